This is an optimization exercise on Yosys and OpenROAD, whose aim is small area, not a production implementation.
RTL that was checked went through simulation tests only; none was proved equivalent to the original.
The runs stand in the order in which they began. Some may have run side by side, so a run need not build on the results above it, and the first need not be the original design.
Some runs may be left out. An edit can pass the tests and still lose a function that they never use.
No functional check of the RTL was part of runs 6 and 8.
No activity file was given, so power comes from the tool's default toggle rates. No driver is modelled on the clock port, so clocking that relies on it looks cheaper here than on a real chip.

File: design/flow/run.sh
#!/bin/bash
# synth_recipe.tcl (not shown) runs the flow's synth.tcl, then flattens the netlist and writes it again
# the make line also repeats each setting of config.mk as NAME=value (left out here)
make -C /OpenROAD-flow-scripts/flow DESIGN_CONFIG=/design/flow/config.mk WORK_HOME=/design/flow/orfs CLKGATE_MAP_FILE= SYNTH_SCRIPT=/design/flow/synth_recipe.tcl finish
File: design/flow/config.mk
export PLATFORM = sky130hd
export DESIGN_NAME = rob_top
export DESIGN_NICKNAME = rob_top
export VERILOG_FILES = /design/flow/design.v
export SDC_FILE = /design/flow/constraint.sdc
export NUM_CORES = 4
export LEC_CHECK = 0
export CAP_MARGIN = 20
export CORE_MARGIN = 2
export CORE_UTILIZATION = 40
export PLACE_DENSITY = 0.6
export SLEW_MARGIN = 20
File: design/flow/constraint.sdc
create_clock -name core_clock -period 5.0 [get_ports {clk}]
set_input_delay 1.0000 -clock core_clock [delete_from_list [all_inputs] [get_ports {clk}]]
set_output_delay 1.0000 -clock core_clock [all_outputs]
set_load 0.01 [all_outputs]
File: design/flow/design.v
package rob_cfg_pkg;
  localparam int rob_depth       = 8;
  localparam int rob_index_width = 3;
  typedef logic [rob_index_width-1:0] rob_index_t;
  typedef logic [rob_index_width:0] rob_ptr_t;
endpackage
package rob_entry_pkg;
  localparam int addr_width     = 32;
  localparam int data_width     = 32;
  localparam int reg_addr_width = 5;
  localparam int exc_code_width = 5;
  typedef logic [addr_width-1:0]     addr_t;
  typedef logic [data_width-1:0]     data_t;
  typedef logic [reg_addr_width-1:0] reg_addr_t;
  typedef logic [exc_code_width-1:0] exc_code_t;
  localparam int entry_width = 2 + reg_addr_width + data_width + exc_code_width + addr_width;
  typedef struct packed {
    logic      done;
    logic      reg_write_en;
    reg_addr_t reg_addr;
    data_t     result;
    exc_code_t exc_code;
    addr_t     pc;
  } rob_entry_t;
endpackage
`timescale 1ns/1ps
module rob_ptr_ctrl (
  input  logic                    clk,
  input  logic                    rst,
  input  logic                    write_en,
  input  logic                    read_en,
  input  logic                    commit_en,
  input  logic                    update_en,
  input  logic                    erase_en,
  input  rob_cfg_pkg::rob_index_t update_addr,
  input  rob_cfg_pkg::rob_index_t erase_addr,
  output logic                    can_write,
  output logic                    can_read,
  output logic                    can_commit,
  output rob_cfg_pkg::rob_index_t issue_tag,
  output rob_cfg_pkg::rob_index_t commit_tag,
  output logic                    ptr_wr_en,
  output rob_cfg_pkg::rob_index_t ptr_wr_index,
  output rob_cfg_pkg::rob_index_t ptr_issue_index,
  output rob_cfg_pkg::rob_index_t ptr_commit_index,
  input  logic                    ptr_head_done
);
  localparam int iw = rob_cfg_pkg::rob_index_width;
  rob_cfg_pkg::rob_ptr_t head_ptr;
  rob_cfg_pkg::rob_ptr_t read_ptr;
  rob_cfg_pkg::rob_ptr_t tail_ptr;
  logic empty;
  logic full;
  logic do_alloc;
  logic do_read;
  logic do_commit;
  rob_cfg_pkg::rob_ptr_t read_next;
  rob_cfg_pkg::rob_ptr_t erase_tail;
  rob_cfg_pkg::rob_ptr_t erase_count;
  rob_cfg_pkg::rob_ptr_t read_dist;
  logic                  erase_wrap;
  logic                  pull_back;
  assign empty      = head_ptr == tail_ptr;
  assign full       = (head_ptr[iw-1:0] == tail_ptr[iw-1:0]) && (head_ptr[iw] != tail_ptr[iw]);
  assign can_write  = !full;
  assign can_read   = read_ptr != tail_ptr;
  assign can_commit = !empty && ptr_head_done;
  assign do_alloc  = write_en && can_write && !erase_en;
  assign do_read   = read_en && can_read;
  assign do_commit = commit_en && can_commit;
  assign ptr_wr_en    = do_alloc || update_en;
  assign ptr_wr_index = do_alloc ? tail_ptr[iw-1:0] : update_addr;
  assign ptr_issue_index  = read_ptr[iw-1:0];
  assign ptr_commit_index = head_ptr[iw-1:0];
  assign issue_tag        = read_ptr[iw-1:0];
  assign commit_tag       = head_ptr[iw-1:0];
  always_comb begin
    erase_wrap  = (erase_addr >= head_ptr[iw-1:0]) ? head_ptr[iw] : !head_ptr[iw];
    erase_tail  = {erase_wrap, erase_addr};
    erase_count = erase_tail - head_ptr;
    read_next   = read_ptr + rob_cfg_pkg::rob_ptr_t'(do_read);
    read_dist   = read_next - head_ptr;
    pull_back   = read_dist > erase_count;
  end
  always_ff @(posedge clk) begin
    if (!rst) begin
      head_ptr <= '0;
    end else if (do_commit) begin
      head_ptr <= head_ptr + 1'b1;
    end
  end
  always_ff @(posedge clk) begin
    if (!rst) begin
      read_ptr <= '0;
    end else if (erase_en && pull_back) begin
      read_ptr <= erase_tail;
    end else begin
      read_ptr <= read_next;
    end
  end
  always_ff @(posedge clk) begin
    if (!rst) begin
      tail_ptr <= '0;
    end else if (erase_en) begin
      tail_ptr <= erase_tail;
    end else if (do_alloc) begin
      tail_ptr <= tail_ptr + 1'b1;
    end
  end
endmodule
`timescale 1ns/1ps
module rob_entry_array (
  input  logic                      clk,
  input  logic                      rst,
  input  rob_entry_pkg::rob_entry_t wr_data,
  output rob_entry_pkg::rob_entry_t issue_entry,
  output rob_entry_pkg::rob_entry_t commit_entry,
  input  logic                      ptr_wr_en,
  input  rob_cfg_pkg::rob_index_t   ptr_wr_index,
  input  rob_cfg_pkg::rob_index_t   ptr_issue_index,
  input  rob_cfg_pkg::rob_index_t   ptr_commit_index,
  output logic                      ptr_head_done
);
  logic [rob_entry_pkg::entry_width-1:0] entries [0:rob_cfg_pkg::rob_depth-1];
  always_ff @(posedge clk) begin
    if (!rst) begin
      for (int i = 0; i < rob_cfg_pkg::rob_depth; i++) begin
        entries[i] <= '0;
      end
    end else if (ptr_wr_en) begin
      entries[ptr_wr_index] <= wr_data;
    end
  end
  assign issue_entry  = entries[ptr_issue_index];
  assign commit_entry = entries[ptr_commit_index];
  assign ptr_head_done = commit_entry.done;
endmodule
`timescale 1ns/1ps
module rob_top (
  input  logic                     clk,
  input  logic                     rst,
  input  logic                     write_en,
  input  logic                     read_en,
  input  logic                     update_en,
  input  logic                     commit_en,
  input  logic                     erase_en,
  input  rob_cfg_pkg::rob_index_t  update_addr,
  input  rob_cfg_pkg::rob_index_t  erase_addr,
  input  logic                     in_done,
  input  logic                     in_reg_write_en,
  input  rob_entry_pkg::reg_addr_t in_reg_addr,
  input  rob_entry_pkg::data_t     in_result,
  input  rob_entry_pkg::exc_code_t in_exc_code,
  input  rob_entry_pkg::addr_t     in_pc,
  output logic                     can_write,
  output logic                     can_read,
  output logic                     can_commit,
  output rob_cfg_pkg::rob_index_t  issue_tag,
  output rob_entry_pkg::addr_t     issue_pc,
  output rob_entry_pkg::exc_code_t issue_exc_code,
  output rob_cfg_pkg::rob_index_t  commit_tag,
  output logic                     commit_reg_write_en,
  output rob_entry_pkg::reg_addr_t commit_reg_addr,
  output rob_entry_pkg::data_t     commit_result,
  output rob_entry_pkg::exc_code_t commit_exc_code,
  output rob_entry_pkg::addr_t     commit_pc
);
  rob_entry_pkg::rob_entry_t wr_data;
  rob_entry_pkg::rob_entry_t issue_entry;
  rob_entry_pkg::rob_entry_t commit_entry;
  logic                    ptr_wr_en;
  rob_cfg_pkg::rob_index_t ptr_wr_index;
  rob_cfg_pkg::rob_index_t ptr_issue_index;
  rob_cfg_pkg::rob_index_t ptr_commit_index;
  logic                    ptr_head_done;
  assign wr_data.done         = in_done;
  assign wr_data.reg_write_en = in_reg_write_en;
  assign wr_data.reg_addr     = in_reg_addr;
  assign wr_data.result       = in_result;
  assign wr_data.exc_code     = in_exc_code;
  assign wr_data.pc           = in_pc;
  rob_ptr_ctrl u_ptr_ctrl (
    .clk         (clk),
    .rst         (rst),
    .write_en    (write_en),
    .read_en     (read_en),
    .commit_en   (commit_en),
    .update_en   (update_en),
    .erase_en    (erase_en),
    .update_addr (update_addr),
    .erase_addr  (erase_addr),
    .can_write   (can_write),
    .can_read    (can_read),
    .can_commit  (can_commit),
    .issue_tag   (issue_tag),
    .commit_tag  (commit_tag),
    .ptr_wr_en        (ptr_wr_en),
    .ptr_wr_index     (ptr_wr_index),
    .ptr_issue_index  (ptr_issue_index),
    .ptr_commit_index (ptr_commit_index),
    .ptr_head_done    (ptr_head_done)
  );
  rob_entry_array u_entry_array (
    .clk          (clk),
    .rst          (rst),
    .wr_data      (wr_data),
    .issue_entry  (issue_entry),
    .commit_entry (commit_entry),
    .ptr_wr_en        (ptr_wr_en),
    .ptr_wr_index     (ptr_wr_index),
    .ptr_issue_index  (ptr_issue_index),
    .ptr_commit_index (ptr_commit_index),
    .ptr_head_done    (ptr_head_done)
  );
  assign issue_pc       = issue_entry.pc;
  assign issue_exc_code = issue_entry.exc_code;
  assign commit_reg_write_en = commit_entry.reg_write_en;
  assign commit_reg_addr     = commit_entry.reg_addr;
  assign commit_result       = commit_entry.result;
  assign commit_exc_code     = commit_entry.exc_code;
  assign commit_pc           = commit_entry.pc;
endmodule
==> results of run 1 <==
-- critical path, cell delays in order (launching register included) --
cell and delay (ns):
dfxtp_4 0.88, buf_4 0.52, mux4_2 0.55, mux2_2 0.28, clkdlybuf4s50_1 0.52
-- how the worst max path moves through the flow --
stage	from	endpoint	slack (ns)	depth (start not counted)
after floorplan	u_ptr_ctrl.tail_ptr[1]	u_entry_array.entries[0][0]	-0.24	5
after global placement	read_en	u_ptr_ctrl.read_ptr[1]	0.86	14
after detailed placement	read_en	u_ptr_ctrl.read_ptr[0]	0.89	14
after CTS	register	commit_result[31]	0.49	4
after global routing	register	commit_result[31]	0.41	4
final	register	commit_result[31]	0.60	4
-- sequential cells by signal, summed over array words and instances, names as in the netlist, named ones only --
name / count
u_ptr_ctrl.read_ptr: 4
u_entry_array.entries: 608
u_ptr_ctrl.head_ptr: 4
u_ptr_ctrl.tail_ptr: 4
-- cells by family (layout without fill, tap and decap cells) --
group | after synthesis | in the layout | share of synthesized area [%]
flip-flops | 623 | 623 | 60.9
buffers and inverters | 152 | 388 | 2.04
adder cells (fa/ha/maj) | 16 | 16 | 0.706
AND/OR/NAND/NOR | 685 | 685 | 13.8
multiplexers | 354 | 354 | 21.3
AO/OA/AOI/OAI | 27 | 27 | 0.653
other | 0 | 4 | 0
XOR/XNOR | 20 | 20 | 0.575
-- metrics by stage --
step	setup TNS, ns	instance area [sq um]	hold slack [ns]	power, uW	cells
global placement	0	34000	0.573	9420	2968
CTS	0	36100	0.588	14400	3091
global route	0	36100	0.629	14800	3092
finish	0	36200	0.587	14200	3095
floorplan	-110.43	30500	0.503	8130	1877
detailed placement	0	34000	0.570	9450	2968
-- layout by cell type, fill, tap and decap left out, types with 16 or more instances in the layout --
cell type        count
and2_1             609
edfxtp_1           608
mux4_2             224
clkdlybuf4s50_1    209
mux2_2             112
clkbuf_16           70
buf_4               30
clkbuf_1            23
nand2_1             18
buf_12              16
-- synthesized netlist by cell type, drive strengths merged --
master / count / share of area, %
clkbuf: 92 / 1.1
or4: 1 / 0.037
o21ai: 4 / 0.066
o31ai: 1 / 0.025
a22o: 1 / 0.029
mux2: 112 / 4.1
a21o: 1 / 0.025
nand3b: 4 / 0.099
xor2: 10 / 0.29
xnor2: 10 / 0.29
nor4bb: 2 / 0.066
mux4: 224 / 17
nor2b: 8 / 0.16
edfxtp: 608 / 60
ha: 14 / 0.57
o311ai: 7 / 0.20
a211oi: 2 / 0.049
o41ai: 2 / 0.082
a21oi: 6 / 0.099
nand2b: 4 / 0.082
nor4: 1 / 0.021
mux2i: 18 / 0.59
fa: 2 / 0.13
a31oi: 1 / 0.021
nand2: 18 / 0.22
nor4b: 1 / 0.029
o211a: 1 / 0.033
o211ai: 1 / 0.025
dfxtp: 15 / 0.99
and3: 1 / 0.021
inv: 10 / 0.12
nand4: 4 / 0.082
nor2: 15 / 0.18
and2: 609 / 13
or2: 1 / 0.021
buf: 50 / 0.79
nand3: 15 / 0.29
nand4b: 1 / 0.029
-- power by group --
group	internal (uW)	leakage (uW)	switching, uW
sequential	6070	0.00650	174
combinational	1600	0.00517	1450
clock	2860	0.00104	2050
total	10500	0.0127	3680
-- area by class of cell --
type                    count  area [sq um]  area share, %
multi-input cells        1102         11500           31.9
clock buffers              94          1850           5.12
repair buffers            255          2640           7.29
well taps                 978          1220           3.38
flip-flops and latches    623         18600           51.4
clock inverters            29           284          0.786
inverters                  10          37.5          0.104
diodes                      4          10.0         0.0277
-- layer usage --
| metal | up-vias | track usage [%] |
|---|---|---|
| li1 | 7484 | - |
| met1 | 9034 | 28.6 |
| met2 | 479 | 36.3 |
| met3 | 113 | 4.92 |
| met4 | 20 | 5.57 |
| met5 | - | 0 |
==> flow_summary.toml, run 1 <==
[outcome]
outcome = "no timing/DRC/antenna violations"

[floorplan]
core_sq_um = 75700
ios = 210
start_util_pct = 40.3
row_count = 101
die_h_um = 280
die-area_sq_um = 78400
die_w_um = 280

[timing]
setup_ws_ns = 0.604
worst_pin_slew_ns = 1.02
clock.fmax_mhz = 227
slew_viol_final = 0
hold_viol = 0
finalCritPeriodShare_pct = 87.9
rsz0062_at_grt = "no"
relSlewSlack_pct = 32.1
skew_ns = 0.0245
finalSetupViolCount = 0
period_needed_ns = 4.40

[routing]
drt_iter0_drc = 1290
wl_mm = 83.7
ant_nets = 0
wl_per_cell_um = 27.1
dr_total_vias = 17100
dr.pass1.iters = 5
wl_met1_mm = 35.2
top_layer_used = "met5"
wl_met2_mm = 41.4
dr_wl_met3_mm = 5.64
vias_per_cell = 5.53
post-route-drc-count = 0

[critical_path]
arrival_ns = 3.40
ff2ff_path_depth = 15
crit_path_max_fanout = 37
r2r-start = "u_ptr_ctrl.tail_ptr[2]"
required_ns = 4.00
rrSetupSlack_ns = 1.08
critPathKind = "reg -> out"
worstSetupEndpointType = "output pin"
reg2reg_to = "u_ptr_ctrl.read_ptr[0]"
cp-start-kind = "register"

[final_layout]
fillers = 6391
nets = 2166
syn_to_final_growth_pct = 18.6
drive_gt1_share_pct = 23.6
final_util_pct = 47.8

[cts]
ctsHoldBuffers = 0
insertion_delay_ns = 0.60
numCtsBuffers = 69
cts_root_buf = "clkbuf_16"
cts_sinks = 623
htree_levels = 3
cts_setup_buffers = 0
clkTransAtPathRegs_ns = 0.06
cts_tree = "built"
clock_path_buffers = 3
post_cts_resized = 0

[logic_synthesis]
netlist_area_sq_um = 30500
synth_nets = 1982
seq_area_frac_synth_pct = 60.9
netlist_instances = 1877
ys_ff_latch = 623
syn_area_per_cell_sq_um = 16.2
yosysWarnings = 2
ys_types = 42

[hold_path]
holdPathStages = 2
hold_path.class = "reg -> reg"
hp-start = "u_ptr_ctrl.head_ptr[2]"

[global_route]
grt_max_degree = 77
gr-total-overflow = 0
grt_pass1_vias = 18400
antenna_found_initial = 14
grt_pass1_wl_mm = 123
globalRouteTotalUtil_pct = 21.7

[power_and_ir_drop]
leakage_uw = 0.0127
peakVddDrop_v = 0.000262
power.density_nw_per_um2 = 393

[job]
cap_viol_max_count = 0

[placement]
place_congestion = 0.762
place_ws_ns = 0.886
io_buffers = 209
dp_hpwl_mm = 45.1
==> inputs of run 2 (changes only) <==
--- a/design/flow/design.v
+++ b/design/flow/design.v
@@ -43,4 +43,4 @@
   output rob_cfg_pkg::rob_index_t ptr_wr_index,
-  output rob_cfg_pkg::rob_index_t ptr_issue_index,
-  output rob_cfg_pkg::rob_index_t ptr_commit_index,
+  output logic [rob_cfg_pkg::rob_depth-1:0] ptr_issue_sel,
+  output logic [rob_cfg_pkg::rob_depth-1:0] ptr_commit_sel,
   input  logic                    ptr_head_done
@@ -72,4 +72,2 @@
   assign ptr_wr_index = do_alloc ? tail_ptr[iw-1:0] : update_addr;
-  assign ptr_issue_index  = read_ptr[iw-1:0];
-  assign ptr_commit_index = head_ptr[iw-1:0];
   assign issue_tag        = read_ptr[iw-1:0];
@@ -83,2 +81,19 @@
     pull_back   = read_dist > erase_count;
+  end
+  rob_cfg_pkg::rob_ptr_t head_new;
+  rob_cfg_pkg::rob_ptr_t read_new;
+  always_comb begin
+    head_new = do_commit ? head_ptr + 1'b1 : head_ptr;
+    read_new = (erase_en && pull_back) ? erase_tail : read_next;
+  end
+  always_ff @(posedge clk) begin
+    for (int i = 0; i < rob_cfg_pkg::rob_depth; i++) begin
+      if (!rst) begin
+        ptr_commit_sel[i] <= (i == 0);
+        ptr_issue_sel[i]  <= (i == 0);
+      end else begin
+        ptr_commit_sel[i] <= (head_new[iw-1:0] == i[iw-1:0]);
+        ptr_issue_sel[i]  <= (read_new[iw-1:0] == i[iw-1:0]);
+      end
+    end
   end
@@ -119,18 +134,30 @@
   input  rob_cfg_pkg::rob_index_t   ptr_wr_index,
-  input  rob_cfg_pkg::rob_index_t   ptr_issue_index,
-  input  rob_cfg_pkg::rob_index_t   ptr_commit_index,
+  input  logic [rob_cfg_pkg::rob_depth-1:0] ptr_issue_sel,
+  input  logic [rob_cfg_pkg::rob_depth-1:0] ptr_commit_sel,
   output logic                      ptr_head_done
 );
-  logic [rob_entry_pkg::entry_width-1:0] entries [0:rob_cfg_pkg::rob_depth-1];
-  always_ff @(posedge clk) begin
-    if (!rst) begin
-      for (int i = 0; i < rob_cfg_pkg::rob_depth; i++) begin
-        entries[i] <= '0;
-      end
-    end else if (ptr_wr_en) begin
-      entries[ptr_wr_index] <= wr_data;
-    end
-  end
-  assign issue_entry  = entries[ptr_issue_index];
-  assign commit_entry = entries[ptr_commit_index];
+  localparam int depth = rob_cfg_pkg::rob_depth;
+  localparam int ew    = rob_entry_pkg::entry_width;
+  logic [depth-1:0][ew-1:0] entries;
+  logic [depth-1:0] wr_sel;
+  logic [depth-1:0] wr_hold;
+  always_comb begin
+    for (int i = 0; i < depth; i++) begin
+      wr_sel[i]  = ptr_wr_en && (ptr_wr_index == i[2:0]);
+      wr_hold[i] = !ptr_wr_en || (ptr_wr_index != i[2:0]);
+    end
+  end
+  always_ff @(posedge clk) begin
+    for (int i = 0; i < depth; i++) begin
+      entries[i] <= (wr_data & {ew{wr_sel[i]}}) | (entries[i] & {ew{wr_hold[i]}});
+    end
+  end
+  always_comb begin
+    issue_entry  = '0;
+    commit_entry = '0;
+    for (int i = 0; i < depth; i++) begin
+      issue_entry  = issue_entry  | (entries[i] & {ew{ptr_issue_sel[i]}});
+      commit_entry = commit_entry | (entries[i] & {ew{ptr_commit_sel[i]}});
+    end
+  end
   assign ptr_head_done = commit_entry.done;
@@ -172,4 +199,4 @@
   rob_cfg_pkg::rob_index_t ptr_wr_index;
-  rob_cfg_pkg::rob_index_t ptr_issue_index;
-  rob_cfg_pkg::rob_index_t ptr_commit_index;
+  logic [rob_cfg_pkg::rob_depth-1:0] ptr_issue_sel;
+  logic [rob_cfg_pkg::rob_depth-1:0] ptr_commit_sel;
   logic                    ptr_head_done;
@@ -198,4 +225,4 @@
     .ptr_wr_index     (ptr_wr_index),
-    .ptr_issue_index  (ptr_issue_index),
-    .ptr_commit_index (ptr_commit_index),
+    .ptr_issue_sel    (ptr_issue_sel),
+    .ptr_commit_sel   (ptr_commit_sel),
     .ptr_head_done    (ptr_head_done)
@@ -210,4 +237,4 @@
     .ptr_wr_index     (ptr_wr_index),
-    .ptr_issue_index  (ptr_issue_index),
-    .ptr_commit_index (ptr_commit_index),
+    .ptr_issue_sel    (ptr_issue_sel),
+    .ptr_commit_sel   (ptr_commit_sel),
     .ptr_head_done    (ptr_head_done)
==> flow_summary.toml, run 2 <==
[final_layout]
nets = 1784
final_cell_mix = "edfxtp_1 (608), a22oi_1 (452), clkdlybuf4s50_1 (209), nand4_1 (116), clkbuf_16 (73)"
final_common_cell = "edfxtp_1"
syn_to_final_growth_pct = 21.8
fillers = 4962
final_cell_count_no_fill = 2511
drive_gt1_share_pct = 9.44

[floorplan]
row_count = 90
die-area_sq_um = 63500
start_util_pct = 40.6
core_sq_um = 60600
ios = 210
die_h_um = 252
die_w_um = 252

[timing]
clock.fmax_mhz = 241
worst_pin_slew_ns = 1.02
finalSetupViolCount = 0
skew_ns = 0.0246
period_needed_ns = 4.15
relSlewSlack_pct = 31.8
rsz0062_at_grt = "no"
hold_viol = 0
slew_viol_final = 0
finalCritPeriodShare_pct = 83.0
fin_setup_tns_ns = 0

[cts]
clkTransAtPathRegs_ns = 0.06
cts_sinks = 636
insertion_delay_ns = 0.60
cts_setup_buffers = 0
cts_tree = "built"
numCtsBuffers = 68
ctsHoldBuffers = 0
htree_levels = 3
post_cts_resized = 0
cts_root_buf = "clkbuf_16"
clock_path_buffers = 3

[global_route]
globalRouteTotalUtil_pct = 22.3
antenna_found_initial = 10
grt_pass1_wl_mm = 104
grt_pass1_vias = 16100
gr-total-overflow = 0
grt_max_degree = 77

[routing]
wl_mm = 71.6
post-route-drc-count = 0
wl_per_cell_um = 28.5
vias_per_cell = 6.23
ant_nets = 0
dr.pass1.iters = 6
dr_total_vias = 15600
drt_iter0_drc = 1778

[hold_path]
hold_path.class = "reg -> reg"
holdPathEnd = "u_ptr_ctrl.head_ptr[3]"
hp-start = "u_ptr_ctrl.head_ptr[3]"
holdPathStages = 2

[placement]
io_buffers = 209
dp.cells = 2391
place_congestion = 0.799
dp_hpwl_mm = 36.6

[logic_synthesis]
synth_nets = 1582
yosysMostFrequentCell = "edfxtp_1"
netlist_area_sq_um = 24600
synth_ff_type = "edfxtp_1"
synth_edf_count = 608
async_reset_ff_share_pct = 0
netlist_instances = 1477
netlist.area_leader.share_pct = 74.2
ys_ff_latch = 636
yosysWarnings = 2
seq_area_frac_synth_pct = 76.5
syn_area_per_cell_sq_um = 16.7
yosys.area.top_type = "edfxtp_1"
synth.area.top_cells = "edfxtp_1 (74%), a22oi_1 (14%), nand4_1 (2.9%)"
ys_types = 50
yosys-top-cells-count = "edfxtp_1 (608), a22oi_1 (452), nand4_1 (116)"

[critical_path]
r2r-start = "u_ptr_ctrl.tail_ptr[0]"
required_ns = 5.50
rrSetupSlack_ns = 0.85
reg2reg_to = "u_ptr_ctrl.ptr_issue_sel[1]"
worstSetupEndpointType = "register"
ff2ff_path_depth = 15
arrival_ns = 4.65
crit_path_max_fanout = 11
critPathKind = "reg -> reg"
cp-start-kind = "register"

[job]
cap_viol_max_count = 0

[power_and_ir_drop]
leakage_uw = 0.00927
power.density_nw_per_um2 = 466
peakVddDrop_v = 0.000242

[outcome]
outcome = "no timing/DRC/antenna violations"
run 2: kinds of logic after synthesis:
kind of cell	synth area share, %
fa+ha+maj	0.875
xor+xnor	0.671
buf+inv	2.15
compound gates	14.8
mux	0.544
simple gates	4.46
flops	76.5
run 2: worst max-delay path: stages, from the launching register on:
cell	delay, ns
dfxtp_1	0.60
xnor2_1	0.17
nand4_1	0.14
and2_1	0.19
ha_1	0.19
ha_1	0.19
xor2_1	0.31
ha_1	0.32
a21oi_1	0.18
xnor2_1	0.14
ha_1	0.28
nand4_1	0.11
nand2_1	0.07
a21oi_2	0.47
mux2i_1	0.43
nor3b_1	0.25
run 2: how the worst max path moves through the flow:
stage / from / end / slack [ns] / cells past startpoint
3_5_place_dp: read_en / u_ptr_ctrl.ptr_issue_sel[1] / 0.38 / 14
4_1_cts: u_ptr_ctrl.tail_ptr[0] / u_ptr_ctrl.ptr_issue_sel[1] / 0.81 / 15
3_3_place_gp: read_en / u_ptr_ctrl.ptr_issue_sel[5] / 0.49 / 14
2_1_floorplan: u_ptr_ctrl.head_ptr[0] / register / -1.20 / 6
5_1_grt: u_ptr_ctrl.tail_ptr[0] / u_ptr_ctrl.ptr_issue_sel[1] / 0.43 / 15
6_report: u_ptr_ctrl.tail_ptr[0] / u_ptr_ctrl.ptr_issue_sel[1] / 0.85 / 15
run 2: layout make-up:
class                   instances  area [sq um]  share of cell area [%]
inverters                      17          63.8                   0.213
clock buffers                  89          1920                    6.39
multi-input cells             716          5400                    18.0
well taps                     782           978                    3.26
flip-flops and latches        636         18900                    62.9
clock inverters                28           312                    1.04
diodes                          3          7.51                  0.0250
repair buffers                240          2440                    8.13
run 2: routing by layer:
metal	vias up	track usage (%)	share of wire (%)
met1	7990	29.9	40
met2	817	35.7	48
met5	-	0	0.11
met3	144	4.64	8.7
li1	6669	-	-
met4	12	9.03	3.1
run 2: metrics by stage:
stage	hold slack, ns	setup WS, ns	power [uW]	utilization (%)	instance area, sq um
finish	0.606	0.849	14000	49.5	30000
global route	0.630	0.430	14400	49.5	30000
CTS	0.592	0.813	14000	49.5	30000
detailed placement	0.578	0.384	9020	45.8	27700
global placement	0.574	0.489	8980	45.8	27700
floorplan	0.508	-1.20	7600	-	24700
run 2: report_power, final:
part	internal [uW]	switching, uW	total [uW]
clock	3050	1970	5020
combinational	1180	1330	2510
sequential	6060	360	6420
total	10300	3660	14000
==> inputs of run 3 (changes only) <==
--- a/design/flow/design.v
+++ b/design/flow/design.v
@@ -41,4 +41,4 @@
   output rob_cfg_pkg::rob_index_t commit_tag,
-  output logic                    ptr_wr_en,
-  output rob_cfg_pkg::rob_index_t ptr_wr_index,
+  output logic [rob_cfg_pkg::rob_depth-1:0] ptr_wr_sel,
+  output logic [rob_cfg_pkg::rob_depth-1:0] ptr_wr_hold,
   output logic [rob_cfg_pkg::rob_depth-1:0] ptr_issue_sel,
@@ -47,3 +47,4 @@
 );
-  localparam int iw = rob_cfg_pkg::rob_index_width;
+  localparam int iw    = rob_cfg_pkg::rob_index_width;
+  localparam int depth = rob_cfg_pkg::rob_depth;
   rob_cfg_pkg::rob_ptr_t head_ptr;
@@ -56,8 +57,10 @@
   logic do_commit;
-  rob_cfg_pkg::rob_ptr_t read_next;
-  rob_cfg_pkg::rob_ptr_t erase_tail;
-  rob_cfg_pkg::rob_ptr_t erase_count;
-  rob_cfg_pkg::rob_ptr_t read_dist;
-  logic                  erase_wrap;
-  logic                  pull_back;
+  rob_cfg_pkg::rob_ptr_t   read_next;
+  rob_cfg_pkg::rob_ptr_t   erase_tail;
+  rob_cfg_pkg::rob_ptr_t   erase_count;
+  rob_cfg_pkg::rob_ptr_t   read_dist;
+  rob_cfg_pkg::rob_index_t wr_index;
+  logic                    wr_en;
+  logic                    erase_wrap;
+  logic                    pull_back;
   assign empty      = head_ptr == tail_ptr;
@@ -70,6 +73,14 @@
   assign do_commit = commit_en && can_commit;
-  assign ptr_wr_en    = do_alloc || update_en;
-  assign ptr_wr_index = do_alloc ? tail_ptr[iw-1:0] : update_addr;
-  assign issue_tag        = read_ptr[iw-1:0];
-  assign commit_tag       = head_ptr[iw-1:0];
+  assign wr_en    = do_alloc || update_en;
+  assign wr_index = do_alloc ? tail_ptr[iw-1:0] : update_addr;
+  assign issue_tag  = read_ptr[iw-1:0];
+  assign commit_tag = head_ptr[iw-1:0];
+  always_comb begin
+    for (int i = 0; i < depth; i++) begin
+      ptr_wr_sel[i]     = wr_en && (wr_index == i[iw-1:0]);
+      ptr_wr_hold[i]    = !ptr_wr_sel[i];
+      ptr_issue_sel[i]  = (read_ptr[iw-1:0] == i[iw-1:0]);
+      ptr_commit_sel[i] = (head_ptr[iw-1:0] == i[iw-1:0]);
+    end
+  end
   always_comb begin
@@ -81,19 +92,2 @@
     pull_back   = read_dist > erase_count;
-  end
-  rob_cfg_pkg::rob_ptr_t head_new;
-  rob_cfg_pkg::rob_ptr_t read_new;
-  always_comb begin
-    head_new = do_commit ? head_ptr + 1'b1 : head_ptr;
-    read_new = (erase_en && pull_back) ? erase_tail : read_next;
-  end
-  always_ff @(posedge clk) begin
-    for (int i = 0; i < rob_cfg_pkg::rob_depth; i++) begin
-      if (!rst) begin
-        ptr_commit_sel[i] <= (i == 0);
-        ptr_issue_sel[i]  <= (i == 0);
-      end else begin
-        ptr_commit_sel[i] <= (head_new[iw-1:0] == i[iw-1:0]);
-        ptr_issue_sel[i]  <= (read_new[iw-1:0] == i[iw-1:0]);
-      end
-    end
   end
@@ -126,2 +120,62 @@
 `timescale 1ns/1ps
+module rob_slot #(
+  parameter int W = 76
+) (
+  input  logic         clk,
+  input  logic [W-1:0] d,
+  input  logic         sel,
+  input  logic         hold,
+  output logic [W-1:0] q
+);
+  always_ff @(posedge clk) begin
+    q <= (d & {W{sel}}) | (q & {W{hold}});
+  end
+endmodule
+module rob_aoi222 #(
+  parameter int W = 76
+) (
+  input  logic [W-1:0] a,
+  input  logic [W-1:0] b,
+  input  logic [W-1:0] c,
+  input  logic         sa,
+  input  logic         sb,
+  input  logic         sc,
+  output logic [W-1:0] y
+);
+  assign y = ~((a & {W{sa}}) | (b & {W{sb}}) | (c & {W{sc}}));
+endmodule
+module rob_aoi22 #(
+  parameter int W = 76
+) (
+  input  logic [W-1:0] a,
+  input  logic [W-1:0] b,
+  input  logic         sa,
+  input  logic         sb,
+  output logic [W-1:0] y
+);
+  assign y = ~((a & {W{sa}}) | (b & {W{sb}}));
+endmodule
+module rob_nand3 #(
+  parameter int W = 76
+) (
+  input  logic [W-1:0] a,
+  input  logic [W-1:0] b,
+  input  logic [W-1:0] c,
+  output logic [W-1:0] y
+);
+  assign y = ~(a & b & c);
+endmodule
+module rob_rd_mux #(
+  parameter int W = 76
+) (
+  input  logic [7:0][W-1:0] e,
+  input  logic [7:0]        sel,
+  output logic [W-1:0]      y
+);
+  logic [W-1:0] y0, y1, y2;
+  rob_aoi222 #(.W(W)) u_g0 (.a(e[0]), .b(e[1]), .c(e[2]), .sa(sel[0]), .sb(sel[1]), .sc(sel[2]), .y(y0));
+  rob_aoi222 #(.W(W)) u_g1 (.a(e[3]), .b(e[4]), .c(e[5]), .sa(sel[3]), .sb(sel[4]), .sc(sel[5]), .y(y1));
+  rob_aoi22  #(.W(W)) u_g2 (.a(e[6]), .b(e[7]), .sa(sel[6]), .sb(sel[7]), .y(y2));
+  rob_nand3  #(.W(W)) u_or (.a(y0), .b(y1), .c(y2), .y(y));
+endmodule
 module rob_entry_array (
@@ -132,4 +186,4 @@
   output rob_entry_pkg::rob_entry_t commit_entry,
-  input  logic                      ptr_wr_en,
-  input  rob_cfg_pkg::rob_index_t   ptr_wr_index,
+  input  logic [rob_cfg_pkg::rob_depth-1:0] ptr_wr_sel,
+  input  logic [rob_cfg_pkg::rob_depth-1:0] ptr_wr_hold,
   input  logic [rob_cfg_pkg::rob_depth-1:0] ptr_issue_sel,
@@ -140,23 +194,22 @@
   localparam int ew    = rob_entry_pkg::entry_width;
+  localparam int iw    = rob_entry_pkg::exc_code_width + rob_entry_pkg::addr_width;
   logic [depth-1:0][ew-1:0] entries;
-  logic [depth-1:0] wr_sel;
-  logic [depth-1:0] wr_hold;
+  logic [depth-1:0][iw-1:0] issue_words;
+  logic [iw-1:0]            issue_low;
+  for (genvar i = 0; i < depth; i++) begin : g_slot
+    rob_slot #(.W(ew)) u_slot (
+      .clk  (clk),
+      .d    (wr_data),
+      .sel  (ptr_wr_sel[i]),
+      .hold (ptr_wr_hold[i]),
+      .q    (entries[i])
+    );
+    assign issue_words[i] = entries[i][iw-1:0];
+  end
+  rob_rd_mux #(.W(ew)) u_commit_mux (.e(entries),     .sel(ptr_commit_sel), .y(commit_entry));
+  rob_rd_mux #(.W(iw)) u_issue_mux  (.e(issue_words), .sel(ptr_issue_sel),  .y(issue_low));
   always_comb begin
-    for (int i = 0; i < depth; i++) begin
-      wr_sel[i]  = ptr_wr_en && (ptr_wr_index == i[2:0]);
-      wr_hold[i] = !ptr_wr_en || (ptr_wr_index != i[2:0]);
-    end
-  end
-  always_ff @(posedge clk) begin
-    for (int i = 0; i < depth; i++) begin
-      entries[i] <= (wr_data & {ew{wr_sel[i]}}) | (entries[i] & {ew{wr_hold[i]}});
-    end
-  end
-  always_comb begin
-    issue_entry  = '0;
-    commit_entry = '0;
-    for (int i = 0; i < depth; i++) begin
-      issue_entry  = issue_entry  | (entries[i] & {ew{ptr_issue_sel[i]}});
-      commit_entry = commit_entry | (entries[i] & {ew{ptr_commit_sel[i]}});
-    end
+    issue_entry          = '0;
+    issue_entry.exc_code = issue_low[iw-1:rob_entry_pkg::addr_width];
+    issue_entry.pc       = issue_low[rob_entry_pkg::addr_width-1:0];
   end
@@ -197,4 +250,4 @@
   rob_entry_pkg::rob_entry_t commit_entry;
-  logic                    ptr_wr_en;
-  rob_cfg_pkg::rob_index_t ptr_wr_index;
+  logic [rob_cfg_pkg::rob_depth-1:0] ptr_wr_sel;
+  logic [rob_cfg_pkg::rob_depth-1:0] ptr_wr_hold;
   logic [rob_cfg_pkg::rob_depth-1:0] ptr_issue_sel;
@@ -223,4 +276,4 @@
     .commit_tag  (commit_tag),
-    .ptr_wr_en        (ptr_wr_en),
-    .ptr_wr_index     (ptr_wr_index),
+    .ptr_wr_sel       (ptr_wr_sel),
+    .ptr_wr_hold      (ptr_wr_hold),
     .ptr_issue_sel    (ptr_issue_sel),
@@ -235,4 +288,4 @@
     .commit_entry (commit_entry),
-    .ptr_wr_en        (ptr_wr_en),
-    .ptr_wr_index     (ptr_wr_index),
+    .ptr_wr_sel       (ptr_wr_sel),
+    .ptr_wr_hold      (ptr_wr_hold),
     .ptr_issue_sel    (ptr_issue_sel),
--- a/design/flow/config.mk
+++ b/design/flow/config.mk
@@ -12 +12,2 @@
 export SLEW_MARGIN = 20
+export SYNTH_HIERARCHICAL = 1
==> flow_summary.toml, run 3 <==
[outcome]
outcome = "no timing/DRC/antenna violations"

[final_layout]
fin_area_sq_um = 29100
final_cell_mix = "dfxtp_1 (620), a22o_1 (608), a222oi_1 (226), clkdlybuf4s50_1 (209), nand3_1 (117)"
final_common_cell = "dfxtp_1"
largest_register_ff_count = 608
drive_gt1_share_pct = 12.5
top_register = "u_entry_array.g_slot.u_slot.q"
syn_to_final_growth_pct = 17.3
nets = 2286

[power_and_ir_drop]
swShare_pct = 31.5
p_seq_share_pct = 42.7
intPower_uw = 11800
p_clk_share_pct = 29.0
peakVddDrop_v = 0.000329
combPwrFrac_pct = 28.3
leakage_uw = 0.0118
switchingPower_uw = 5420
power.density_nw_per_um2 = 591

[cts]
cts_setup_buffers = 0
cts_sinks = 620
post_cts_resized = 0
clock_path_buffers = 3
clkTransAtPathRegs_ns = 0.06
ctsHoldBuffers = 0
htree_levels = 3
numCtsBuffers = 67
cts_tree = "built"
cts_root_buf = "clkbuf_16"
insertion_delay_ns = 0.61

[floorplan]
core_sq_um = 61500
ios = 210
row_count = 91
die_w_um = 253
die_h_um = 253
die-area_sq_um = 63900
start_util_pct = 40.3

[global_route]
grt_busiest_layer = "met2"
gr-total-overflow = 0
grt_pass1_vias = 21100
grt_max_degree = 77
met2_usage_pct = 43.6
antenna_found_initial = 6
grt_pass1_wl_mm = 132
use_met3_pct = 5.67
grtUsageMet1_pct = 34.5
globalRouteTotalUtil_pct = 26.9

[logic_synthesis]
yosysWarnings = 9
synth_nets = 2191
syn_area_per_cell_sq_um = 11.9
netlist_area_sq_um = 24800
netlist_instances = 2081

[placement]
place_area_sq_um = 26900
dp_hpwl_mm = 48.7
place_congestion = 0.816
io_buffers = 209

[hold_path]
holdPathStages = 1
hold_path.class = "reg -> reg"
hp-start = "u_entry_array.g_slot[3].u_slot.q[44]"
holdPathEnd = "u_entry_array.g_slot[3].u_slot.q[44]"

[critical_path]
reg2reg_to = "u_entry_array.g_slot[5].u_slot.q[44]"
required_ns = 4.00
worstSetupEndpointType = "output pin"
rrSetupSlack_ns = 1.12
crit_path_max_fanout = 37
ff2ff_path_depth = 7
arrival_ns = 3.61
cp-start-kind = "register"
critPathKind = "reg -> out"
r2r-start = "u_ptr_ctrl.head_ptr[2]"

[routing]
dr.pass1.iters = 8
dr_total_vias = 21000
wl_mm = 89.6
wl_per_cell_um = 29.7
post-route-drc-count = 0
drt_iter0_drc = 3123
ant_nets = 0
vias_per_cell = 6.96

[timing]
worst_pin_slew_ns = 0.937
finalSetupViolCount = 0
slew_viol_final = 0
rsz0062_at_grt = "no"
hold_viol = 0
skew_ns = 0.0160
finalCritPeriodShare_pct = 92.2
fin_setup_tns_ns = 0
period_needed_ns = 4.61
clock.fmax_mhz = 217
relSlewSlack_pct = 37.4

[job]
cap_viol_max_count = 0
==> run 3: worst max-delay path, stage by stage (launching register included) <==
cell	delay, ns
dfxtp_1	0.73
inv_1	0.27
ha_4	0.44
buf_4	0.34
a222oi_1	0.39
nand3_1	0.27
clkdlybuf4s50_1	0.55
==> run 3: stage by stage <==
step / std cells / util [%] / setup WS [ns] / total power (uW) / hold WS, ns
detailed placement: 2897 / 43.7 / 0.888 / 12200 / 0.453
finish: 3015 / 47.3 / 0.389 / 17200 / 0.472
global placement: 2897 / 43.7 / 0.860 / 12000 / 0.451
global route: 3014 / 47.3 / 0.252 / 17900 / 0.477
floorplan: 2081 / - / 1.44 / 9980 / 0.439
CTS: 3012 / 47.3 / 0.367 / 17200 / 0.472
==> run 3: worst max-delay path by stage <==
stage                                 from                endpoint  slack [ns]  cells past startpoint
detailed placement                 read_en  u_ptr_ctrl.read_ptr[2]        0.89                     14
finish              u_ptr_ctrl.head_ptr[2]            commit_pc[1]        0.39                      6
CTS                 u_ptr_ctrl.head_ptr[2]           commit_pc[10]        0.37                      6
global placement                   read_en  u_ptr_ctrl.read_ptr[1]        0.86                     14
floorplan           u_ptr_ctrl.tail_ptr[0]  u_ptr_ctrl.read_ptr[1]        1.44                     16
global route        u_ptr_ctrl.head_ptr[2]           commit_pc[10]        0.25                      6
==> run 3: layout make-up <==
cell class / count / area (sq um)
antenna: 3 / 7.51
clock buffer: 92 / 1910
clock inverter: 23 / 265
fill: 5474 / 32400
inverter: 15 / 56.3
multi-input combinational: 1203 / 10700
sequential: 620 / 12400
tap: 790 / 988
timing repair buffer: 269 / 2680
==> run 3: metal layers <==
layer	up-vias	part of all wire, %
met5	-	0.038
met4	6	3.4
met3	226	9.3
met2	1307	47
met1	10600	41
li1	8852	-
==> run 3: power by group through the flow <==
stage,Combinational (uW),Sequential [uW],Clock [uW]
floorplan,2880,7100,0
global placement,4740,7290,0
detailed placement,4800,7370,0
CTS,4830,7290,5040
global route,5150,7480,5240
finish,4860,7350,4980
==> inputs of run 4 (changes only) <==
==> design/flow/design.v: back to that of run 2 <==
==> design/flow/flow/run.sh (new file) <==
#!/bin/bash
# standard layout, with ports buffered by the smallest buffer
export BUFFER_PORTS_ARGS="-buffer_cell sky130_fd_sc_hd__buf_1"
bash standard.sh > standard.log 2>&1
==> design/flow/standard.sh (new file) <==
#!/bin/bash
# synth_recipe.tcl (not shown) runs the flow's synth.tcl, then flattens the netlist and writes it again
# the make line also repeats each setting of config.mk as NAME=value (left out here)
make -C /OpenROAD-flow-scripts/flow DESIGN_CONFIG=/design/flow/config.mk WORK_HOME=/design/flow/orfs CLKGATE_MAP_FILE= SYNTH_SCRIPT=/design/flow/synth_recipe.tcl "${@:-finish}"
--- a/design/flow/config.mk
+++ b/design/flow/config.mk
@@ -10,4 +10,4 @@
 export CORE_UTILIZATION = 40
+export CTS_BUF_LIST = sky130_fd_sc_hd__clkbuf_4 sky130_fd_sc_hd__clkbuf_8
 export PLACE_DENSITY = 0.6
 export SLEW_MARGIN = 20
-export SYNTH_HIERARCHICAL = 1
removed: design/flow/run.sh
==> flow_summary.toml, run 4 <==
[outcome]
outcome = "no timing/DRC/antenna violations"

[power_and_ir_drop]
peakVddDrop_v = 0.000329
switchingPower_uw = 3690
finalPower_uw = 13000
p_seq_share_pct = 48.9
leakage_uw = 0.00873
power.density_nw_per_um2 = 455
swShare_pct = 28.3
p_clk_share_pct = 35.0
intPower_uw = 9320
combPwrFrac_pct = 16.1

[logic_synthesis]
ys_types = 50
yosysWarnings = 2
async_reset_ff_share_pct = 0
ys_ff_latch = 636
yosys-top-cells-count = "edfxtp_1 (608), a22oi_1 (452), nand4_1 (116)"
netlist_instances = 1477
netlist.area_leader.share_pct = 74.2
netlist_area_sq_um = 24600
synth.area.top_cells = "edfxtp_1 (74%), a22oi_1 (14%), nand4_1 (2.9%)"
synth_nets = 1582
yosysMostFrequentCell = "edfxtp_1"
synth_edf_count = 608
syn_area_per_cell_sq_um = 16.7
seq_area_frac_synth_pct = 76.5
synth_ff_type = "edfxtp_1"
yosys.area.top_type = "edfxtp_1"

[final_layout]
nets = 1822
final_cell_mix = "edfxtp_1 (608), a22oi_1 (452), buf_1 (209), nand4_1 (116), clkbuf_8 (108)"
final_util_pct = 47.1
fillers = 5225
drive_gt1_share_pct = 13.0
syn_to_final_growth_pct = 16.1
final_common_cell = "edfxtp_1"
fin_area_sq_um = 28600

[cts]
clock_path_buffers = 3
cts_sinks = 636
cts_tree = "built"
cts_root_buf = "clkbuf_8"
cts_setup_buffers = 0
clkTransAtPathRegs_ns = 0.06
post_cts_resized = 0
htree_levels = 3
ctsHoldBuffers = 0
numCtsBuffers = 104
insertion_delay_ns = 0.70

[floorplan]
start_util_pct = 40.6
die_w_um = 252
core_sq_um = 60600
die_h_um = 252
die-area_sq_um = 63500
ios = 210
row_count = 90

[critical_path]
worstSetupEndpointType = "register"
required_ns = 5.60
crit_top_cell = "ha_1"
r2r-start = "u_ptr_ctrl.tail_ptr[0]"
ff2ff_path_depth = 15
crit_chain = "xnor2_1, nand4_1, and2_1, ha_1, ha_1, xor2_1, ha_1, a21oi_1, xnor2_1, ha_1, nand4_1, nand2_1, a21oi_2, mux2i_1, nor3b_1"
reg2reg_to = "u_ptr_ctrl.ptr_issue_sel[1]"
max_stage_delay_ns = 0.60
startpoint = "u_ptr_ctrl.tail_ptr[0]"
cp_slowest_cell = "dfxtp_1"
crit_path_max_fanout = 11
critPathCapture = "u_ptr_ctrl.ptr_issue_sel[1]"
rrSetupSlack_ns = 0.77
critPathKind = "reg -> reg"
arrival_ns = 4.83
cp-start-kind = "register"

[routing]
post-route-drc-count = 0
dr_total_vias = 16000
wl_mm = 71.9
vias_per_cell = 6.18
dr.pass1.iters = 6
ant_nets = 0
wl_per_cell_um = 27.8
drt_iter0_drc = 1532

[timing]
skew_ns = 0.0347
slew_viol_final = 0
hold_viol = 0
clock.fmax_mhz = 236
worst_pin_slew_ns = 1.22
finalSetupViolCount = 0
finalCritPeriodShare_pct = 84.7
fin_setup_tns_ns = 0
relSlewSlack_pct = 18.9
period_needed_ns = 4.23
rsz0062_at_grt = "no"

[global_route]
gr-total-overflow = 0
globalRouteTotalUtil_pct = 22.1
grt_pass1_wl_mm = 103
antenna_found_initial = 7
grt_pass1_vias = 16200
grt_max_degree = 77

[hold_path]
hp-start = "u_ptr_ctrl.head_ptr[3]"
hold_path.class = "reg -> reg"

[placement]
place_congestion = 0.810
place_area_sq_um = 26500
io_buffers = 209
dp_hpwl_mm = 37.7

[job]
cap_viol_max_count = 0
[run 4: critical path, delay by kind of cell (launching register included)]
family | cells | cell delay, ns
flops | 1 | 0.60
compound gates | 2 | 0.66
simple gates | 5 | 0.75
fa+ha+maj | 4 | 1.02
mux | 1 | 0.44
xor+xnor | 3 | 0.66
[run 4: layer usage]
metal	routed length, um	GRT usage [%]
met4	1890	8.40
met1	29300	29.4
met2	34300	35.3
met5	38	0
met3	6430	4.94
[run 4: final cells by class]
class	count	area, sq um	share of cell area [%]
Sequential cell	636	18900	66.0
Clock inverter	50	385	1.35
Multi-Input combinational cell	716	5400	18.9
Tap cell	782	978	3.43
Antenna cell	4	10.0	0.0350
Inverter	17	63.8	0.223
Clock buffer	138	1710	5.99
Timing Repair Buffer	242	1150	4.02
[run 4: power by group through the flow]
| stage | clock (uW) | sequential, uW | combinational, uW |
|---|---|---|---|
| 3_5_place_dp | 0 | 6450 | 2100 |
| 6_report | 4560 | 6360 | 2090 |
| 2_1_floorplan | 0 | 6260 | 1350 |
| 3_3_place_gp | 0 | 6440 | 2060 |
| 4_1_cts | 4640 | 6340 | 2110 |
| 5_1_grt | 4870 | 6370 | 2260 |
[run 4: stage by stage]
step                setup slack [ns]  hold WS (ns)  std cells
detailed placement             0.668         0.584       2393
global placement               0.811         0.564       2392
floorplan                      -1.20         0.508       1477
finish                         0.767         0.601       2585
global route                   0.434         0.627       2583
CTS                            0.761         0.571       2581
[run 4: kinds of logic (layout without fill, tap and decap cells)]
kind of cell,after synthesis,in the layout,synth area share (%)
XOR/XNOR,18,18,0.671
multiplexers,13,13,0.544
other,0,4,0
AO/OA/AOI/OAI,485,485,14.8
buffers and inverters,125,447,2.15
AND/OR/NAND/NOR,184,184,4.46
adder cells (fa/ha/maj),16,16,0.875
flip-flops,636,636,76.5
[run 4: how the worst min path moves through the flow]
| stage | to | slack (ns) | depth (start not counted) |
|---|---|---|---|
| finish | u_ptr_ctrl.head_ptr[3] | 0.60 | 2 |
| detailed placement | u_ptr_ctrl.head_ptr[3] | 0.58 | 2 |
| global placement | u_ptr_ctrl.head_ptr[3] | 0.56 | 2 |
| floorplan | u_ptr_ctrl.head_ptr[3] | 0.51 | 2 |
| global route | register | 0.63 | 1 |
| CTS | register | 0.57 | 1 |
==> inputs of run 5 (changes only) <==
--- a/design/flow/design.v
+++ b/design/flow/design.v
@@ -41,4 +41,4 @@
   output rob_cfg_pkg::rob_index_t commit_tag,
-  output logic                    ptr_wr_en,
-  output rob_cfg_pkg::rob_index_t ptr_wr_index,
+  output logic [rob_cfg_pkg::rob_depth-1:0] ptr_wr_sel,
+  output logic [rob_cfg_pkg::rob_depth-1:0] ptr_wr_hold,
   output logic [rob_cfg_pkg::rob_depth-1:0] ptr_issue_sel,
@@ -47,3 +47,4 @@
 );
-  localparam int iw = rob_cfg_pkg::rob_index_width;
+  localparam int iw    = rob_cfg_pkg::rob_index_width;
+  localparam int depth = rob_cfg_pkg::rob_depth;
   rob_cfg_pkg::rob_ptr_t head_ptr;
@@ -56,8 +57,10 @@
   logic do_commit;
-  rob_cfg_pkg::rob_ptr_t read_next;
-  rob_cfg_pkg::rob_ptr_t erase_tail;
-  rob_cfg_pkg::rob_ptr_t erase_count;
-  rob_cfg_pkg::rob_ptr_t read_dist;
-  logic                  erase_wrap;
-  logic                  pull_back;
+  rob_cfg_pkg::rob_ptr_t   read_next;
+  rob_cfg_pkg::rob_ptr_t   erase_tail;
+  rob_cfg_pkg::rob_ptr_t   erase_count;
+  rob_cfg_pkg::rob_ptr_t   read_dist;
+  rob_cfg_pkg::rob_index_t wr_index;
+  logic                    wr_en;
+  logic                    erase_wrap;
+  logic                    pull_back;
   assign empty      = head_ptr == tail_ptr;
@@ -70,6 +73,14 @@
   assign do_commit = commit_en && can_commit;
-  assign ptr_wr_en    = do_alloc || update_en;
-  assign ptr_wr_index = do_alloc ? tail_ptr[iw-1:0] : update_addr;
-  assign issue_tag        = read_ptr[iw-1:0];
-  assign commit_tag       = head_ptr[iw-1:0];
+  assign wr_en    = do_alloc || update_en;
+  assign wr_index = do_alloc ? tail_ptr[iw-1:0] : update_addr;
+  assign issue_tag  = read_ptr[iw-1:0];
+  assign commit_tag = head_ptr[iw-1:0];
+  always_comb begin
+    for (int i = 0; i < depth; i++) begin
+      ptr_wr_sel[i]     = wr_en && (wr_index == i[iw-1:0]);
+      ptr_wr_hold[i]    = !ptr_wr_sel[i];
+      ptr_issue_sel[i]  = (read_ptr[iw-1:0] == i[iw-1:0]);
+      ptr_commit_sel[i] = (head_ptr[iw-1:0] == i[iw-1:0]);
+    end
+  end
   always_comb begin
@@ -81,19 +92,2 @@
     pull_back   = read_dist > erase_count;
-  end
-  rob_cfg_pkg::rob_ptr_t head_new;
-  rob_cfg_pkg::rob_ptr_t read_new;
-  always_comb begin
-    head_new = do_commit ? head_ptr + 1'b1 : head_ptr;
-    read_new = (erase_en && pull_back) ? erase_tail : read_next;
-  end
-  always_ff @(posedge clk) begin
-    for (int i = 0; i < rob_cfg_pkg::rob_depth; i++) begin
-      if (!rst) begin
-        ptr_commit_sel[i] <= (i == 0);
-        ptr_issue_sel[i]  <= (i == 0);
-      end else begin
-        ptr_commit_sel[i] <= (head_new[iw-1:0] == i[iw-1:0]);
-        ptr_issue_sel[i]  <= (read_new[iw-1:0] == i[iw-1:0]);
-      end
-    end
   end
@@ -126,2 +120,74 @@
 `timescale 1ns/1ps
+module rob_slot #(
+  parameter int W = 76
+) (
+  input  logic         clk,
+  input  logic [W-1:0] d,
+  input  logic         sel,
+  input  logic         hold,
+  output logic [W-1:0] q
+);
+  always_ff @(posedge clk) begin
+    q <= (d & {W{sel}}) | (q & {W{hold}});
+  end
+endmodule
+module rob_aoi222 #(
+  parameter int W = 76
+) (
+  input  logic [W-1:0] a,
+  input  logic [W-1:0] b,
+  input  logic [W-1:0] c,
+  input  logic         sa,
+  input  logic         sb,
+  input  logic         sc,
+  output logic [W-1:0] y
+);
+  assign y = ~((a & {W{sa}}) | (b & {W{sb}}) | (c & {W{sc}}));
+endmodule
+module rob_aoi22 #(
+  parameter int W = 76
+) (
+  input  logic [W-1:0] a,
+  input  logic [W-1:0] b,
+  input  logic         sa,
+  input  logic         sb,
+  output logic [W-1:0] y
+);
+  assign y = ~((a & {W{sa}}) | (b & {W{sb}}));
+endmodule
+module rob_fin (
+  input  logic y0,
+  input  logic y1,
+  input  logic a,
+  input  logic b,
+  input  logic sa,
+  input  logic sb,
+  output logic y
+);
+  assign y = ~(y0 & y1 & ~((a & sa) | (b & sb)));
+endmodule
+module rob_nand3 #(
+  parameter int W = 76
+) (
+  input  logic [W-1:0] a,
+  input  logic [W-1:0] b,
+  input  logic [W-1:0] c,
+  output logic [W-1:0] y
+);
+  assign y = ~(a & b & c);
+endmodule
+module rob_rd_mux #(
+  parameter int W = 76
+) (
+  input  logic [7:0][W-1:0] e,
+  input  logic [7:0]        sel,
+  output logic [W-1:0]      y
+);
+  for (genvar b = 0; b < W; b++) begin : g_bit
+    logic y0, y1, y2;
+    rob_aoi222 #(.W(1)) u_g0 (.a(e[0][b]), .b(e[1][b]), .c(e[2][b]), .sa(sel[0]), .sb(sel[1]), .sc(sel[2]), .y(y0));
+    rob_aoi222 #(.W(1)) u_g1 (.a(e[3][b]), .b(e[4][b]), .c(e[5][b]), .sa(sel[3]), .sb(sel[4]), .sc(sel[5]), .y(y1));
+    rob_fin u_or (.y0(y0), .y1(y1), .a(e[6][b]), .b(e[7][b]), .sa(sel[6]), .sb(sel[7]), .y(y[b]));
+  end
+endmodule
 module rob_entry_array (
@@ -132,4 +198,4 @@
   output rob_entry_pkg::rob_entry_t commit_entry,
-  input  logic                      ptr_wr_en,
-  input  rob_cfg_pkg::rob_index_t   ptr_wr_index,
+  input  logic [rob_cfg_pkg::rob_depth-1:0] ptr_wr_sel,
+  input  logic [rob_cfg_pkg::rob_depth-1:0] ptr_wr_hold,
   input  logic [rob_cfg_pkg::rob_depth-1:0] ptr_issue_sel,
@@ -140,23 +206,22 @@
   localparam int ew    = rob_entry_pkg::entry_width;
+  localparam int iw    = rob_entry_pkg::exc_code_width + rob_entry_pkg::addr_width;
   logic [depth-1:0][ew-1:0] entries;
-  logic [depth-1:0] wr_sel;
-  logic [depth-1:0] wr_hold;
+  logic [depth-1:0][iw-1:0] issue_words;
+  logic [iw-1:0]            issue_low;
+  for (genvar i = 0; i < depth; i++) begin : g_slot
+    rob_slot #(.W(ew)) u_slot (
+      .clk  (clk),
+      .d    (wr_data),
+      .sel  (ptr_wr_sel[i]),
+      .hold (ptr_wr_hold[i]),
+      .q    (entries[i])
+    );
+    assign issue_words[i] = entries[i][iw-1:0];
+  end
+  rob_rd_mux #(.W(ew)) u_commit_mux (.e(entries),     .sel(ptr_commit_sel), .y(commit_entry));
+  rob_rd_mux #(.W(iw)) u_issue_mux  (.e(issue_words), .sel(ptr_issue_sel),  .y(issue_low));
   always_comb begin
-    for (int i = 0; i < depth; i++) begin
-      wr_sel[i]  = ptr_wr_en && (ptr_wr_index == i[2:0]);
-      wr_hold[i] = !ptr_wr_en || (ptr_wr_index != i[2:0]);
-    end
-  end
-  always_ff @(posedge clk) begin
-    for (int i = 0; i < depth; i++) begin
-      entries[i] <= (wr_data & {ew{wr_sel[i]}}) | (entries[i] & {ew{wr_hold[i]}});
-    end
-  end
-  always_comb begin
-    issue_entry  = '0;
-    commit_entry = '0;
-    for (int i = 0; i < depth; i++) begin
-      issue_entry  = issue_entry  | (entries[i] & {ew{ptr_issue_sel[i]}});
-      commit_entry = commit_entry | (entries[i] & {ew{ptr_commit_sel[i]}});
-    end
+    issue_entry          = '0;
+    issue_entry.exc_code = issue_low[iw-1:rob_entry_pkg::addr_width];
+    issue_entry.pc       = issue_low[rob_entry_pkg::addr_width-1:0];
   end
@@ -197,4 +262,4 @@
   rob_entry_pkg::rob_entry_t commit_entry;
-  logic                    ptr_wr_en;
-  rob_cfg_pkg::rob_index_t ptr_wr_index;
+  logic [rob_cfg_pkg::rob_depth-1:0] ptr_wr_sel;
+  logic [rob_cfg_pkg::rob_depth-1:0] ptr_wr_hold;
   logic [rob_cfg_pkg::rob_depth-1:0] ptr_issue_sel;
@@ -223,4 +288,4 @@
     .commit_tag  (commit_tag),
-    .ptr_wr_en        (ptr_wr_en),
-    .ptr_wr_index     (ptr_wr_index),
+    .ptr_wr_sel       (ptr_wr_sel),
+    .ptr_wr_hold      (ptr_wr_hold),
     .ptr_issue_sel    (ptr_issue_sel),
@@ -235,4 +300,4 @@
     .commit_entry (commit_entry),
-    .ptr_wr_en        (ptr_wr_en),
-    .ptr_wr_index     (ptr_wr_index),
+    .ptr_wr_sel       (ptr_wr_sel),
+    .ptr_wr_hold      (ptr_wr_hold),
     .ptr_issue_sel    (ptr_issue_sel),
==> design/flow/run.sh (new file) <==
#!/bin/bash
# synth_recipe.tcl (not shown) runs the flow's synth.tcl, then flattens the netlist and writes it again
# the make line also repeats each setting of config.mk as NAME=value (left out here)
make -C /OpenROAD-flow-scripts/flow DESIGN_CONFIG=/design/flow/config.mk WORK_HOME=/design/flow/orfs CLKGATE_MAP_FILE= SYNTH_SCRIPT=/design/flow/synth_recipe.tcl finish
--- a/design/flow/config.mk
+++ b/design/flow/config.mk
@@ -10,4 +10,4 @@
 export CORE_UTILIZATION = 40
-export CTS_BUF_LIST = sky130_fd_sc_hd__clkbuf_4 sky130_fd_sc_hd__clkbuf_8
 export PLACE_DENSITY = 0.6
 export SLEW_MARGIN = 20
+export SYNTH_HIERARCHICAL = 1
removed: design/flow/flow/run.sh
removed: design/flow/standard.sh
==> flow_summary.toml, run 5 <==
[power_and_ir_drop]
p_seq_share_pct = 42.0
swShare_pct = 31.1
p_clk_share_pct = 29.8
power.density_nw_per_um2 = 601
intPower_uw = 12000
switchingPower_uw = 5390
leakage_uw = 0.0119
combPwrFrac_pct = 28.2
peakVddDrop_v = 0.000272

[placement]
io_buffers = 209
dp_hpwl_mm = 47.9
place_area_sq_um = 26600
place_congestion = 0.830
place_ws_ns = 0.842

[cts]
clock_path_buffers = 3
cts_setup_buffers = 0
cts_sinks = 620
post_cts_resized = 0
cts_tree = "built"
numCtsBuffers = 66
ctsHoldBuffers = 0
htree_levels = 3
clkTransAtPathRegs_ns = 0.06
insertion_delay_ns = 0.60
cts_root_buf = "clkbuf_16"

[timing]
skew_ns = 0.0195
finalSetupViolCount = 0
rsz0062_at_grt = "no"
fin_setup_tns_ns = 0
finalCritPeriodShare_pct = 94.6
period_needed_ns = 4.73
relSlewSlack_pct = 40.0
clock.fmax_mhz = 211
hold_viol = 0
slew_viol_final = 0
worst_pin_slew_ns = 0.898
setup_ws_ns = 0.271

[final_layout]
final_util_pct = 49.2
multi_input_area_sq_um = 10300
drive_gt1_share_pct = 8.87
nets = 2284
final_common_cell = "dfxtp_1"
final_cell_mix = "dfxtp_1 (620), a22o_1 (608), a222oi_1 (226), clkdlybuf4s50_1 (209), nand3_1 (117)"
largest_register_ff_count = 608
fin_area_sq_um = 28900
syn_to_final_growth_pct = 22.1
fillers = 5225
final-seq-area_sq_um = 12400
top_register = "u_entry_array.g_slot.u_slot.q"

[routing]
dr.pass1.iters = 12
vias_per_cell = 7.03
post-route-drc-count = 0
ant_nets = 0
dr_total_vias = 21100
wl_mm = 89.1
wl_per_cell_um = 29.7
drt_iter0_drc = 3938

[logic_synthesis]
netlist_instances = 1985
syn_area_per_cell_sq_um = 11.9
netlist_area_sq_um = 23700
synth_nets = 2095
yosysWarnings = 9

[critical_path]
startpoint = "u_ptr_ctrl.head_ptr[1]"
arrival_ns = 3.73
crit_top_cell = "inv_1"
r2r-start = "u_ptr_ctrl.head_ptr[2]"
required_ns = 4.00
crit_path_max_fanout = 20
crit_chain = "inv_1, ha_1, nor2b_4, a222oi_1, nand3_1, inv_1, a31oi_1, clkdlybuf4s50_1"
cp_num_buf_inv = 3
critPathKind = "reg -> out"
worstSetupEndpointType = "output pin"
max_stage_delay_ns = 0.75
critical_path.top_delay_family = "simple AND/OR/NAND/NOR gates"
cp-start-kind = "register"
cp_slowest_cell = "nor2b_4"

[global_route]
globalRouteTotalUtil_pct = 27.9
grt_max_degree = 77
grt_pass1_vias = 20900
antenna_found_initial = 8
grt_pass1_wl_mm = 131
gr-total-overflow = 0

[floorplan]
die_h_um = 247
die-area_sq_um = 61200
die_w_um = 247
row_count = 89
start_util_pct = 40.3
ios = 210
core_sq_um = 58800

[hold_path]
hold_path.class = "reg -> reg"
hp-start = "u_entry_array.g_slot[0].u_slot.q[39]"

[job]
cap_viol_max_count = 0

[outcome]
outcome = "no timing/DRC/antenna violations"
-- run 5: power groups by stage --
stage,registers [uW],clock network [uW],logic (uW)
finish,7290,5170,4900
global route,7430,5420,5200
detailed placement,7310,0,4840
CTS,7240,5220,4870
floorplan,7060,0,2680
global placement,7240,0,4760
-- run 5: area by class of cell --
type                            count  area share, %
Sequential cell                   620           42.9
Multi-Input combinational cell   1203           35.8
Timing Repair Buffer              268           9.78
Clock buffer                       99           7.03
Tap cell                          773           3.35
Clock inverter                     17          0.879
Inverter                           15          0.195
Antenna cell                        3         0.0260
-- run 5: path summary, 6_finish.rpt --
kind | to | slack, ns | cells after the start
worst max register to register | u_entry_array.g_slot[5].u_slot.q[46] | 1.05 | 7
worst min register to register | u_entry_array.g_slot[0].u_slot.q[39] | 0.47 | 1
worst max-delay path | can_commit | 0.27 | 8
worst min-delay path | u_entry_array.g_slot[0].u_slot.q[39] | 0.47 | 1
-- run 5: per-stage QoR --
| stage | total power, uW | hold slack, ns | instances |
|---|---|---|---|
| floorplan | 9740 | 0.439 | 1985 |
| global placement | 12000 | 0.451 | 2878 |
| detailed placement | 12200 | 0.453 | 2878 |
| CTS | 17300 | 0.472 | 2994 |
| global route | 18100 | 0.480 | 2997 |
| finish | 17400 | 0.470 | 2998 |
-- run 5: per-layer routing --
metal	global-route usage [%]	share of wire, %
met1	38.1	41
met2	42.6	44
met3	6.92	12
met4	10.6	2.7
met5	0	0.095
==> inputs of run 6 (changes only) <==
--- a/design/flow/design.v
+++ b/design/flow/design.v
@@ -49,7 +49,8 @@
   localparam int depth = rob_cfg_pkg::rob_depth;
-  rob_cfg_pkg::rob_ptr_t head_ptr;
-  rob_cfg_pkg::rob_ptr_t read_ptr;
-  rob_cfg_pkg::rob_ptr_t tail_ptr;
+  rob_cfg_pkg::rob_index_t head;
+  rob_cfg_pkg::rob_index_t tail;
+  rob_cfg_pkg::rob_index_t rdp;
+  logic                    full;
+  logic                    all_issued;
   logic empty;
-  logic full;
   logic do_alloc;
@@ -57,22 +58,22 @@
   logic do_commit;
-  rob_cfg_pkg::rob_ptr_t   read_next;
-  rob_cfg_pkg::rob_ptr_t   erase_tail;
-  rob_cfg_pkg::rob_ptr_t   erase_count;
-  rob_cfg_pkg::rob_ptr_t   read_dist;
+  logic wr_en;
   rob_cfg_pkg::rob_index_t wr_index;
-  logic                    wr_en;
-  logic                    erase_wrap;
-  logic                    pull_back;
-  assign empty      = head_ptr == tail_ptr;
-  assign full       = (head_ptr[iw-1:0] == tail_ptr[iw-1:0]) && (head_ptr[iw] != tail_ptr[iw]);
+  rob_cfg_pkg::rob_index_t rd_inc;
+  rob_cfg_pkg::rob_index_t issued;      
+  rob_cfg_pkg::rob_index_t keep;        
+  logic [iw:0]             issued_nx;   
+  logic                    all_full;    
+  logic                    pull_back;   
+  logic                    reach_cut;   
+  assign empty      = (head == tail) && !full;
   assign can_write  = !full;
-  assign can_read   = read_ptr != tail_ptr;
+  assign can_read   = !all_issued;
   assign can_commit = !empty && ptr_head_done;
-  assign do_alloc  = write_en && can_write && !erase_en;
-  assign do_read   = read_en && can_read;
+  assign do_alloc  = write_en && !full && !erase_en;
+  assign do_read   = read_en && !all_issued;
   assign do_commit = commit_en && can_commit;
   assign wr_en    = do_alloc || update_en;
-  assign wr_index = do_alloc ? tail_ptr[iw-1:0] : update_addr;
-  assign issue_tag  = read_ptr[iw-1:0];
-  assign commit_tag = head_ptr[iw-1:0];
+  assign wr_index = do_alloc ? tail : update_addr;
+  assign issue_tag  = rdp;
+  assign commit_tag = head;
   always_comb begin
@@ -81,4 +82,4 @@
       ptr_wr_hold[i]    = !ptr_wr_sel[i];
-      ptr_issue_sel[i]  = (read_ptr[iw-1:0] == i[iw-1:0]);
-      ptr_commit_sel[i] = (head_ptr[iw-1:0] == i[iw-1:0]);
+      ptr_issue_sel[i]  = (rdp == i[iw-1:0]);
+      ptr_commit_sel[i] = (head == i[iw-1:0]);
     end
@@ -86,8 +87,9 @@
   always_comb begin
-    erase_wrap  = (erase_addr >= head_ptr[iw-1:0]) ? head_ptr[iw] : !head_ptr[iw];
-    erase_tail  = {erase_wrap, erase_addr};
-    erase_count = erase_tail - head_ptr;
-    read_next   = read_ptr + rob_cfg_pkg::rob_ptr_t'(do_read);
-    read_dist   = read_next - head_ptr;
-    pull_back   = read_dist > erase_count;
+    rd_inc    = rdp + rob_cfg_pkg::rob_index_t'(do_read);
+    issued    = rdp - head;
+    keep      = erase_addr - head;
+    all_full  = full && all_issued;
+    issued_nx = {1'b0, issued} + {{iw{1'b0}}, do_read};
+    pull_back = all_full || (issued_nx > {1'b0, keep});
+    reach_cut = all_full || (issued_nx >= {1'b0, keep});
   end
@@ -95,23 +97,20 @@
     if (!rst) begin
-      head_ptr <= '0;
-    end else if (do_commit) begin
-      head_ptr <= head_ptr + 1'b1;
-    end
-  end
-  always_ff @(posedge clk) begin
-    if (!rst) begin
-      read_ptr <= '0;
-    end else if (erase_en && pull_back) begin
-      read_ptr <= erase_tail;
+      head       <= '0;
+      tail       <= '0;
+      rdp        <= '0;
+      full       <= 1'b0;
+      all_issued <= 1'b1;
     end else begin
-      read_ptr <= read_next;
-    end
-  end
-  always_ff @(posedge clk) begin
-    if (!rst) begin
-      tail_ptr <= '0;
-    end else if (erase_en) begin
-      tail_ptr <= erase_tail;
-    end else if (do_alloc) begin
-      tail_ptr <= tail_ptr + 1'b1;
+      head <= head + rob_cfg_pkg::rob_index_t'(do_commit);
+      if (erase_en) begin
+        tail       <= erase_addr;
+        rdp        <= pull_back ? erase_addr : rd_inc;
+        full       <= 1'b0;
+        all_issued <= reach_cut;
+      end else begin
+        tail       <= tail + rob_cfg_pkg::rob_index_t'(do_alloc);
+        rdp        <= rd_inc;
+        full       <= !do_commit && (full || (do_alloc && (tail + 1'b1 == head)));
+        all_issued <= all_issued ? !do_alloc : (do_read && !do_alloc && (rd_inc == tail));
+      end
     end
==> design/flow/flow/run.sh (new file) <==
#!/bin/bash
# the standard layout, with two changes:
#  - ports are buffered with the smallest buffer instead of clkdlybuf4s50_1
#  - clock tree: large sink clusters on clkbuf_16, no dummy loads
export BUFFER_PORTS_ARGS="-buffer_cell sky130_fd_sc_hd__buf_1"
export CTS_ARGS="-sink_clustering_enable -repair_clock_nets -dont_use_dummy_load -sink_clustering_size 30 -sink_clustering_max_diameter 80 -buf_list sky130_fd_sc_hd__clkbuf_16"
bash standard.sh > standard.log 2>&1
==> design/flow/standard.sh (new file) <==
#!/bin/bash
# synth_recipe.tcl (not shown) runs the flow's synth.tcl, then flattens the netlist and writes it again
# the make line also repeats each setting of config.mk as NAME=value (left out here)
make -C /OpenROAD-flow-scripts/flow DESIGN_CONFIG=/design/flow/config.mk WORK_HOME=/design/flow/orfs CLKGATE_MAP_FILE= SYNTH_SCRIPT=/design/flow/synth_recipe.tcl "${@:-finish}"
--- a/design/flow/config.mk
+++ b/design/flow/config.mk
@@ -7,7 +7,7 @@
 export LEC_CHECK = 0
-export CAP_MARGIN = 20
+export CAP_MARGIN = 5
 export CORE_MARGIN = 2
-export CORE_UTILIZATION = 40
-export PLACE_DENSITY = 0.6
-export SLEW_MARGIN = 20
+export CORE_UTILIZATION = 60
+export PLACE_DENSITY = 0.7
+export SLEW_MARGIN = 5
 export SYNTH_HIERARCHICAL = 1
removed: design/flow/run.sh
==> flow_summary.toml, run 6 <==
[outcome]
outcome = "no timing/DRC/antenna violations"

[power_and_ir_drop]
power.density_nw_per_um2 = 521
swShare_pct = 32.4
p_seq_share_pct = 55.2
peakVddDrop_v = 0.000382
p_clk_share_pct = 19.3
switchingPower_uw = 4260
leakage_uw = 0.0103
combPwrFrac_pct = 25.4
intPower_uw = 8870

[final_layout]
final-seq-area_sq_um = 12400
final_common_cell = "dfxtp_1"
fillers = 3124
drive_gt1_share_pct = 4.84
multi_input_area_sq_um = 10200
top_register = "u_entry_array.g_slot.u_slot.q"
largest_register_ff_count = 608
nets = 2193
final_cell_mix = "dfxtp_1 (619), a22o_1 (608), a222oi_1 (226), buf_1 (209), nand3_1 (119)"
syn_to_final_growth_pct = 7.57

[floorplan]
row_count = 72
die-area_sq_um = 40600
die_w_um = 202
die_h_um = 202
ios = 210
core_sq_um = 38600
start_util_pct = 60.7

[routing]
dr_total_vias = 20300
wl_mm = 76.4
ant_nets = 0
drt_iter0_drc = 3681
dr.pass1.iters = 15
vias_per_cell = 7.76
wl_per_cell_um = 29.2
post-route-drc-count = 0

[logic_synthesis]
netlist_instances = 1955
yosysWarnings = 9
syn_area_per_cell_sq_um = 12.0
netlist_area_sq_um = 23400
synth_nets = 2058

[timing]
rsz0062_at_grt = "no"
finalSetupViolCount = 0
finalCritPeriodShare_pct = 86.9
relSlewSlack_pct = 12.2
worst_pin_slew_ns = 1.31
clock.fmax_mhz = 230
fin_setup_tns_ns = 0
slew_viol_final = 0
skew_ns = 0.0612
hold_viol = 0
period_needed_ns = 4.34
whs_ns = 0.472

[cts]
numCtsBuffers = 29
cts_setup_buffers = 0
cts_root_buf = "clkbuf_16"
cts_sinks = 619
cts_tree = "built"
insertion_delay_ns = 0.62
clock_path_buffers = 3
clkTransAtPathRegs_ns = 0.08
htree_levels = 1
post_cts_resized = 0
ctsHoldBuffers = 0

[placement]
io_buffers = 209
place_congestion = 0.806
dp_hpwl_mm = 40.5

[critical_path]
path_depth = 7
required_ns = 4.00
reg2reg_to = "u_ptr_ctrl.head[2]"
worstSetupEndpointType = "output pin"
ff2ff_path_depth = 10
startpoint = "u_ptr_ctrl.head[1]"
r2r-start = "u_ptr_ctrl.head[1]"
max_stage_delay_ns = 0.79
critPathKind = "reg -> out"
cp_slowest_cell = "dfxtp_1"
cp-start-kind = "register"
arrival_ns = 3.34
cp_num_buf_inv = 3
critical_path.top_delay_family = "buffers and inverters"
crit_path_max_fanout = 76
crit_chain = "inv_1, nor3b_4, buf_12, a222oi_1, nand3_1, o41a_1, buf_1"
critPathCapture = "can_commit"
rrSetupSlack_ns = 1.52

[global_route]
gr-total-overflow = 0
grt_pass1_wl_mm = 116
grt_max_degree = 77
globalRouteTotalUtil_pct = 35.7
grt_pass1_vias = 19900
antenna_found_initial = 7

[job]
cap_viol_max_count = 0

[hold_path]
hold_path.class = "reg -> reg"
[run 6: worst min path at each step]
stage                                               startpoint                                   end  slack [ns]  cells after the start
final                     u_entry_array.g_slot[3].u_slot.q[48]  u_entry_array.g_slot[3].u_slot.q[48]        0.47                      1
after global routing      u_entry_array.g_slot[5].u_slot.q[51]  u_entry_array.g_slot[5].u_slot.q[51]        0.49                      1
after CTS                 u_entry_array.g_slot[4].u_slot.q[51]  u_entry_array.g_slot[4].u_slot.q[51]        0.48                      1
after detailed placement  u_entry_array.g_slot[0].u_slot.q[70]  u_entry_array.g_slot[0].u_slot.q[70]        0.45                      1
after global placement    u_entry_array.g_slot[0].u_slot.q[49]  u_entry_array.g_slot[0].u_slot.q[49]        0.45                      1
after floorplan           u_entry_array.g_slot[0].u_slot.q[37]  u_entry_array.g_slot[0].u_slot.q[37]        0.44                      1
[run 6: metrics by stage]
step / instance area, sq um / instances / power (uW) / util, % / setup WS [ns]
6_report: 25200 / 2611 / 13100 / 65.3 / 0.655
5_1_grt: 25200 / 2610 / 13700 / 65.3 / 0.505
4_1_cts: 25200 / 2606 / 13000 / 65.3 / 0.719
3_5_place_dp: 24500 / 2577 / 10500 / 63.4 / 1.06
3_3_place_gp: 24500 / 2577 / 10400 / 63.4 / 1.12
2_1_floorplan: 23400 / 1955 / 9290 / - / 0.145
[run 6: area by class of cell]
type                            instances  share of cell area (%)
Tap cell                              518                    2.57
Clock buffer                           29                    2.88
Inverter                               12                   0.179
Sequential cell                       619                    49.2
Multi-Input combinational cell       1186                    40.4
Timing Repair Buffer                  242                    4.74
Antenna cell                            5                  0.0497
[run 6: worst register-to-register path: stages, from the launching register on]
cell      delay [ns]
dfxtp_1         0.79
inv_1           0.33
and3_4          0.48
a222oi_1        0.39
nand3_1         0.29
o41a_1          0.23
and2_4          0.18
ha_1            0.18
ha_1            0.19
xor2_1          0.14
and2_1          0.19
[run 6: power groups by stage]
stage / registers (uW) / clock network (uW) / logic, uW
after floorplan: 7030 / 0 / 2260
after global placement: 7210 / 0 / 3190
after detailed placement: 7280 / 0 / 3270
after CTS: 7190 / 2560 / 3290
after global routing: 7370 / 2720 / 3570
final: 7250 / 2540 / 3340
[run 6: per-layer routing]
| metal | GRT usage (%) | wire length [um] | vias to the layer above |
|---|---|---|---|
| met4 | 13.9 | 2090 | 6 |
| met2 | 57.1 | 35600 | 1340 |
| li1 | - | - | 8585 |
| met5 | 0 | 23 | - |
| met1 | 48.5 | 31000 | 10200 |
| met3 | 6.22 | 7640 | 178 |
==> inputs of run 7 (changes only) <==
==> design/flow/design.v: back to that of run 5 <==
--- a/design/flow/config.mk
+++ b/design/flow/config.mk
@@ -7,3 +7,3 @@
 export LEC_CHECK = 0
-export CAP_MARGIN = 5
+export CAP_MARGIN = 20
 export CORE_MARGIN = 2
@@ -11,3 +11,3 @@
 export PLACE_DENSITY = 0.7
-export SLEW_MARGIN = 5
+export SLEW_MARGIN = 20
 export SYNTH_HIERARCHICAL = 1
==> flow_summary.toml, run 7 <==
[outcome]
outcome = "no timing/DRC/antenna violations"

[cts]
clock_path_buffers = 3
cts_root_buf = "clkbuf_16"
htree_levels = 1
cts_setup_buffers = 0
numCtsBuffers = 28
cts_sinks = 620
clkTransAtPathRegs_ns = 0.08
ctsHoldBuffers = 0
insertion_delay_ns = 0.61
cts_tree = "built"
post_cts_resized = 0

[final_layout]
syn_to_final_growth_pct = 7.42
largest_register_ff_count = 608
nets = 2226
final_cell_mix = "dfxtp_1 (620), a22o_1 (608), a222oi_1 (226), buf_1 (209), nand3_1 (117)"
top_register = "u_entry_array.g_slot.u_slot.q"
drive_gt1_share_pct = 4.82
final_common_cell = "dfxtp_1"
fin_area_sq_um = 25400
fillers = 3080

[hold_path]
hp-start = "u_entry_array.g_slot[4].u_slot.q[46]"
holdPathStages = 1
holdPathEnd = "u_entry_array.g_slot[4].u_slot.q[46]"
hold_path.class = "reg -> reg"

[logic_synthesis]
netlist_area_sq_um = 23700
yosysWarnings = 9
synth_nets = 2095
syn_area_per_cell_sq_um = 11.9
netlist_instances = 1985

[placement]
place_congestion = 0.813
place_ws_ns = 1.11
place_area_sq_um = 24700
dp_hpwl_mm = 41.5
io_buffers = 209

[critical_path]
ff2ff_path_depth = 15
cp-start-kind = "register"
required_ns = 4.00
critPathKind = "reg -> out"
r2r-start = "u_ptr_ctrl.tail_ptr[2]"
rrSetupSlack_ns = 1.18
arrival_ns = 3.35
crit_path_max_fanout = 31
reg2reg_to = "u_ptr_ctrl.read_ptr[0]"
worstSetupEndpointType = "output pin"

[power_and_ir_drop]
power.density_nw_per_um2 = 544
p_seq_share_pct = 52.6
combPwrFrac_pct = 29.2
switchingPower_uw = 4720
swShare_pct = 34.1
peakVddDrop_v = 0.000423
leakage_uw = 0.0104
finalPower_uw = 13800
p_clk_share_pct = 18.2
intPower_uw = 9130

[routing]
ant_nets = 0
post-route-drc-count = 0
wl_per_cell_um = 29.7
wl_mm = 78.1
dr_total_vias = 20500
dr.pass1.iters = 11
vias_per_cell = 7.77
drt_iter0_drc = 3811

[global_route]
grt_pass1_wl_mm = 118
antenna_found_initial = 3
globalRouteTotalUtil_pct = 36.3
grt_pass1_vias = 19800
gr-total-overflow = 0
grt_max_degree = 77

[timing]
relSlewSlack_pct = 22.1
skew_ns = 0.0336
clock.fmax_mhz = 230
fin_setup_tns_ns = 0
finalSetupViolCount = 0
setup_ws_ns = 0.649
slew_viol_final = 0
period_needed_ns = 4.35
finalCritPeriodShare_pct = 87.0
rsz0062_at_grt = "no"
worst_pin_slew_ns = 1.17
hold_viol = 0

[floorplan]
die_h_um = 203
row_count = 72
die-area_sq_um = 41100
start_util_pct = 61.0
ios = 210
core_sq_um = 38800
die_w_um = 203

[job]
cap_viol_max_count = 0
run 7: worst max path at each step:
stage / slack [ns] / from / end
floorplan: 0.04 / u_ptr_ctrl.head_ptr[1] / can_commit
global placement: 1.27 / read_en / u_ptr_ctrl.read_ptr[1]
detailed placement: 1.11 / read_en / u_ptr_ctrl.read_ptr[1]
CTS: 0.73 / u_ptr_ctrl.head_ptr[1] / commit_pc[27]
global route: 0.55 / u_ptr_ctrl.head_ptr[1] / commit_pc[21]
finish: 0.65 / u_ptr_ctrl.head_ptr[1] / commit_pc[27]
run 7: worst max-delay path, stage by stage (launching register included):
cell and delay (ns):
dfxtp_1 0.38, inv_1 0.31, ha_1 0.25, nor2b_4 0.72, buf_4 0.55, a222oi_1 0.17, nand3_1 0.20, buf_1 0.17
run 7: layout make-up:
class                      count  area, sq um  share of cell area, %
antenna                        1         2.50                0.00984
inverter                      15         60.1                  0.236
sequential                   620        12400                   48.8
tap                          518          648                   2.55
timing repair buffer         248         1260                   4.97
multi-input combinational   1203        10300                   40.7
clock buffer                  28          701                   2.75
run 7: layer usage:
layer	share of wire, %	wire, um	GRT usage [%]
met2	45	35300	57.0
met1	40	31500	50.3
met5	0.031	24	0
met3	11	8870	6.66
met4	3.1	2460	12.9
run 7: power by group through the flow:
stage	sequential (uW)	combinational, uW	clock (uW)
floorplan	7060	2680	0
global placement	7260	3850	0
detailed placement	7310	3960	0
CTS	7230	3980	2530
global route	7420	4310	2700
finish	7290	4040	2520
run 7: per-stage QoR:
step / hold slack, ns / instances / util, %
final: 0.477 / 2633 / 65.5
after global routing: 0.488 / 2633 / 65.5
after CTS: 0.479 / 2632 / 65.5
after detailed placement: 0.454 / 2604 / 63.7
after global placement: 0.451 / 2604 / 63.7
after floorplan: 0.439 / 1985 / -
==> inputs of run 8 (changes only) <==
==> design/flow/design.v: back to that of run 6 <==
==> design/flow/flow/run.sh (replaced) <==
#!/bin/bash
# the standard layout, with two changes:
#  - ports are buffered with the smallest buffer instead of clkdlybuf4s50_1
#  - clock tree: large sink clusters on clkbuf_16, no dummy loads
export BUFFER_PORTS_ARGS="-buffer_cell sky130_fd_sc_hd__buf_1"
export CTS_ARGS="-sink_clustering_enable -repair_clock_nets -dont_use_dummy_load -sink_clustering_size 34 -sink_clustering_max_diameter 80 -buf_list sky130_fd_sc_hd__clkbuf_16"
bash standard.sh > standard.log 2>&1
--- a/design/flow/config.mk
+++ b/design/flow/config.mk
@@ -7,7 +7,7 @@
 export LEC_CHECK = 0
-export CAP_MARGIN = 20
+export CAP_MARGIN = 5
 export CORE_MARGIN = 2
-export CORE_UTILIZATION = 60
-export PLACE_DENSITY = 0.7
-export SLEW_MARGIN = 20
+export CORE_UTILIZATION = 70
+export PLACE_DENSITY = 0.8
+export SLEW_MARGIN = 5
 export SYNTH_HIERARCHICAL = 1
==> flow_summary.toml, run 8 <==
[routing]
wl_mm = 73.7
wl_per_cell_um = 29.1
drt_iter0_drc = 4214
dr.pass1.iters = 13
ant_nets = 0
vias_per_cell = 8.17
dr_total_vias = 20700
post-route-drc-count = 0

[final_layout]
final_util_pct = 76.4
final_cell_mix = "dfxtp_1 (619), a22o_1 (608), a222oi_1 (226), buf_1 (209), nand3_1 (119)"
nets = 2194
final_common_cell = "dfxtp_1"
top_register = "u_entry_array.g_slot.u_slot.q"
drive_gt1_share_pct = 4.79
fillers = 2203
largest_register_ff_count = 608
syn_to_final_growth_pct = 6.66

[power_and_ir_drop]
power.density_nw_per_um2 = 518
peakVddDrop_v = 0.000507
leakage_uw = 0.0103
finalPower_uw = 12900

[cts]
ctsHoldBuffers = 0
htree_levels = 1
numCtsBuffers = 25
cts_sinks = 619
insertion_delay_ns = 0.59
cts_tree = "built"
clock_path_buffers = 3
clkTransAtPathRegs_ns = 0.09
cts_root_buf = "clkbuf_16"
cts_setup_buffers = 0
post_cts_resized = 0

[placement]
place_congestion = 0.855
dp_hpwl_mm = 38.7
io_buffers = 209

[timing]
rsz0062_at_grt = "no"
whs_ns = 0.479
finalCritPeriodShare_pct = 88.6
fin_setup_tns_ns = 0
period_needed_ns = 4.43
finalSetupViolCount = 0
slew_viol_final = 0
relSlewSlack_pct = 16.8
hold_viol = 0
skew_ns = 0.0692
clock.fmax_mhz = 226
worst_pin_slew_ns = 1.25

[critical_path]
crit_path_max_fanout = 23
required_ns = 4.00
arrival_ns = 3.43
critPathKind = "reg -> out"
cp_slowest_cell = "nor3b_4"
max_stage_delay_ns = 0.94
crit_chain = "inv_1, nor3b_4, buf_4, a222oi_1, nand3_1, buf_1"
cp-start-kind = "register"
worstSetupEndpointType = "output pin"
rrSetupSlack_ns = 1.53

[global_route]
grt_max_degree = 77
antenna_found_initial = 6
grt_pass1_wl_mm = 113
grt_pass1_vias = 20000
globalRouteTotalUtil_pct = 39.9
gr-total-overflow = 0

[job]
cap_viol_max_count = 0

[floorplan]
die_h_um = 187
row_count = 66
die_w_um = 187
die-area_sq_um = 34900
core_sq_um = 32700
start_util_pct = 71.6
ios = 210

[logic_synthesis]
syn_area_per_cell_sq_um = 12.0
netlist_instances = 1955
yosysWarnings = 9
netlist_area_sq_um = 23400
synth_nets = 2058

[outcome]
outcome = "no timing/DRC/antenna violations"

[hold_path]
hold_path.class = "reg -> reg"
-- run 8: final cells by class --
| class | instances | area (sq um) | share of cell area [%] |
|---|---|---|---|
| diodes | 4 | 10.0 | 0.0401 |
| clock buffers | 25 | 626 | 2.50 |
| inverters | 12 | 45.0 | 0.180 |
| multi-input cells | 1186 | 10200 | 40.7 |
| flip-flops and latches | 619 | 12400 | 49.6 |
| well taps | 442 | 553 | 2.21 |
| repair buffers | 247 | 1180 | 4.73 |
-- run 8: path summary, 6_finish.rpt --
kind	startpoint	to	cells after the start
setup / recovery	u_ptr_ctrl.head[1]	commit_result[16]	6
hold / removal	u_entry_array.g_slot[5].u_slot.q[48]	u_entry_array.g_slot[5].u_slot.q[48]	1
setup reg to reg	u_ptr_ctrl.head[1]	u_ptr_ctrl.head[2]	10
hold reg to reg	u_entry_array.g_slot[5].u_slot.q[48]	u_entry_array.g_slot[5].u_slot.q[48]	1
-- run 8: metrics by stage --
stage	worst slack (ns)	cells	cell area [sq um]
5_1_grt	0.488	2534	25000
3_3_place_gp	1.32	2506	24300
6_report	0.568	2535	25000
4_1_cts	0.692	2531	25000
2_1_floorplan	0.145	1955	23400
3_5_place_dp	1.22	2506	24300
-- run 8: report_power, final --
| group | switching (uW) | leakage, uW | total, uW | internal [uW] |
|---|---|---|---|---|
| Clock | 1450 | 0.000308 | 2350 | 902 |
| Combinational | 1770 | 0.00476 | 3320 | 1550 |
| Sequential | 975 | 0.00519 | 7260 | 6290 |
-- run 8: routing by layer --
metal / part of all wire [%] / global-route usage (%)
met4: 4.4 / 18.8
met1: 38 / 53.6
met2: 45 / 62.7
met3: 12 / 7.26
met5: 0.037 / 0
-- run 8: worst max-delay path, delay by kind of cell, from the launching register on --
kind            cells  cell delay (ns)
compound gates      1             0.16
buf+inv             3             0.93
flops               1             0.71
simple gates        2             1.06
==> inputs of run 9 (changes only) <==
--- a/design/flow/design.v
+++ b/design/flow/design.v
@@ -41,6 +41,6 @@
   output rob_cfg_pkg::rob_index_t commit_tag,
-  output logic [rob_cfg_pkg::rob_depth-1:0] ptr_wr_sel,
-  output logic [rob_cfg_pkg::rob_depth-1:0] ptr_wr_hold,
-  output logic [rob_cfg_pkg::rob_depth-1:0] ptr_issue_sel,
-  output logic [rob_cfg_pkg::rob_depth-1:0] ptr_commit_sel,
+  output logic                    ptr_wr_en,
+  output rob_cfg_pkg::rob_index_t ptr_wr_index,
+  output rob_cfg_pkg::rob_index_t ptr_issue_index,
+  output rob_cfg_pkg::rob_index_t ptr_commit_index,
   input  logic                    ptr_head_done
@@ -61,8 +61,12 @@
   rob_cfg_pkg::rob_index_t rd_inc;
-  rob_cfg_pkg::rob_index_t issued;      
-  rob_cfg_pkg::rob_index_t keep;        
-  logic [iw:0]             issued_nx;   
   logic                    all_full;    
-  logic                    pull_back;   
+  logic                    cut_issued;  
   logic                    reach_cut;   
+  function automatic rob_cfg_pkg::rob_index_t inc3(input rob_cfg_pkg::rob_index_t x, input logic c);
+    inc3 = {x[2] ^ (c & x[1] & x[0]), x[1] ^ (c & x[0]), x[0] ^ c};
+  endfunction
+  function automatic logic lt3(input rob_cfg_pkg::rob_index_t a, input rob_cfg_pkg::rob_index_t b);
+    lt3 = (!a[2] && b[2]) ||
+          ((a[2] == b[2]) && ((!a[1] && b[1]) || ((a[1] == b[1]) && !a[0] && b[0])));
+  endfunction
   assign empty      = (head == tail) && !full;
@@ -78,18 +82,12 @@
   assign commit_tag = head;
+  assign ptr_wr_en        = wr_en;
+  assign ptr_wr_index     = wr_index;
+  assign ptr_issue_index  = rdp;
+  assign ptr_commit_index = head;
   always_comb begin
-    for (int i = 0; i < depth; i++) begin
-      ptr_wr_sel[i]     = wr_en && (wr_index == i[iw-1:0]);
-      ptr_wr_hold[i]    = !ptr_wr_sel[i];
-      ptr_issue_sel[i]  = (rdp == i[iw-1:0]);
-      ptr_commit_sel[i] = (head == i[iw-1:0]);
-    end
-  end
-  always_comb begin
-    rd_inc    = rdp + rob_cfg_pkg::rob_index_t'(do_read);
-    issued    = rdp - head;
-    keep      = erase_addr - head;
-    all_full  = full && all_issued;
-    issued_nx = {1'b0, issued} + {{iw{1'b0}}, do_read};
-    pull_back = all_full || (issued_nx > {1'b0, keep});
-    reach_cut = all_full || (issued_nx >= {1'b0, keep});
+    rd_inc     = inc3(rdp, do_read);
+    all_full   = full && all_issued;
+    if (!lt3(rdp, head)) cut_issued = !lt3(erase_addr, head) && lt3(erase_addr, rdp);
+    else                 cut_issued = !lt3(erase_addr, head) || lt3(erase_addr, rdp);
+    reach_cut  = all_full || cut_issued || (erase_addr == rdp) || (erase_addr == rd_inc);
   end
@@ -103,6 +101,6 @@
     end else begin
-      head <= head + rob_cfg_pkg::rob_index_t'(do_commit);
+      head <= inc3(head, do_commit);
       if (erase_en) begin
         tail       <= erase_addr;
-        rdp        <= pull_back ? erase_addr : rd_inc;
+        rdp        <= reach_cut ? erase_addr : rd_inc;
         full       <= 1'b0;
@@ -110,5 +108,5 @@
       end else begin
-        tail       <= tail + rob_cfg_pkg::rob_index_t'(do_alloc);
+        tail       <= inc3(tail, do_alloc);
         rdp        <= rd_inc;
-        full       <= !do_commit && (full || (do_alloc && (tail + 1'b1 == head)));
+        full       <= !do_commit && (full || (do_alloc && (inc3(tail, 1'b1) == head)));
         all_issued <= all_issued ? !do_alloc : (do_read && !do_alloc && (rd_inc == tail));
@@ -191,2 +189,25 @@
 endmodule
+module rob_wr_dec (
+  input  logic                                en,
+  input  rob_cfg_pkg::rob_index_t             idx,
+  output logic [rob_cfg_pkg::rob_depth-1:0]  sel,
+  output logic [rob_cfg_pkg::rob_depth-1:0]  hold
+);
+  always_comb begin
+    for (int i = 0; i < rob_cfg_pkg::rob_depth; i++) begin
+      sel[i]  = en && (idx == i[rob_cfg_pkg::rob_index_width-1:0]);
+      hold[i] = !sel[i];
+    end
+  end
+endmodule
+module rob_rd_dec (
+  input  rob_cfg_pkg::rob_index_t             idx,
+  output logic [rob_cfg_pkg::rob_depth-1:0]  sel
+);
+  always_comb begin
+    for (int i = 0; i < rob_cfg_pkg::rob_depth; i++) begin
+      sel[i] = (idx == i[rob_cfg_pkg::rob_index_width-1:0]);
+    end
+  end
+endmodule
 module rob_entry_array (
@@ -197,6 +218,6 @@
   output rob_entry_pkg::rob_entry_t commit_entry,
-  input  logic [rob_cfg_pkg::rob_depth-1:0] ptr_wr_sel,
-  input  logic [rob_cfg_pkg::rob_depth-1:0] ptr_wr_hold,
-  input  logic [rob_cfg_pkg::rob_depth-1:0] ptr_issue_sel,
-  input  logic [rob_cfg_pkg::rob_depth-1:0] ptr_commit_sel,
+  input  logic                      ptr_wr_en,
+  input  rob_cfg_pkg::rob_index_t   ptr_wr_index,
+  input  rob_cfg_pkg::rob_index_t   ptr_issue_index,
+  input  rob_cfg_pkg::rob_index_t   ptr_commit_index,
   output logic                      ptr_head_done
@@ -206,17 +227,38 @@
   localparam int iw    = rob_entry_pkg::exc_code_width + rob_entry_pkg::addr_width;
-  logic [depth-1:0][ew-1:0] entries;
+  localparam int lw    = ew / 2;
+  localparam int hw    = ew - lw;
+  logic [depth-1:0][lw-1:0] entries_lo;
+  logic [depth-1:0][hw-1:0] entries_hi;
   logic [depth-1:0][iw-1:0] issue_words;
   logic [iw-1:0]            issue_low;
+  logic [lw-1:0]            commit_lo;
+  logic [hw-1:0]            commit_hi;
+  logic [depth-1:0] wr_sel_lo, wr_hold_lo, wr_sel_hi, wr_hold_hi;
+  logic [depth-1:0] commit_sel_lo, commit_sel_hi, issue_sel;
+  rob_wr_dec u_wr_dec_lo (.en(ptr_wr_en), .idx(ptr_wr_index), .sel(wr_sel_lo), .hold(wr_hold_lo));
+  rob_wr_dec u_wr_dec_hi (.en(ptr_wr_en), .idx(ptr_wr_index), .sel(wr_sel_hi), .hold(wr_hold_hi));
+  rob_rd_dec u_commit_dec_lo (.idx(ptr_commit_index), .sel(commit_sel_lo));
+  rob_rd_dec u_commit_dec_hi (.idx(ptr_commit_index), .sel(commit_sel_hi));
+  rob_rd_dec u_issue_dec     (.idx(ptr_issue_index),  .sel(issue_sel));
   for (genvar i = 0; i < depth; i++) begin : g_slot
-    rob_slot #(.W(ew)) u_slot (
+    rob_slot #(.W(lw)) u_slot_lo (
+      .clk  (clk),
+      .d    (wr_data[lw-1:0]),
+      .sel  (wr_sel_lo[i]),
+      .hold (wr_hold_lo[i]),
+      .q    (entries_lo[i])
+    );
+    rob_slot #(.W(hw)) u_slot_hi (
       .clk  (clk),
-      .d    (wr_data),
-      .sel  (ptr_wr_sel[i]),
-      .hold (ptr_wr_hold[i]),
-      .q    (entries[i])
+      .d    (wr_data[ew-1:lw]),
+      .sel  (wr_sel_hi[i]),
+      .hold (wr_hold_hi[i]),
+      .q    (entries_hi[i])
     );
-    assign issue_words[i] = entries[i][iw-1:0];
+    assign issue_words[i] = {entries_hi[i][iw-lw-1:0], entries_lo[i]};
   end
-  rob_rd_mux #(.W(ew)) u_commit_mux (.e(entries),     .sel(ptr_commit_sel), .y(commit_entry));
-  rob_rd_mux #(.W(iw)) u_issue_mux  (.e(issue_words), .sel(ptr_issue_sel),  .y(issue_low));
+  rob_rd_mux #(.W(lw)) u_commit_mux_lo (.e(entries_lo),  .sel(commit_sel_lo), .y(commit_lo));
+  rob_rd_mux #(.W(hw)) u_commit_mux_hi (.e(entries_hi),  .sel(commit_sel_hi), .y(commit_hi));
+  rob_rd_mux #(.W(iw)) u_issue_mux     (.e(issue_words), .sel(issue_sel),     .y(issue_low));
+  assign commit_entry = {commit_hi, commit_lo};
   always_comb begin
@@ -261,6 +303,6 @@
   rob_entry_pkg::rob_entry_t commit_entry;
-  logic [rob_cfg_pkg::rob_depth-1:0] ptr_wr_sel;
-  logic [rob_cfg_pkg::rob_depth-1:0] ptr_wr_hold;
-  logic [rob_cfg_pkg::rob_depth-1:0] ptr_issue_sel;
-  logic [rob_cfg_pkg::rob_depth-1:0] ptr_commit_sel;
+  logic                    ptr_wr_en;
+  rob_cfg_pkg::rob_index_t ptr_wr_index;
+  rob_cfg_pkg::rob_index_t ptr_issue_index;
+  rob_cfg_pkg::rob_index_t ptr_commit_index;
   logic                    ptr_head_done;
@@ -287,6 +329,6 @@
     .commit_tag  (commit_tag),
-    .ptr_wr_sel       (ptr_wr_sel),
-    .ptr_wr_hold      (ptr_wr_hold),
-    .ptr_issue_sel    (ptr_issue_sel),
-    .ptr_commit_sel   (ptr_commit_sel),
+    .ptr_wr_en        (ptr_wr_en),
+    .ptr_wr_index     (ptr_wr_index),
+    .ptr_issue_index  (ptr_issue_index),
+    .ptr_commit_index (ptr_commit_index),
     .ptr_head_done    (ptr_head_done)
@@ -299,6 +341,6 @@
     .commit_entry (commit_entry),
-    .ptr_wr_sel       (ptr_wr_sel),
-    .ptr_wr_hold      (ptr_wr_hold),
-    .ptr_issue_sel    (ptr_issue_sel),
-    .ptr_commit_sel   (ptr_commit_sel),
+    .ptr_wr_en        (ptr_wr_en),
+    .ptr_wr_index     (ptr_wr_index),
+    .ptr_issue_index  (ptr_issue_index),
+    .ptr_commit_index (ptr_commit_index),
     .ptr_head_done    (ptr_head_done)
==> design/flow/flow/run.sh (replaced) <==
#!/bin/bash
# the standard layout, with two changes:
#  - ports are buffered with the smallest buffer instead of clkdlybuf4s50_1
#  - clock tree: large sink clusters on clkbuf_16, no dummy loads
export BUFFER_PORTS_ARGS="-buffer_cell sky130_fd_sc_hd__buf_1"
export CTS_ARGS="-sink_clustering_enable -repair_clock_nets -dont_use_dummy_load -sink_clustering_size 30 -sink_clustering_max_diameter 80 -buf_list sky130_fd_sc_hd__clkbuf_16"
bash standard.sh > standard.log 2>&1
--- a/design/flow/config.mk
+++ b/design/flow/config.mk
@@ -9,4 +9,4 @@
 export CORE_MARGIN = 2
-export CORE_UTILIZATION = 70
-export PLACE_DENSITY = 0.8
+export CORE_UTILIZATION = 60
+export PLACE_DENSITY = 0.7
 export SLEW_MARGIN = 5
==> flow_summary.toml, run 9 <==
[cts]
insertion_delay_ns = 0.61
cts_tree = "built"
cts_root_buf = "clkbuf_16"
numCtsBuffers = 28
post_cts_resized = 0
htree_levels = 1
clock_path_buffers = 3
ctsHoldBuffers = 0
clkTransAtPathRegs_ns = 0.11
cts_setup_buffers = 0
cts_sinks = 619

[logic_synthesis]
yosysWarnings = 12
syn_area_per_cell_sq_um = 12.2
netlist_area_sq_um = 23900
netlist_instances = 1968
synth_nets = 2067

[power_and_ir_drop]
power.density_nw_per_um2 = 515
leakage_uw = 0.0103
peakVddDrop_v = 0.000325
finalPower_uw = 13000

[global_route]
globalRouteTotalUtil_pct = 35.2
grt_pass1_wl_mm = 116
grt_pass1_vias = 19900
gr-total-overflow = 0
antenna_found_initial = 9
grt_max_degree = 39

[final_layout]
top_regs = "u_entry_array.g_slot.u_slot_hi.q (304), u_entry_array.g_slot.u_slot_lo.q (304)"
syn_to_final_growth_pct = 5.20
final-seq-area_sq_um = 12400
multi_input_area_sq_um = 10300
fin_area_sq_um = 25200
final_common_cell = "dfxtp_1"
drive_gt1_share_pct = 5.67
final_util_pct = 63.6
final_cell_mix = "dfxtp_1 (619), a22o_1 (608), a222oi_1 (226), buf_1 (209), nand3_1 (116)"
fillers = 3190
nets = 2200

[critical_path]
required_ns = 4.00
max_stage_delay_ns = 1.15
worstSetupEndpointType = "output pin"
rrSetupSlack_ns = 1.64
r2r-start = "u_ptr_ctrl.full"
crit_path_max_fanout = 38
startpoint = "u_ptr_ctrl.head[2]"
arrival_ns = 3.34
crit_chain = "and3_2, a22oi_1, nand3_1, buf_1"
critPathKind = "reg -> out"
cp-start-kind = "register"
cp_slowest_cell = "and3_2"

[routing]
dr.pass1.iters = 10
dr_total_vias = 20400
wl_mm = 76.5
post-route-drc-count = 0
ant_nets = 0
vias_per_cell = 7.77
wl_per_cell_um = 29.0
drt_iter0_drc = 3507

[floorplan]
die-area_sq_um = 41500
start_util_pct = 60.5
die_h_um = 204
row_count = 73
die_w_um = 204
ios = 210
core_sq_um = 39500

[timing]
setup_ws_ns = 0.657
clock.fmax_mhz = 230
fin_setup_tns_ns = 0
skew_ns = 0.0317
finalSetupViolCount = 0
hold_viol = 0
period_needed_ns = 4.34
rsz0062_at_grt = "no"
worst_pin_slew_ns = 1.19
finalCritPeriodShare_pct = 86.9
relSlewSlack_pct = 20.5
slew_viol_final = 0

[placement]
place_area_sq_um = 24400
io_buffers = 209
place_congestion = 0.855
place_ws_ns = 0.924
dp_hpwl_mm = 40.7

[hold_path]
hp-start = "u_entry_array.g_slot[6].u_slot_hi.q[26]"
hold_path.class = "reg -> reg"

[job]
cap_viol_max_count = 0

[outcome]
outcome = "no timing/DRC/antenna violations"
-- run 9: metrics by stage --
stage	cells	hold WS, ns
2_1_floorplan	1968	0.439
3_3_place_gp	2596	0.451
3_5_place_dp	2596	0.452
4_1_cts	2624	0.476
5_1_grt	2627	0.484
6_report	2632	0.474
-- run 9: layout make-up --
type,instances,share of cell area [%]
antenna,8,0.0796
clock buffer,28,2.78
inverter,8,0.119
multi-input combinational,1196,40.8
sequential,619,49.2
tap,525,2.61
timing repair buffer,248,4.33
-- run 9: final timing paths --
| path | to | cells after the start |
|---|---|---|
| worst min-delay path | u_entry_array.g_slot[6].u_slot_hi.q[26] | 1 |
| worst max-delay path | commit_pc[0] | 4 |
| worst max register to register | u_entry_array.g_slot[0].u_slot_lo.q[18] | 5 |
| worst min register to register | u_entry_array.g_slot[6].u_slot_hi.q[26] | 1 |
-- run 9: critical path: cells and delay by family (launching register included) --
| family | cells | cell delay [ns] |
|---|---|---|
| compound gates | 1 | 0.23 |
| buf+inv | 1 | 0.17 |
| flops | 1 | 0.91 |
| simple gates | 2 | 1.40 |
-- run 9: metal layers --
layer / global-route usage (%) / vias to the layer above / share of wire [%]
met5: 0 / - / 0.052
met4: 16.8 / 6 / 4.0
met3: 7.32 / 240 / 10
met2: 55.6 / 1345 / 46
met1: 46.2 / 10200 / 39
li1: - / 8679 / -
-- run 9: report_power, final --
group          leakage [uW]  internal, uW  switching (uW)
clock              0.000345          1000            1520
sequential          0.00519          6370            1010
combinational       0.00477          1480            1570
total                0.0103          8860            4090
==> inputs of run 10 (changes only) <==
==> design/flow/flow/run.sh (replaced) <==
#!/bin/bash
# the standard layout, with two changes:
#  - ports are buffered with the smallest buffer instead of clkdlybuf4s50_1
#  - clock tree: large sink clusters on clkbuf_16, no dummy loads
export BUFFER_PORTS_ARGS="-buffer_cell sky130_fd_sc_hd__buf_1"
export CTS_ARGS="-sink_clustering_enable -repair_clock_nets -dont_use_dummy_load -sink_clustering_size 32 -sink_clustering_max_diameter 80 -buf_list sky130_fd_sc_hd__clkbuf_16"
bash standard.sh > standard.log 2>&1
--- a/design/flow/config.mk
+++ b/design/flow/config.mk
@@ -9,4 +9,4 @@
 export CORE_MARGIN = 2
-export CORE_UTILIZATION = 60
-export PLACE_DENSITY = 0.7
+export CORE_UTILIZATION = 75
+export PLACE_DENSITY = 0.85
 export SLEW_MARGIN = 5
==> flow_summary.toml, run 10 <==
[outcome]
outcome = "finished with violations"
failed_checks = "max-capacitance violations"

[power_and_ir_drop]
leakage_uw = 0.0103
peakVddDrop_v = 0.000331
power.density_nw_per_um2 = 512

[critical_path]
ff2ff_path_depth = 8
critPathKind = "reg -> out"
arrival_ns = 3.52
required_ns = 4.00
crit_path_max_fanout = 25
worstSetupEndpointType = "output pin"
cp-start-kind = "register"

[timing]
rsz0062_at_grt = "no"
hold_viol = 0
clock.fmax_mhz = 221
finalSetupViolCount = 0
skew_ns = 0.0377
finalCritPeriodShare_pct = 90.4
period_needed_ns = 4.52
fin_setup_tns_ns = 0
worst_pin_slew_ns = 1.49
slew_viol_final = 0
relSlewSlack_pct = 0.318

[floorplan]
ios = 210
die_h_um = 183
core_sq_um = 31500
row_count = 65
start_util_pct = 76.0
die-area_sq_um = 33300
die_w_um = 183

[placement]
place_congestion = 0.906
dp_hpwl_mm = 39.1
place_area_sq_um = 24300
io_buffers = 209

[routing]
vias_per_cell = 8.38
ant_nets = 0
post-route-drc-count = 0
dr.pass1.iters = 19
drt_iter0_drc = 4346
dr_total_vias = 21000
wl_mm = 74.0
wl_per_cell_um = 29.6

[logic_synthesis]
synth_nets = 2067
yosysWarnings = 12
syn_area_per_cell_sq_um = 12.2
netlist_area_sq_um = 23900
netlist_instances = 1968

[global_route]
antenna_found_initial = 4
grt_pass1_vias = 20000
globalRouteTotalUtil_pct = 42.3
gr-total-overflow = 0
grt_max_degree = 39
grt_pass1_wl_mm = 113

[final_layout]
drive_gt1_share_pct = 5.44
final-seq-area_sq_um = 12400
multi_input_area_sq_um = 10300
top_regs = "u_entry_array.g_slot.u_slot_hi.q (304), u_entry_array.g_slot.u_slot_lo.q (304)"
fillers = 2044
syn_to_final_growth_pct = 4.09
final_cell_mix = "dfxtp_1 (619), a22o_1 (608), a222oi_1 (226), buf_1 (209), nand3_1 (116)"
fin_area_sq_um = 24900
final_common_cell = "dfxtp_1"
nets = 2197

[cts]
cts_setup_buffers = 0
cts_root_buf = "clkbuf_16"
insertion_delay_ns = 0.58
post_cts_resized = 0
ctsHoldBuffers = 0
clkTransAtPathRegs_ns = 0.11
cts_tree = "built"
clock_path_buffers = 3
htree_levels = 1
cts_sinks = 619
numCtsBuffers = 24

[hold_path]
holdPathStages = 1
hold_path.class = "reg -> reg"

[job]
cap_viol_max_count = 1
run 10: worst paths after layout:
path / start / endpoint / slack, ns
worst min register to register: u_entry_array.g_slot[1].u_slot_hi.q[32] / u_entry_array.g_slot[1].u_slot_hi.q[32] / 0.48
worst max-delay path: u_ptr_ctrl.head[2] / commit_result[4] / 0.48
worst min-delay path: u_entry_array.g_slot[1].u_slot_hi.q[32] / u_entry_array.g_slot[1].u_slot_hi.q[32] / 0.48
worst max register to register: u_ptr_ctrl.head[2] / u_ptr_ctrl.head[1] / 1.81
run 10: critical path, cell delays in order (launching register included):
cell,delay (ns)
dfxtp_1,0.57
nor3_2,1.27
buf_4,0.54
a222oi_1,0.18
nand3_1,0.14
buf_1,0.23
run 10: through the flow:
step | utilization (%) | total power (uW) | setup WS, ns | hold slack [ns] | cells
after global placement | 77.1 | 10200 | 1.41 | 0.451 | 2474
after global routing | 79.1 | 13200 | 0.513 | 0.495 | 2500
after detailed placement | 77.1 | 10400 | 1.29 | 0.453 | 2474
after floorplan | - | 9320 | 0.519 | 0.439 | 1968
final | 79.1 | 12700 | 0.482 | 0.483 | 2503
after CTS | 79.1 | 12600 | 0.717 | 0.485 | 2498
run 10: layout make-up:
class | instances | area share, %
Multi-Input combinational cell | 1196 | 41.3
Tap cell | 402 | 2.02
Antenna cell | 5 | 0.0503
Clock buffer | 24 | 2.41
Timing Repair Buffer | 249 | 4.36
Inverter | 8 | 0.121
Sequential cell | 619 | 49.8
run 10: metal layers:
metal / track usage (%) / up-vias / routed length [um]
met5: 0 / - / 0
met4: 21.6 / 0 / 4000
met3: 8.22 / 349 / 9770
met2: 69.0 / 1782 / 33800
met1: 53.8 / 10200 / 26400
li1: - / 8670 / -
run 10: report_power, final:
part | total (uW) | internal [uW] | switching, uW
Sequential | 7400 | 6370 | 1030
Clock | 2300 | 868 | 1430
Combinational | 3040 | 1490 | 1560
==> inputs of run 11 (changes only) <==
--- a/design/flow/design.v
+++ b/design/flow/design.v
@@ -238,5 +238,6 @@
   rob_wr_dec u_wr_dec_lo (.en(ptr_wr_en), .idx(ptr_wr_index), .sel(wr_sel_lo), .hold(wr_hold_lo));
-  rob_wr_dec u_wr_dec_hi (.en(ptr_wr_en), .idx(ptr_wr_index), .sel(wr_sel_hi), .hold(wr_hold_hi));
+  assign wr_sel_hi  = wr_sel_lo;
+  assign wr_hold_hi = wr_hold_lo;
   rob_rd_dec u_commit_dec_lo (.idx(ptr_commit_index), .sel(commit_sel_lo));
-  rob_rd_dec u_commit_dec_hi (.idx(ptr_commit_index), .sel(commit_sel_hi));
+  assign commit_sel_hi = commit_sel_lo;
   rob_rd_dec u_issue_dec     (.idx(ptr_issue_index),  .sel(issue_sel));
==> flow_summary.toml, run 11 <==
[outcome]
outcome = "no timing/DRC/antenna violations"

[global_route]
grt_max_degree = 77
gr-total-overflow = 0
antenna_found_initial = 8
grt_pass1_vias = 20300
globalRouteTotalUtil_pct = 43.7
grt_pass1_wl_mm = 115

[timing]
slew_viol_final = 0
period_needed_ns = 4.35
rsz0062_at_grt = "no"
hold_viol = 0
skew_ns = 0.0333
worst_pin_slew_ns = 1.30
clock.fmax_mhz = 230
fin_setup_tns_ns = 0
finalCritPeriodShare_pct = 87.0
relSlewSlack_pct = 13.4
finalSetupViolCount = 0

[power_and_ir_drop]
power.density_nw_per_um2 = 515
peakVddDrop_v = 0.000326
swShare_pct = 31.8
p_clk_share_pct = 18.1
p_seq_share_pct = 57.9
leakage_uw = 0.0102
combPwrFrac_pct = 24.0
switchingPower_uw = 4070
intPower_uw = 8730

[cts]
cts_root_buf = "clkbuf_16"
cts_sinks = 619
insertion_delay_ns = 0.58
ctsHoldBuffers = 0
cts_setup_buffers = 0
htree_levels = 1
cts_tree = "built"
clkTransAtPathRegs_ns = 0.09
post_cts_resized = 0
numCtsBuffers = 24
clock_path_buffers = 3

[routing]
post-route-drc-count = 0
dr_total_vias = 21000
wl_mm = 75.8
wl_per_cell_um = 30.5
drt_iter0_drc = 4257
ant_nets = 0
vias_per_cell = 8.46
dr.pass1.iters = 13

[final_layout]
nets = 2178
syn_to_final_growth_pct = 5.02
final_cell_mix = "dfxtp_1 (619), a22o_1 (608), a222oi_1 (226), buf_1 (209), nand3_1 (116)"
final_cell_count_no_fill = 2487
fillers = 2028
drive_gt1_share_pct = 4.86
top_regs = "u_entry_array.g_slot.u_slot_hi.q (304), u_entry_array.g_slot.u_slot_lo.q (304)"
final_common_cell = "dfxtp_1"

[critical_path]
arrival_ns = 3.35
worstSetupEndpointType = "output pin"
cp-start-kind = "register"
rrSetupSlack_ns = 1.67
required_ns = 4.00
critPathKind = "reg -> out"
crit_path_max_fanout = 23

[placement]
dp.cells = 2455
io_buffers = 209
dp_hpwl_mm = 40.4
place_congestion = 0.851

[floorplan]
die_w_um = 182
ios = 210
row_count = 65
die-area_sq_um = 33000
die_h_um = 182
start_util_pct = 75.6
core_sq_um = 31300

[logic_synthesis]
yosysWarnings = 12
synth_nets = 2039
netlist_instances = 1940
syn_area_per_cell_sq_um = 12.2
netlist_area_sq_um = 23700

[job]
cap_viol_max_count = 0

[hold_path]
hold_path.class = "reg -> reg"
==> run 11: area by class of cell <==
type / count / area (sq um) / share of cell area (%)
Sequential cell: 619 / 12400 / 49.9
Multi-Input combinational cell: 1172 / 10100 / 40.6
Timing Repair Buffer: 254 / 1220 / 4.92
Clock buffer: 24 / 601 / 2.42
Tap cell: 402 / 503 / 2.02
Inverter: 8 / 30.0 / 0.121
Antenna cell: 8 / 20.0 / 0.0806
==> run 11: critical path, cell delays in order, from the launching register on <==
cell and delay, ns:
dfxtp_1 0.82, nor3b_4 1.00, buf_4 0.46, a222oi_1 0.15, nand3_1 0.18, buf_1 0.18
==> run 11: worst paths after layout <==
| kind | depth (start not counted) | end | start |
|---|---|---|---|
| setup / recovery | 5 | commit_result[1] | u_ptr_ctrl.head[1] |
| hold / removal | 1 | u_entry_array.g_slot[4].u_slot_hi.q[9] | u_entry_array.g_slot[4].u_slot_hi.q[9] |
| setup reg to reg | 6 | u_entry_array.g_slot[2].u_slot_hi.q[25] | u_ptr_ctrl.full |
| hold reg to reg | 1 | u_entry_array.g_slot[4].u_slot_hi.q[9] | u_entry_array.g_slot[4].u_slot_hi.q[9] |
==> run 11: layer usage <==
| metal | up-vias | track usage (%) | part of all wire (%) |
|---|---|---|---|
| li1 | 8584 | - | - |
| met1 | 10200 | 57.3 | 37 |
| met2 | 1902 | 67.6 | 44 |
| met3 | 344 | 9.15 | 14 |
| met4 | 2 | 24.6 | 5.5 |
| met5 | - | 0 | 0.017 |
==> run 11: power by group through the flow <==
stage | logic [uW] | registers (uW) | clock network (uW)
floorplan | 2150 | 7160 | 0
global placement | 2850 | 7350 | 0
detailed placement | 2970 | 7430 | 0
CTS | 2980 | 7350 | 2300
global route | 3250 | 7550 | 2470
finish | 3070 | 7420 | 2320
==> run 11: metrics by stage <==
stage,hold slack (ns),worst slack (ns),util (%),area [sq um],total power [uW]
2_1_floorplan,0.439,0.441,-,23700,9310
3_3_place_gp,0.451,1.18,77.4,24200,10200
3_5_place_dp,0.453,1.08,77.4,24200,10400
4_1_cts,0.479,0.716,79.3,24800,12600
5_1_grt,0.492,0.544,79.3,24800,13300
6_report,0.481,0.649,79.4,24900,12800
==> inputs of run 12 (changes only) <==
--- a/design/flow/config.mk
+++ b/design/flow/config.mk
@@ -7,5 +7,6 @@
 export LEC_CHECK = 0
-export CAP_MARGIN = 5
+export CAP_MARGIN = 10
 export CORE_MARGIN = 2
 export CORE_UTILIZATION = 75
+export GPL_TIMING_DRIVEN = 0
 export PLACE_DENSITY = 0.85
==> flow_summary.toml, run 12 <==
[timing]
period_needed_ns = 4.14
slew_viol_final = 0
finalSetupViolCount = 0
relSlewSlack_pct = 12.4
hold_viol = 0
clock.fmax_mhz = 241
finalCritPeriodShare_pct = 82.9
worst_pin_slew_ns = 1.31
skew_ns = 0.0655
rsz0062_at_grt = "no"

[floorplan]
start_util_pct = 75.6
row_count = 65
ios = 210
die_h_um = 182
die_w_um = 182
die-area_sq_um = 33000
core_sq_um = 31300

[final_layout]
syn_to_final_growth_pct = 10.8
drive_gt1_share_pct = 10.1
top_regs = "u_entry_array.g_slot.u_slot_hi.q (304), u_entry_array.g_slot.u_slot_lo.q (304)"
final_util_pct = 83.8
nets = 2310
final_common_cell = "dfxtp_1"
fin_area_sq_um = 26200
final_cell_count_no_fill = 2616
final_cell_mix = "dfxtp_1 (619), a22o_1 (608), a222oi_1 (226), buf_1 (208), nand3_1 (116)"

[routing]
wl_met2_mm = 35.9
dr_total_vias = 21700
top_layer_used = "met4"
wl_met1_mm = 27.7
vias_per_cell = 8.29
post-route-drc-count = 0
wl_per_cell_um = 30.2
dr_wl_met3_mm = 10.6
wl_mm = 79.0
ant_nets = 0
dr.pass1.iters = 14
drt_iter0_drc = 4464

[power_and_ir_drop]
swShare_pct = 31.8
combPwrFrac_pct = 24.9
switchingPower_uw = 4150
power.density_nw_per_um2 = 497
leakage_uw = 0.0110
p_clk_share_pct = 18.2
peakVddDrop_v = 0.000356
p_seq_share_pct = 56.9
intPower_uw = 8900

[global_route]
gr-total-overflow = 0
grt_pass1_vias = 21300
grt_pass1_wl_mm = 118
antenna_found_initial = 4
grt_max_degree = 51
globalRouteTotalUtil_pct = 45.4

[placement]
place_area_sq_um = 25600
io_buffers = 208
dp_hpwl_mm = 49.1
place_congestion = 0.871
dp.cells = 2586

[cts]
insertion_delay_ns = 0.59
clkTransAtPathRegs_ns = 0.11
cts_tree = "built"
numCtsBuffers = 25
post_cts_resized = 0
cts_root_buf = "clkbuf_16"
cts_sinks = 619
clock_path_buffers = 3
htree_levels = 1
cts_setup_buffers = 0
ctsHoldBuffers = 0

[critical_path]
arrival_ns = 3.14
required_ns = 4.00
crit_path_max_fanout = 37
worstSetupEndpointType = "output pin"
critPathKind = "reg -> out"
cp-start-kind = "register"

[logic_synthesis]
synth_nets = 2039
netlist_area_sq_um = 23700
netlist_instances = 1940
syn_area_per_cell_sq_um = 12.2
yosysWarnings = 12

[outcome]
outcome = "no timing/DRC/antenna violations"

[job]
cap_viol_max_count = 0

[hold_path]
hold_path.class = "reg -> reg"
run 12: path summary, 6_finish.rpt:
kind,start,end,slack [ns],cells after the start
setup / recovery,u_ptr_ctrl.rdp[1],issue_pc[5],0.86,5
hold / removal,u_entry_array.g_slot[7].u_slot_hi.q[19],u_entry_array.g_slot[7].u_slot_hi.q[19],0.48,1
setup reg to reg,u_ptr_ctrl.head[0],u_ptr_ctrl.head[1],1.86,11
hold reg to reg,u_entry_array.g_slot[7].u_slot_hi.q[19],u_entry_array.g_slot[7].u_slot_hi.q[19],0.48,1
run 12: power by group through the flow:
stage | registers (uW) | logic, uW | clock network (uW)
finish | 7420 | 3250 | 2370
global route | 7520 | 3440 | 2510
CTS | 7340 | 3170 | 2340
detailed placement | 7420 | 3140 | 0
global placement | 7300 | 2940 | 0
floorplan | 7160 | 2150 | 0
run 12: area by class of cell:
type                       count  area [sq um]
inverter                       8          30.0
clock buffer                  25           626
tap                          402           503
multi-input combinational   1172         10000
sequential                   619         12400
antenna                        5          12.5
fill                        1764          5080
buffer                       141          1320
timing repair buffer         244          1350
run 12: per-stage QoR:
step / total power, uW / hold WS (ns) / TNS (ns) / setup WS [ns]
after global routing: 13500 / 0.492 / 0 / 0.815
after global placement: 10200 / 0.451 / -241.63 / -2.37
after CTS: 12800 / 0.479 / 0 / 0.929
after detailed placement: 10600 / 0.453 / 0 / 1.23
after floorplan: 9310 / 0.439 / 0 / 0.441
final: 13000 / 0.481 / 0 / 0.857
run 12: routing by layer:
layer | track usage (%) | up-vias
li1 | - | 8858
met1 | 56.9 | 10500
met2 | 72.8 | 1928
met3 | 8.99 | 423
met4 | 27.4 | 0
met5 | 0 | -
run 12: worst max-delay path: stages, from the launching register on:
cell and delay, ns:
dfxtp_1 0.54, buf_4 0.22, and3_2 1.05, a22oi_1 0.25
nand3_1 0.27, buf_1 0.19
==> inputs of run 13 (changes only) <==
--- a/design/flow/config.mk
+++ b/design/flow/config.mk
@@ -7,7 +7,6 @@
 export LEC_CHECK = 0
-export CAP_MARGIN = 10
+export CAP_MARGIN = 5
 export CORE_MARGIN = 2
-export CORE_UTILIZATION = 75
-export GPL_TIMING_DRIVEN = 0
-export PLACE_DENSITY = 0.85
+export CORE_UTILIZATION = 80
+export PLACE_DENSITY = 0.9
 export SLEW_MARGIN = 5
==> flow_summary.toml, run 13 <==
[outcome]
outcome = "no timing/DRC/antenna violations"

[timing]
fin_setup_tns_ns = 0
relSlewSlack_pct = 16.6
period_needed_ns = 4.17
rsz0062_at_grt = "no"
worst_pin_slew_ns = 1.25
skew_ns = 0.0361
slew_viol_final = 0
finalCritPeriodShare_pct = 83.4
finalSetupViolCount = 0
clock.fmax_mhz = 240
hold_viol = 0

[critical_path]
crit_path_max_fanout = 23
crit_chain = "nor3_4, buf_4, a222oi_1, nand3_1, buf_1"
cp-start-kind = "register"
cp_num_buf_inv = 2
cp_slowest_cell = "nor3_4"
critical_path.top_delay_family = "simple AND/OR/NAND/NOR gates"
max_stage_delay_ns = 0.98
arrival_ns = 3.17
worstSetupEndpointType = "output pin"
critPathKind = "reg -> out"
required_ns = 4.00

[final_layout]
top_regs = "u_entry_array.g_slot.u_slot_hi.q (304), u_entry_array.g_slot.u_slot_lo.q (304)"
final_cell_mix = "dfxtp_1 (619), a22o_1 (608), a222oi_1 (226), buf_1 (209), nand3_1 (116)"
multi_input_area_sq_um = 10100
fillers = 1571
final_common_cell = "dfxtp_1"
drive_gt1_share_pct = 4.73
final-seq-area_sq_um = 12400
syn_to_final_growth_pct = 4.63
final_cell_count_no_fill = 2464
nets = 2175

[cts]
clock_path_buffers = 3
clkTransAtPathRegs_ns = 0.10
post_cts_resized = 0
htree_levels = 1
ctsHoldBuffers = 0
cts_setup_buffers = 0
insertion_delay_ns = 0.58
cts_root_buf = "clkbuf_16"
numCtsBuffers = 23
cts_tree = "built"
cts_sinks = 619

[placement]
place_congestion = 0.886
dp.cells = 2435
dp_hpwl_mm = 40.0
io_buffers = 209

[global_route]
grt_pass1_wl_mm = 115
gr-total-overflow = 0
antenna_found_initial = 4
grt_max_degree = 77
grt_pass1_vias = 20500
globalRouteTotalUtil_pct = 46.3

[routing]
ant_nets = 0
dr_total_vias = 21300
post-route-drc-count = 0
vias_per_cell = 8.64
dr.pass1.iters = 14
wl_mm = 75.1
wl_per_cell_um = 30.5
drt_iter0_drc = 4795

[floorplan]
die_h_um = 176
die_w_um = 176
ios = 210
die-area_sq_um = 31000
core_sq_um = 28900
start_util_pct = 81.8
row_count = 62

[logic_synthesis]
syn_area_per_cell_sq_um = 12.2
synth_nets = 2039
netlist_instances = 1940
yosysWarnings = 12
netlist_area_sq_um = 23700

[hold_path]
hold_path.class = "reg -> reg"

[power_and_ir_drop]
leakage_uw = 0.0102
peakVddDrop_v = 0.000344
finalPower_uw = 12800
power.density_nw_per_um2 = 516

[job]
cap_viol_max_count = 0
[run 13: changes by cell type in the layout (fill, tap and decap cells not counted), moves of 6 or more]
cell    change
buf_6     -103
buf_2      -34
buf_4      +22
buf_8      -12
buf_16      -9
buf_12      +6
[run 13: path summary, 6_finish.rpt]
| kind | slack [ns] | to | cells after the start | startpoint |
|---|---|---|---|---|
| worst max-delay path | 0.83 | commit_pc[29] | 5 | u_ptr_ctrl.head[1] |
| worst min-delay path | 0.48 | u_entry_array.g_slot[6].u_slot_hi.q[9] | 1 | u_entry_array.g_slot[6].u_slot_hi.q[9] |
| worst max register to register | 1.53 | u_entry_array.g_slot[2].u_slot_hi.q[25] | 6 | u_ptr_ctrl.full |
| worst min register to register | 0.48 | u_entry_array.g_slot[6].u_slot_hi.q[9] | 1 | u_entry_array.g_slot[6].u_slot_hi.q[9] |
[run 13: metrics by stage]
stage / util [%] / setup slack, ns / cell area (sq um) / hold WS, ns
floorplan: - / 0.441 / 23700 / 0.439
global placement: 83.5 / 1.14 / 24200 / 0.452
detailed placement: 83.5 / 0.956 / 24200 / 0.452
CTS: 85.5 / 0.944 / 24700 / 0.480
global route: 85.5 / 0.788 / 24700 / 0.493
finish: 85.6 / 0.830 / 24800 / 0.478
[run 13: power breakdown]
group	leakage (uW)	internal, uW	switching [uW]
sequential	0.00519	6370	1060
clock	0.000283	836	1440
combinational	0.00471	1490	1570
total	0.0102	8700	4070
[run 13: cell type report]
class                      instances  share of cell area, %
inverter                           8                  0.121
clock buffer                      23                   2.32
sequential                       619                   50.0
tap                              384                   1.94
multi-input combinational       1172                   40.7
timing repair buffer             252                   4.78
antenna                            6                 0.0606
[run 13: worst reg2reg max path, cell delays in order, from the launching register on]
cell       delay [ns]
dfxtp_1          0.35
nand2b_1         0.17
nor2_1           0.41
mux2_2           0.54
nand4bb_4        1.09
buf_4            0.58
a22o_1           0.23
[run 13: per-layer routing]
metal  GRT usage, %  wire [um]
met1           60.9      26500
met2           72.3      33300
met3           10.7      11500
met4           23.2       3740
met5              0          0
==> inputs of run 14 (changes only) <==
--- a/design/flow/config.mk
+++ b/design/flow/config.mk
@@ -9,4 +9,4 @@
 export CORE_MARGIN = 2
-export CORE_UTILIZATION = 80
-export PLACE_DENSITY = 0.9
+export CORE_UTILIZATION = 85
+export PLACE_DENSITY = 0.93
 export SLEW_MARGIN = 5
==> flow_summary.toml, run 14 <==
[power_and_ir_drop]
combPwrFrac_pct = 24.4
leakage_uw = 0.0102
intPower_uw = 8700
switchingPower_uw = 4220
p_clk_share_pct = 17.7
peakVddDrop_v = 0.000382
p_seq_share_pct = 57.9
swShare_pct = 32.7
power.density_nw_per_um2 = 521

[cts]
cts_setup_buffers = 0
post_cts_resized = 0
cts_tree = "built"
htree_levels = 1
clkTransAtPathRegs_ns = 0.11
cts_sinks = 619
cts_root_buf = "clkbuf_16"
insertion_delay_ns = 0.57
numCtsBuffers = 23
ctsHoldBuffers = 0
clock_path_buffers = 3

[critical_path]
cp-start-kind = "register"
r2r-start = "u_ptr_ctrl.head[1]"
arrival_ns = 3.36
critPathKind = "reg -> out"
max_stage_delay_ns = 1.03
cp_slowest_cell = "nor3b_4"
ff2ff_path_depth = 8
crit_chain = "nor3b_4, buf_4, a222oi_1, nand3_1, buf_1"
required_ns = 4.00
rrSetupSlack_ns = 1.79
crit_path_max_fanout = 18
critical_path.top_delay_family = "simple AND/OR/NAND/NOR gates"
worstSetupEndpointType = "output pin"
cp_num_buf_inv = 2
reg2reg_to = "u_ptr_ctrl.head[1]"

[final_layout]
fillers = 1227
final_common_cell = "dfxtp_1"
final-seq-area_sq_um = 12400
syn_to_final_growth_pct = 4.74
multi_input_area_sq_um = 10100
top_regs = "u_entry_array.g_slot.u_slot_hi.q (304), u_entry_array.g_slot.u_slot_lo.q (304)"
nets = 2176
final_cell_mix = "dfxtp_1 (619), a22o_1 (608), a222oi_1 (226), buf_1 (209), nand3_1 (116)"
final_cell_count_no_fill = 2456
drive_gt1_share_pct = 4.77

[global_route]
gr-total-overflow = 0
grt_pass1_vias = 21200
antenna_found_initial = 3
grt_max_degree = 77
grt_pass1_wl_mm = 117
met2_usage_pct = 77.8
use_met3_pct = 13.4
grtUsageMet1_pct = 63.5
grt_busiest_layer = "met2"
globalRouteTotalUtil_pct = 50.8

[floorplan]
die_w_um = 171
die-area_sq_um = 29200
ios = 210
die_h_um = 171
row_count = 61
core_sq_um = 27600
start_util_pct = 85.7

[logic_synthesis]
netlist_area_sq_um = 23700
yosysWarnings = 12
synth_nets = 2039
netlist_instances = 1940
syn_area_per_cell_sq_um = 12.2

[timing]
slew_viol_final = 0
finalCritPeriodShare_pct = 87.2
clock.fmax_mhz = 229
fin_setup_tns_ns = 0
skew_ns = 0.0397
relSlewSlack_pct = 15.3
finalSetupViolCount = 0
worst_pin_slew_ns = 1.27
period_needed_ns = 4.36
rsz0062_at_grt = "no"
hold_viol = 0

[routing]
vias_per_cell = 8.89
ant_nets = 0
dr_total_vias = 21800
dr.pass1.iters = 22
post-route-drc-count = 0
drt_iter0_drc = 5601
wl_per_cell_um = 31.8
wl_mm = 78.2

[placement]
dp_hpwl_mm = 41.0
io_buffers = 209
place_congestion = 0.865
dp.cells = 2430

[hold_path]
holdPathEnd = "u_entry_array.g_slot[6].u_slot_hi.q[9]"
holdPathStages = 1
hp-start = "u_entry_array.g_slot[6].u_slot_hi.q[9]"
hold_path.class = "reg -> reg"

[job]
cap_viol_max_count = 0

[outcome]
outcome = "no timing/DRC/antenna violations"
-- run 14: layout make-up --
class | instances | share of cell area (%)
antenna | 3 | 0.0303
clock buffer | 23 | 2.32
inverter | 8 | 0.121
multi-input combinational | 1172 | 40.7
sequential | 619 | 50.0
tap | 378 | 1.91
timing repair buffer | 253 | 4.95
-- run 14: worst register-to-register path: stages (launching register included) --
cell      delay [ns]
dfxtp_1         0.81
nor3b_4         1.04
a222oi_1        0.25
nand3_1         0.22
o41ai_1         0.16
nor2_1          0.20
ha_1            0.20
xor2_1          0.07
and2_1          0.19
-- run 14: metal layers --
layer,up-vias,part of all wire [%]
met5,-,0
met4,0,6.7
met3,569,16
met2,2486,44
met1,10200,33
li1,8561,-
-- run 14: worst max-delay path by stage --
stage,start,endpoint,slack [ns],depth (start not counted)
detailed placement,erase_en,u_entry_array.g_slot[0].u_slot_hi.q[9],1.30,5
floorplan,u_ptr_ctrl.head[1],can_commit,0.44,7
finish,u_ptr_ctrl.head[1],commit_result[27],0.64,5
CTS,u_ptr_ctrl.head[1],commit_result[27],0.76,5
global route,u_ptr_ctrl.head[1],commit_result[27],0.63,5
global placement,erase_en,u_entry_array.g_slot[0].u_slot_lo.q[17],1.41,5
-- run 14: per-stage QoR --
step	instance area [sq um]	hold slack (ns)	utilization (%)	total power [uW]	setup slack, ns
global placement	24200	0.452	87.6	10200	1.41
finish	24800	0.484	89.7	12900	0.639
floorplan	23700	0.439	-	9310	0.441
detailed placement	24200	0.453	87.6	10400	1.30
CTS	24800	0.485	89.7	12700	0.756
global route	24800	0.494	89.7	13300	0.629
-- run 14: power by group through the flow --
stage	clock, uW	sequential (uW)	combinational (uW)
2_1_floorplan	0	7160	2150
3_3_place_gp	0	7340	2840
3_5_place_dp	0	7440	2980
4_1_cts	2240	7390	3030
5_1_grt	2410	7570	3300
6_report	2280	7490	3150

-- port drivers added, routing unchanged --
No port has a modelled driver above. Below, the same layouts with a new extraction and two added sets of constraints.
Step 1 sets driving cells, clkbuf_16 on the clock port and buf_2 on the other inputs (assumed; they add their load-dependent delay and slew).
Step 2, shift: input delay + t, output delay - t, t = (earliest + latest rising clock arrival at the registers) / 2. This alone moves slack from input paths to output paths.
Three values: ideal, step 1, step 2; two values: the first two.
| run | t (ns) | slack for setup (ns) | hold slack, ns | worst setup path after step 2 | slew at the worst register clock pin (ns) |
|---|---|---|---|---|---|
| run 1 | 0.655 | 0.604 / 0.544 / 0.758 | 0.587 / 0.587 / 0.587 | input to register | 0.06 / 0.06 |
| run 2 | 0.649 | 0.849 / 0.849 / 0.399 | 0.606 / 0.606 / 0.606 | input to register | 0.06 / 0.06 |
| run 3 | 0.659 | 0.389 / 0.326 / 0.855 | 0.472 / 0.472 / 0.472 | input to register | 0.07 / 0.07 |
| run 4 | 0.742 | 0.767 / 0.767 / 0.636 | 0.601 / 0.601 / 0.601 | input to register | 0.07 / 0.07 |
| run 5 | 0.651 | 0.271 / 0.209 / 0.805 | 0.470 / 0.470 / 0.470 | input to register | 0.07 / 0.07 |
| run 6 | 0.645 | 0.655 / 0.595 / 0.953 | 0.472 / 0.472 / 0.472 | input to register | 0.11 / 0.11 |
| run 7 | 0.651 | 0.649 / 0.590 / 1.108 | 0.477 / 0.477 / 0.477 | input to register | 0.11 / 0.11 |
| run 8 | 0.613 | 0.568 / 0.511 / 1.057 | 0.479 / 0.479 / 0.479 | input to register | 0.12 / 0.12 |
| run 9 | 0.650 | 0.657 / 0.598 / 0.851 | 0.474 / 0.474 / 0.474 | input to register | 0.12 / 0.12 |
| run 10 | 0.615 | 0.482 / 0.427 / 1.042 | 0.483 / 0.483 / 0.483 | register to output | 0.12 / 0.12 |
| run 11 | 0.618 | 0.649 / 0.592 / 0.929 | 0.481 / 0.481 / 0.481 | input to register | 0.12 / 0.12 |
| run 12 | 0.621 | 0.857 / 0.798 / 1.107 | 0.481 / 0.481 / 0.481 | input to register | 0.12 / 0.12 |
| run 13 | 0.618 | 0.830 / 0.774 / 0.737 | 0.478 / 0.478 / 0.478 | input to register | 0.12 / 0.12 |
| run 14 | 0.611 | 0.639 / 0.583 / 1.177 | 0.484 / 0.484 / 0.484 | input to register | 0.12 / 0.12 |
The setup slack of run 2, which loses most, moves by 0.000 ns with the drivers and by -0.450 ns with both steps.
